Source: an optimization exercise on an open RTL-to-GDS flow (aim: small area). Production flows keep margins and buffers that such runs may drop. Function was checked by simulation only, so behaviour that the tests miss may differ from the original. Order is by start time. A run may have started before the one above it ended, and the first run may already hold edits. Not every run is shown, and edits may drop behaviour that the tests do not exercise. No activity file was given, so power comes from the tool's default toggle rates.

<file path="config.mk">
export PLATFORM = sky130hd
export DESIGN_NAME = register_file
export DESIGN_NICKNAME = register_file
export VERILOG_FILES = /design/flow/design.v
export SDC_FILE = /design/flow/constraint.sdc
export NUM_CORES = 4
export LEC_CHECK = 0
export CAP_MARGIN = 20
export CORE_MARGIN = 2
export CORE_UTILIZATION = 45
export PLACE_DENSITY = 0.6
export SLEW_MARGIN = 20
</file>
<file path="constraint.sdc">
create_clock -name core_clock -period 6.5 [get_ports {clk}]
set_input_delay 1.3000 -clock core_clock [delete_from_list [all_inputs] [get_ports {clk}]]
set_output_delay 1.3000 -clock core_clock [all_outputs]
set_load 0.01 [all_outputs]
</file>
<file path="design.v">
package mips_pkg;
    localparam int DATA_WIDTH = 32;
    localparam int ADDR_WIDTH = 5;
    localparam int NUM_REGS   = 32;
    localparam logic [ADDR_WIDTH-1:0] REG_ZERO = 5'd0;
    typedef logic [DATA_WIDTH-1:0] word_t;
    typedef logic [ADDR_WIDTH-1:0] reg_idx_t;
endpackage
module rf_read_port (
    input  logic [mips_pkg::NUM_REGS-1:0][mips_pkg::DATA_WIDTH-1:0] regs,
    input  mips_pkg::reg_idx_t idx,
    input  mips_pkg::reg_idx_t wa,
    input  mips_pkg::word_t    wd,
    input  logic               we,
    output mips_pkg::word_t    q
);
    assign q = (idx == mips_pkg::REG_ZERO) ? '0 : (we && wa == idx) ? wd : regs[idx];
endmodule
module register_file (
    input  logic               clk,
    input  logic               rst,
    input  mips_pkg::word_t    din,
    input  logic               writeBack,
    input  mips_pkg::reg_idx_t rd,
    input  mips_pkg::reg_idx_t rs,
    input  mips_pkg::reg_idx_t rt,
    output mips_pkg::word_t    regA,
    output mips_pkg::word_t    regB
);
    logic [mips_pkg::NUM_REGS-1:0][mips_pkg::DATA_WIDTH-1:0] regs;
    logic  we;
    assign we = writeBack && rst && (rd != mips_pkg::REG_ZERO);
    always_ff @(posedge clk or negedge rst) begin
        if (!rst) begin
            for (int i = 0; i < mips_pkg::NUM_REGS; i++) regs[i] <= '0;
        end else if (we) begin
            regs[rd] <= din;
        end
    end
    rf_read_port u_port_a (.regs(regs), .idx(rs), .wa(rd), .wd(din), .we(we), .q(regA));
    rf_read_port u_port_b (.regs(regs), .idx(rt), .wa(rd), .wd(din), .we(we), .q(regB));
endmodule
</file>
<file path="run.sh">
#!/bin/bash
# synth_recipe.tcl (not shown) runs the flow's synth.tcl, then flattens the netlist and writes it again
# the make line also repeats each setting of config.mk as NAME=value (left out here)
make -C /OpenROAD-flow-scripts/flow DESIGN_CONFIG=/design/flow/config.mk WORK_HOME=/design/flow/orfs CLKGATE_MAP_FILE= SYNTH_SCRIPT=/design/flow/synth_recipe.tcl finish
</file>
==> results of run 1 <==
-- cells in the mapped netlist (61+ instances only) --
cell      instances
o21ai_0         588
dfrtp_1        1024
buf_2           106
a22o_1          371
mux4_2          389
o21ai_1          72
nand2_1         775
a221oi_1         81
nor2_1           83
mux2i_1         309
a22oi_1          61
clkbuf_1        320
a21oi_1          67
-- what timing repair did --
action	in CTS	in global routing
setup buffers	0	0
resized for setup	0	1
setup endpoints to repair	0	5
-- metal layers --
layer  vias up  track usage [%]  wire, um
li1      17500                -         -
met1     21700             45.9     81700
met2      2664             50.3     91900
met3       651             10.5     25500
met4        12             18.6     13000
met5         -            0.432       139
-- final timing paths --
kind                             end  slack (ns)
hold / removal               regs[7]        0.40
min in group asynchronous  regs[939]        0.46
max in group asynchronous  regs[893]        3.19
setup reg to reg           regs[483]        5.70
hold reg to reg              regs[7]        0.40
setup / recovery            regB[25]        0.16
-- power groups by stage --
stage | sequential [W] | clock, W | combinational, W
after floorplan | 0.00805 | 0 | 0.00249
after global placement | 0.00826 | 0 | 0.00347
after detailed placement | 0.00830 | 0 | 0.00353
after CTS | 0.00820 | 0.00679 | 0.00354
after global routing | 0.00836 | 0.00704 | 0.00386
final | 0.00825 | 0.00677 | 0.00358
-- cell families after synthesis --
| kind of cell | Yosys count | share of synthesized area [%] |
|---|---|---|
| multiplexers | 745 | 22.8 |
| adder cells (fa/ha/maj) | 2 | 0.0461 |
| AND/OR/NAND/NOR | 1002 | 7.62 |
| buffers and inverters | 529 | 4.88 |
| flip-flops | 1024 | 47.2 |
| XOR/XNOR | 12 | 0.194 |
| AO/OA/AOI/OAI | 1400 | 17.3 |
-- cell type report --
cell class              instances  area, um^2
clock inverters                36         487
diodes                          1        2.50
inverters                      12        47.5
multi-input cells            3161       26400
fillers                     10700       59100
clock buffers                 167        3360
flip-flops and latches       1024       25600
repair buffers                284        2770
well taps                    1612        2020
-- metrics by stage --
step / setup WS, ns / utilization (%) / area [um^2] / hold slack [ns]
floorplan: 1.57 / - / 54300 / 0.441
global placement: 0.236 / 47.4 / 56800 / 0.379
detailed placement: 0.211 / 47.4 / 56800 / 0.384
CTS: 0.189 / 50.6 / 60600 / 0.397
global route: 0.0386 / 50.6 / 60700 / 0.410
finish: 0.155 / 50.6 / 60700 / 0.397
==> impl_metrics.toml, run 1 <==
[status]
outcome = "finished clean"

[timing]
setup_viol = 0
timing_worst_slew_pin_value_ns = 1.21
max_clock_freq_mhz = 158
maxSlewHeadroom_pct = 19.3
clock-skew-final_ns = 0
hold_violations = 0
final.period_utilization_pct = 97.6
finalCriticalPeriod_ns = 6.34
timing.setup.tns_ns = 0
grt_setup_unrepaired = "no"
slew_viol_final = 0

[grt]
antenna_found_initial = 6
grt-ovfl-total = 0
grtUsageTotal_pct = 34.4
wire_length_of_the_first_global_routing_pass_um = 305000
grt_max_degree = 164
number_of_global_route_vias_before_repair = 41500

[logic_synthesis]
post_synth_inst_count = 4714
ys_warn_count = 1
postSynth.topFlopCell = "dfrtp_1"
yosys_register_bits = 1024
syn-num-nets = 4766
ys_async_sr_fraction_pct = 100
netlist.area_leader.share_pct = 47.2
post_syn_area_um2 = 54300
post_synth_main_area_contributors = "dfrtp_1 (47%), mux4_2 (16%), a22o_1 (6.0%)"
syn-mean-instance-area_um2 = 11.5
synth-edff-count = 0
synth.largest_area_cell = "dfrtp_1"
synthDistinctLibCells = 68
yosysSeqAreaShare_pct = 47.2

[worst_setup_path]
crit_path_top_delay_cell = "clkdlybuf4s50_1"
critPathRequiredTime_ns = 5.20
cp.arrival_ns = 5.04
worst-path-buf-inv = 4
worst-r2r-cell-count = 1
critical_path.cell_chain = "clkdlybuf4s50_1 > inv_1 > ha_1 > nor3b_1 > ha_1 > nand3b_1 > nor2_1 > nand3_1 > nand2b_2 > nor2_2 > buf_4 > a221o_1 > clkdlybuf4s50_1"
cp-start-kind = "input pin"
critPathTopFamily = "simple AND/OR/NAND/NOR gates"
regToRegStartpoint = "regs[483]"
critical-path-max-stage-delay_ns = 0.55
setup.worst_path.start = "rd[0]"
criticalPathCategory = "input pin to output pin"
cp_num_cells = 13
end_kind = "output pin"
critical_path.max_fanout = 11

[clock_network]
clk_latency_ns = 0.72
ctsHtreeMaxLevel = 3
clock_tree_from_tritoncts = "done"
cts.sink_count = 1024
numCtsBuffers = 108
path_clk_slew_ns = 0.05
cts.root.buffer_cell = "clkbuf_16"
max-clock-path-buffers = 3
post_cts_hold_buffer_count = 0

[routing]
drt_iter0_drc = 5719
detailedRoute.firstPassIterationCount = 5
drt.antenna.violating_nets = 0
detail_route.wl_per_cell_um = 33.7
drt-vias-per-instance = 6.76
postRouteWirelength_um = 212000
via_count = 42500
detail_route.drc_violations = 0

[worst_hold_path]
hp-class = "flip-flop to flip-flop"
min_delay_path_depth = 0
timing.hold.worst.start = "regs[7]"

[power_and_ir_drop]
power.ir.vdd_worst_mv = 0.239
p_seq_share_pct = 44.3
power.share.combinational_pct = 19.3
switching_power_w = 0.00542
intPower_w = 0.0132
total_power_w = 0.0186
swShare_pct = 29.1
power_leakage_nw = 26.7
power.density_cell_area_nw_per_um2 = 307
power.clock.fraction_pct = 36.4

[flow_run]
max_cap_viol_count = 0

[placed_design]
routability_congestion = 0.917
buffer_ports.inserted = 113
placed_cells = 6091
dp_hpwl_um = 126000

[final_layout]
max_reg_flops = 1024
final_net_count = 4643
post_route_cells_drive_above_1_share_pct = 18.7
area_growth_syn_to_layout_pct = 11.7
layoutNonFillerInstCount = 6297
mostFrequentLayoutCells = "dfrtp_1 (1024), nand2_1 (747), o21ai_0 (588), mux4_2 (389), a22o_1 (371)"
mostFrequentLayoutCell = "dfrtp_1"
reg.largest.list = "regs: 1024 flops"
largest_register = "regs"

[floorplan]
die_h_um = 351
fp.dieArea_um2 = 123000
die_w_um = 351
design.core.area_um2 = 120000
initial_core_util_pct = 45.3
rows = 127
io-pin-count = 114
==> run 2, diff against run 1 <==
==> design.v (replaced) <==
package mips_pkg;
    localparam int DATA_WIDTH = 32;
    localparam int ADDR_WIDTH = 5;
    localparam int NUM_REGS   = 32;
    localparam logic [ADDR_WIDTH-1:0] REG_ZERO = 5'd0;
    typedef logic [DATA_WIDTH-1:0] word_t;
    typedef logic [ADDR_WIDTH-1:0] reg_idx_t;
endpackage
module rf_read_bit (
    input  logic [mips_pkg::NUM_REGS-1:0] sel,
    input  logic [mips_pkg::NUM_REGS-1:0] d,
    output logic                          q
);
    localparam int N = mips_pkg::NUM_REGS;
    localparam int G = N / 3;            
    logic [G:0] y;                       
    logic [2:0] z;                       
    for (genvar g = 0; g < G; g++) begin : g_grp
        rf_aoi222 u_aoi (.a(sel[3*g +: 3]), .b(d[3*g +: 3]), .y(y[g]));
    end
    rf_aoi22 u_tail (.a(sel[N-1:3*G]), .b(d[N-1:3*G]), .y(y[G]));
    rf_and4 u_z0 (.a(y[3:0]), .y(z[0]));
    rf_and4 u_z1 (.a(y[7:4]), .y(z[1]));
    rf_and3 u_z2 (.a(y[10:8]), .y(z[2]));
    assign q = ~&z;
endmodule
module rf_and4 (
    input  logic [3:0] a,
    output logic       y
);
    assign y = &a;
endmodule
module rf_and3 (
    input  logic [2:0] a,
    output logic       y
);
    assign y = &a;
endmodule
module rf_aoi222 (
    input  logic [2:0] a,
    input  logic [2:0] b,
    output logic       y
);
    assign y = ~|(a & b);
endmodule
module rf_aoi22 (
    input  logic [1:0] a,
    input  logic [1:0] b,
    output logic       y
);
    assign y = ~|(a & b);
endmodule
module rf_bit_next (
    input  logic sel,
    input  logic hold,
    input  logic wd,
    input  logic q,
    output logic d
);
    assign d = ~((hold | wd) & (sel | q));
endmodule
module register_file (
    input  logic               clk,
    input  logic               rst,
    input  mips_pkg::word_t    din,
    input  logic               writeBack,
    input  mips_pkg::reg_idx_t rd,
    input  mips_pkg::reg_idx_t rs,
    input  mips_pkg::reg_idx_t rt,
    output mips_pkg::word_t    regA,
    output mips_pkg::word_t    regB
);
    localparam int N = mips_pkg::NUM_REGS;
    localparam int W = mips_pkg::DATA_WIDTH;
    logic [N-1:0][W-1:0] mem, mem_d;
    logic [N-1:0] valid;
    logic [N-1:0] wsel, rsel, tsel, selA, selB;
    logic         we, phase;
    mips_pkg::word_t din_p, rawA, rawB;
    assign we = writeBack && rst && (rd != mips_pkg::REG_ZERO);
    always_comb begin
        for (int i = 0; i < N; i++) begin
            wsel[i] = (i != 0) && we && (rd == i);
            rsel[i] = (rs == i);
            tsel[i] = (rt == i);
        end
    end
    always_ff @(posedge clk or negedge rst) begin
        if (!rst) begin
            valid <= '0;
            phase <= 1'b0;
        end else begin
            valid <= valid | wsel;
            phase <= ~phase;
        end
    end
    assign din_p = din ^ {W{phase}};
    for (genvar g = 1; g < N; g++) begin : g_word
        for (genvar b = 0; b < W; b++) begin : g_bit
            rf_bit_next u_next (.sel(wsel[g]), .hold(~wsel[g]), .wd(din_p[b]), .q(mem[g][b]), .d(mem_d[g][b]));
        end
    end
    always_ff @(posedge clk) begin
        for (int i = 1; i < N; i++) mem[i] <= mem_d[i];
    end
    assign selA[0] = we && (rd == rs);
    assign selB[0] = we && (rd == rt);
    assign selA[N-1:1] = rsel[N-1:1] & valid[N-1:1] & ~wsel[N-1:1];
    assign selB[N-1:1] = tsel[N-1:1] & valid[N-1:1] & ~wsel[N-1:1];
    for (genvar b = 0; b < W; b++) begin : g_read
        logic [N-1:0] col;
        always_comb begin
            col[0] = din[b];
            for (int i = 1; i < N; i++) col[i] = mem[i][b];
        end
        rf_read_bit u_a (.sel(selA), .d(col), .q(rawA[b]));
        rf_read_bit u_b (.sel(selB), .d(col), .q(rawB[b]));
    end
    assign regA = rawA ^ {W{phase & |selA[N-1:1]}};
    assign regB = rawB ^ {W{phase & |selB[N-1:1]}};
endmodule
--- a/config.mk
+++ b/config.mk
@@ -7,6 +7,7 @@
 export LEC_CHECK = 0
-export CAP_MARGIN = 20
+export CAP_MARGIN = 10
 export CORE_MARGIN = 2
-export CORE_UTILIZATION = 45
-export PLACE_DENSITY = 0.6
-export SLEW_MARGIN = 20
+export CORE_UTILIZATION = 55
+export PLACE_DENSITY = 0.65
+export SLEW_MARGIN = 10
+export SYNTH_HIERARCHICAL = 1
==> impl_metrics.toml, run 2 <==
[worst_setup_path]
cp-start-kind = "input pin"
worst-r2r-setup-slack_ns = 3.52
end_kind = "output pin"
critical-path-max-stage-delay_ns = 0.85
crit-reg2reg-capture = "mem[590]"
critical_path.max_fanout = 13
critical_path.cell_chain = "clkdlybuf4s50_1 > nor2_1 > nand2_1 > buf_4 > nor3_2 > buf_4 > a222oi_1 > and4_1 > nand3_1 > xnor2_1 > clkdlybuf4s50_1"
crit_path_top_delay_cell = "nor3_2"
worst-r2r-cell-count = 4
critPathRequiredTime_ns = 5.20
criticalPathCategory = "input pin to output pin"
critPathTopFamily = "simple AND/OR/NAND/NOR gates"
cp.arrival_ns = 5.31
worst-path-buf-inv = 4
regToRegStartpoint = "phase"

[final_layout]
final_net_count = 3961
max_reg_flops = 992
reg.largest.list = "mem: 992 flops, valid: 31 flops, phase: 1 flops"
area_growth_syn_to_layout_pct = 25.0
fillerInstances = 5214
layoutNonFillerInstCount = 4937
mostFrequentLayoutCells = "o22ai_1 (992), dfxtp_1 (992), a222oi_1 (640), buf_4 (313), and4_1 (129)"
utilization_pct = 69.1
post_route_cells_drive_above_1_share_pct = 18.3
final_design_area_no_fill_um2 = 48200
largest_register = "mem"

[placed_design]
total_cell_area_at_the_placement_stage_um2 = 44500
routability_congestion = 1.04
buffer_ports.inserted = 113
post-place-ws_ns = -0.0319
placed_cells = 4743
dp_hpwl_um = 121000

[grt]
number_of_global_route_vias_before_repair = 41900
grt-ovfl-total = 0
antenna_found_initial = 13
grtUsageTotal_pct = 52.8
grt_max_degree = 35
wire_length_of_the_first_global_routing_pass_um = 280000

[clock_network]
cts.root.buffer_cell = "clkbuf_16"
numCtsBuffers = 103
max-clock-path-buffers = 3
clock_tree_from_tritoncts = "done"
path_clk_slew_ns = 0.06
clk_latency_ns = 0.67
ctsHtreeMaxLevel = 3
cts.sink_count = 1024
post_cts_hold_buffer_count = 0

[logic_synthesis]
yosys_register_bits = 1024
synth-edff-count = 0
syn-mean-instance-area_um2 = 11.4
synth_common_cells = "dfxtp_1 (992), o22ai_1 (992), a222oi_1 (640)"
post_synth_main_area_contributors = "dfxtp_1 (51%), a222oi_1 (17%), o22ai_1 (16%)"
postSynth.topFlopCell = "dfxtp_1"
post_synth_inst_count = 3378
netlist.area_leader.share_pct = 51.5
ys_warn_count = 7
post_syn_area_um2 = 38600
yosysSeqAreaShare_pct = 53.6
ys_async_sr_fraction_pct = 3.13
synthDistinctLibCells = 42
synth.largest_area_cell = "dfxtp_1"
syn-num-nets = 3428

[floorplan]
die_h_um = 269
fp.dieArea_um2 = 72300
design.core.area_um2 = 69800
rows = 97
io-pin-count = 114
die_w_um = 269
initial_core_util_pct = 55.3

[timing]
max_clock_freq_mhz = 151
clock-skew-final_ns = 0.0219
timing.final.ws_setup_ns = -0.111
maxSlewHeadroom_pct = 9.06
finalCriticalPeriod_ns = 6.61
timing_worst_slew_pin_value_ns = 1.36
setup_viol = 18
fin_hold_ws_ns = 0.471
final.period_utilization_pct = 102
hold_violations = 0
slew_viol_final = 0

[routing]
drt.antenna.violating_nets = 0
via_count = 43400
detail_route.drc_violations = 0
drt-vias-per-instance = 8.78
detail_route.wl_per_cell_um = 40.2
drt_iter0_drc = 12200
postRouteWirelength_um = 198000
detailedRoute.firstPassIterationCount = 14

[status]
outcome = "complete, but fails checks"
check-failures = "negative setup slack"

[power_and_ir_drop]
power.ir.vdd_worst_mv = 0.264
power_leakage_nw = 16.7
power.density_cell_area_nw_per_um2 = 349

[worst_hold_path]
timing.hold.worst.start = "mem[806]"
hp-class = "flip-flop to flip-flop"
min_delay_path_depth = 1
min_to = "mem[806]"

[flow_run]
max_cap_viol_count = 0
==> run 2: cell count changes after synthesis, moves of 138 or more <==
cell and delta:
dfrtp_1 -992, dfxtp_1 +992, o22ai_1 +976, nand2_1 -748
a222oi_1 +640, o21ai_0 -585, mux4_2 -389, a22o_1 -371
mux2i_1 -309, clkbuf_1 -302, and4_1 +138
==> run 2: layer usage <==
layer	vias to the layer above	GRT usage [%]	routed length [um]
li1	16600	-	-
met1	20500	64.4	66400
met2	4875	70.6	76300
met3	1366	27.9	38500
met4	26	36.7	16900
met5	-	1.49	295
==> run 2: final cells by class <==
cell class | count | area, um^2 | area share [%]
Multi-Input combinational cell | 2290 | 18500 | 38.4
Inverter | 33 | 124 | 0.257
Sequential cell | 1024 | 20700 | 42.8
Tap cell | 940 | 1180 | 2.44
Antenna cell | 4 | 10.0 | 0.0208
Timing Repair Buffer | 459 | 4120 | 8.55
Clock buffer | 150 | 3100 | 6.43
Clock inverter | 37 | 498 | 1.03
==> run 2: worst register-to-register path: cells and delay by family (launching register included) <==
kind / cells / cell delay, ns
buffers and inverters: 2 / 1.12
XOR/XNOR: 1 / 0.58
flip-flops: 1 / 0.92
AO/OA/AOI/OAI: 1 / 0.19
==> run 2: logic make-up (layout without fill, tap and decap cells) <==
group,after synthesis,in the layout,synth area share (%)
AND/OR/NAND/NOR,471,471,8.14
XOR/XNOR,106,106,2.41
other,0,4,0
buffers and inverters,64,679,0.791
AO/OA/AOI/OAI,1713,1713,35.1
flip-flops,1024,1024,53.6
==> run 2: worst max path at each step <==
stage | from | endpoint | cells past startpoint
2_1_floorplan | rs[0] | regA[0] | 8
3_3_place_gp | rd[0] | regA[6] | 12
3_5_place_dp | rd[0] | regA[14] | 12
4_1_cts | rd[0] | regA[18] | 11
5_1_grt | rd[1] | regB[16] | 12
6_report | rt[3] | regB[20] | 11
==> run 2: modules after synthesis, one instance, submodules excluded <==
module | cells inside | flip-flops and latches | area (um^2) | copies in the design
rf_aoi222 | 1 | 0 | 10.0 | 640
rf_bit_next | 1 | 0 | 6.26 | 992
rf_and4 | 1 | 0 | 8.76 | 128
rf_aoi22 | 1 | 0 | 12.5 | 64
register_file | 1426 | 1024 | 23300 | 1
rf_read_bit | 1 | 0 | 5.00 | 64
rf_and3 | 1 | 0 | 6.26 | 64
==> run 2: power breakdown <==
group / internal, W / switching (W) / total, W
logic: 0.00106 / 0.00107 / 0.00213
registers: 0.00742 / 0.000936 / 0.00836
clock network: 0.00374 / 0.00260 / 0.00634
total: 0.0122 / 0.00461 / 0.0168
==> run 2: timing repair <==
item	CTS	global route
setup buffers	0	2
setup endpoints to repair	16	63
resized for setup	3	29
cloned	0	0
pin swaps	0	6
==> run 2: per-stage QoR <==
step	total power (W)	setup TNS, ns
finish	0.0168	-0.556
global route	0.0172	-0.0271
CTS	0.0166	-0.00109
detailed placement	0.0104	-0.157
global placement	0.0103	-2.47
floorplan	0.00934	0
==> run 3, diff against run 2 <==
==> flow/run.sh (new file) <==
#!/bin/bash
# The standard layout (standard.sh, unchanged synthesis and steps), with two
# changes passed to ORFS through its own variables:
#  - port buffers use buf_2 instead of the buffer buffer_ports picks itself;
#  - clock tree synthesis inserts no dummy loads.
# Each run's full output goes to a log file in the work folder; ORFS keeps each
# tool's own log under orfs/logs/.
set -euo pipefail
export BUFFER_PORTS_ARGS="-buffer_cell sky130_fd_sc_hd__buf_2"
export CTS_ARGS="-sink_clustering_enable -repair_clock_nets -dont_use_dummy_load"
bash standard.sh > standard_flow.log 2>&1
==> standard.sh (new file) <==
#!/bin/bash
# synth_recipe.tcl (not shown) runs the flow's synth.tcl, then flattens the netlist and writes it again
# the make line also repeats each setting of config.mk as NAME=value (left out here)
make -C /OpenROAD-flow-scripts/flow DESIGN_CONFIG=/design/flow/config.mk WORK_HOME=/design/flow/orfs CLKGATE_MAP_FILE= SYNTH_SCRIPT=/design/flow/synth_recipe.tcl "${@:-finish}"
removed: run.sh
==> impl_metrics.toml, run 3 <==
[clock_network]
cts.sink_count = 1024
cts.root.buffer_cell = "clkbuf_16"
cts.repair_timing.setup_buffer_count = 0
post_cts_hold_buffer_count = 0
clk_latency_ns = 0.67
path_clk_slew_ns = 0.05
max-clock-path-buffers = 3
cts-resized-gates = 0
numCtsBuffers = 103
clock_tree_from_tritoncts = "done"
ctsHtreeMaxLevel = 3

[power_and_ir_drop]
swShare_pct = 28.2
p_seq_share_pct = 54.5
power_leakage_nw = 15.3
intPower_w = 0.0110
power.clock.fraction_pct = 33.2
power.density_cell_area_nw_per_um2 = 340
power.ir.vdd_worst_mv = 0.277
power.share.combinational_pct = 12.2
switching_power_w = 0.00432

[worst_setup_path]
crit_path_top_delay_cell = "nor4_4"
critical_path.max_fanout = 20
worst-path-buf-inv = 4
critical-path-max-stage-delay_ns = 0.96
regToRegStartpoint = "phase"
end_kind = "output pin"
cp.arrival_ns = 4.81
critPathRequiredTime_ns = 5.20
cp_num_cells = 11
criticalPathCategory = "input pin to output pin"
critical_path.cell_chain = "buf_2 > nand2b_1 > nor3_4 > nor4_4 > buf_4 > nor4_1 > nand4_1 > o21ai_4 > buf_4 > xnor2_1 > buf_2"
worst-r2r-cell-count = 4
crit-reg2reg-capture = "mem[400]"
cp-start-kind = "input pin"
critPathTopFamily = "simple AND/OR/NAND/NOR gates"
worst-r2r-setup-slack_ns = 3.86

[logic_synthesis]
post_synth_inst_count = 3378
synth_common_cells = "dfxtp_1 (992), o22ai_1 (992), a222oi_1 (640)"
post_synth_main_area_contributors = "dfxtp_1 (51%), a222oi_1 (17%), o22ai_1 (16%)"
synthDistinctLibCells = 42
ys_warn_count = 7
netlist.area_leader.share_pct = 51.5
syn-num-nets = 3428
synth.largest_area_cell = "dfxtp_1"
ys_async_sr_fraction_pct = 3.13
post_syn_area_um2 = 38600
syn-mean-instance-area_um2 = 11.4
synth-edff-count = 0
yosys_register_bits = 1024
postSynth.topFlopCell = "dfxtp_1"
yosysSeqAreaShare_pct = 53.6

[final_layout]
multi_input_gate_area_in_the_final_layout_um2 = 18500
mostFrequentLayoutCells = "o22ai_1 (992), dfxtp_1 (992), a222oi_1 (640), buf_4 (196), and4_1 (138)"
post_route_cells_drive_above_1_share_pct = 16.1
final_design_area_no_fill_um2 = 45100
ff_latch_area_um2 = 20700
largest_register = "mem"
fillerInstances = 5410
max_reg_flops = 992
reg.largest.list = "mem: 992 flops, valid: 31 flops, phase: 1 flops"
area_growth_syn_to_layout_pct = 16.9
final_net_count = 3813

[routing]
postRouteWirelength_um = 190000
drt.antenna.violating_nets = 0
detail_route.drc_violations = 0
detailedRoute.firstPassIterationCount = 15
detail_route.wl_per_cell_um = 40.3
drt-vias-per-instance = 8.89
via_count = 41800
drt_iter0_drc = 10700

[worst_hold_path]
timing.hold.worst.start = "valid[30]"
min_delay_path_depth = 1
min_to = "valid[30]"
hp-class = "flip-flop to flip-flop"

[timing]
fin_hold_ws_ns = 0.473
finalCriticalPeriod_ns = 6.11
clock-skew-final_ns = 0.0539
setup_viol = 0
grt_setup_unrepaired = "no"
hold_violations = 0
timing_worst_slew_pin_value_ns = 1.34
slew_viol_final = 0
timing.setup.tns_ns = 0
max_clock_freq_mhz = 164
maxSlewHeadroom_pct = 10.2
final.period_utilization_pct = 94.0

[floorplan]
io-pin-count = 114
die_w_um = 269
rows = 97
initial_core_util_pct = 55.3
fp.dieArea_um2 = 72300
design.core.area_um2 = 69800
die_h_um = 269

[grt]
antenna_found_initial = 11
wire_length_of_the_first_global_routing_pass_um = 268000
number_of_global_route_vias_before_repair = 40000
grt-ovfl-total = 0
grt_max_degree = 35
grtUsageTotal_pct = 50.3

[placed_design]
total_cell_area_at_the_placement_stage_um2 = 42500
dp_hpwl_um = 115000
routability_congestion = 1.04
buffer_ports.inserted = 113

[flow_run]
max_cap_viol_count = 0

[status]
outcome = "finished clean"
## run 3: cell counts after synthesis
No cell type changed its count.
## run 3: final cells by class
type | instances | share of cell area [%]
flip-flops and latches | 1024 | 45.8
multi-input cells | 2290 | 40.9
repair buffers | 311 | 4.61
inverters | 33 | 0.275
diodes | 6 | 0.0333
clock buffers | 103 | 5.72
well taps | 940 | 2.61
## run 3: modules after synthesis (local to each module, per instance)
| module | cell area [um^2] | cells inside | copies in the design |
|---|---|---|---|
| rf_and4 | 8.76 | 1 | 128 |
| rf_bit_next | 6.26 | 1 | 992 |
| rf_aoi222 | 10.0 | 1 | 640 |
| rf_read_bit | 5.00 | 1 | 64 |
| rf_and3 | 6.26 | 1 | 64 |
| rf_aoi22 | 12.5 | 1 | 64 |
| register_file | 23300 | 1426 | 1 |
## run 3: through the flow
step           utilization, %  cells  setup slack, ns  power [W]
6_report                 64.6   4707            0.393     0.0153
5_1_grt                  64.6   4703            0.295     0.0157
4_1_cts                  64.6   4700            0.576     0.0152
3_5_place_dp             60.9   4597            0.602     0.0102
3_3_place_gp             60.9   4597            0.669     0.0100
2_1_floorplan               -   3378           0.0229    0.00934
## run 3: worst reg2reg max path: cells and delay by family (launching register included)
kind / cells / cell delay (ns)
buffers and inverters: 2 / 1.10
xor gates and xnor gates: 1 / 0.22
AOI/OAI and AO/OA: 1 / 0.24
DFF: 1 / 0.85
## run 3: cells by family after synthesis
| group | count (synthesis) | share of synthesized area, % |
|---|---|---|
| flip-flops | 1024 | 53.6 |
| AO/OA/AOI/OAI | 1713 | 35.1 |
| buffers and inverters | 64 | 0.791 |
| AND/OR/NAND/NOR | 471 | 8.14 |
| XOR/XNOR | 106 | 2.41 |
## run 3: power groups by stage
stage	clock network, W	logic [W]	registers (W)
after floorplan	0	0.00117	0.00817
after global placement	0	0.00171	0.00833
after detailed placement	0	0.00180	0.00841
after CTS	0.00506	0.00180	0.00830
after global routing	0.00531	0.00196	0.00846
final	0.00510	0.00187	0.00836
## run 3: layer usage
layer / track usage, % / vias up / share of wire (%)
li1: - / 16200 / -
met1: 60.3 / 19900 / 33
met2: 70.0 / 4474 / 40
met3: 22.0 / 1190 / 18
met4: 40.3 / 8 / 10
met5: 0.135 / - / 0.021
## run 3: how the worst max path moves through the flow
stage	from	to	slack, ns
2_1_floorplan	rs[0]	regA[0]	0.02
3_3_place_gp	rd[1]	regB[3]	0.67
3_5_place_dp	rd[1]	regB[5]	0.60
4_1_cts	rd[1]	regB[20]	0.58
5_1_grt	rd[1]	regA[15]	0.29
6_report	rd[1]	regB[20]	0.39
==> run 4, diff against run 3 <==
==> flow/run.sh (replaced) <==
#!/bin/bash
# The standard layout (standard.sh, unchanged synthesis and steps), with changes
# passed to ORFS through its own variables:
#  - port buffers use buf_2 instead of the buffer buffer_ports picks itself;
#  - clock tree synthesis inserts no dummy loads and clusters sinks into
#    larger groups driven by clkbuf_8.
# The run's full output goes to standard_flow.log in the work folder; ORFS keeps
# each tool's own log under orfs/logs/.
set -euo pipefail
export BUFFER_PORTS_ARGS="-buffer_cell sky130_fd_sc_hd__buf_2"
export CTS_ARGS="-sink_clustering_enable -repair_clock_nets -dont_use_dummy_load -sink_clustering_size 14 -sink_clustering_max_diameter 60 -buf_list sky130_fd_sc_hd__clkbuf_8"
bash standard.sh > standard_flow.log 2>&1
==> impl_metrics.toml, run 4 <==
[logic_synthesis]
yosys_register_bits = 1024
synth.largest_area_cell = "dfxtp_1"
syn-num-nets = 3428
postSynth.topFlopCell = "dfxtp_1"
post_synth_inst_count = 3378
synthDistinctLibCells = 42
synth-edff-count = 0
post_synth_main_area_contributors = "dfxtp_1 (51%), a222oi_1 (17%), o22ai_1 (16%)"
netlist.area_leader.share_pct = 51.5
ys_async_sr_fraction_pct = 3.13
post_syn_area_um2 = 38600
synth_common_cells = "dfxtp_1 (992), o22ai_1 (992), a222oi_1 (640)"
syn-mean-instance-area_um2 = 11.4
ys_warn_count = 7
yosysSeqAreaShare_pct = 53.6

[worst_setup_path]
critPathTopFamily = "simple AND/OR/NAND/NOR gates"
worst-path-buf-inv = 3
cp_num_cells = 10
cp-start-kind = "input pin"
worst-r2r-cell-count = 4
crit-reg2reg-capture = "mem[393]"
setup.worst_path.start = "rd[1]"
cp.arrival_ns = 4.86
crit_path_top_delay_cell = "nor4_4"
regToRegStartpoint = "phase"
critical_path.cell_chain = "buf_2 > nand2b_1 > nor3_4 > nor4_4 > buf_4 > nor4_1 > nand4_1 > o21ai_4 > xnor2_1 > buf_2"
critPathRequiredTime_ns = 5.20
worst-r2r-setup-slack_ns = 3.88
criticalPathCategory = "input pin to output pin"
end_kind = "output pin"
cp-endpoint = "regB[0]"
most_used_cell_along_the_critical_path = "buf_2"
critical_path.max_fanout = 13
critical-path-max-stage-delay_ns = 0.98

[grt]
grt-ovfl-total = 0
wire_length_of_the_first_global_routing_pass_um = 267000
grt_max_degree = 35
antenna_found_initial = 11
grtUsageTotal_pct = 50.1
number_of_global_route_vias_before_repair = 39900

[timing]
timing.setup.tns_ns = 0
grt_setup_unrepaired = "no"
finalCriticalPeriod_ns = 6.16
slew_viol_final = 0
timing_worst_slew_pin_value_ns = 1.37
final.period_utilization_pct = 94.8
maxSlewHeadroom_pct = 7.98
max_clock_freq_mhz = 162
clock-skew-final_ns = 0.0467
hold_violations = 0
setup_viol = 0

[clock_network]
path_clk_slew_ns = 0.10
cts.root.buffer_cell = "clkbuf_8"
clock_tree_from_tritoncts = "done"
numCtsBuffers = 84
clk_latency_ns = 0.76
ctsHtreeMaxLevel = 3
cts-resized-gates = 0
max-clock-path-buffers = 3
post_cts_hold_buffer_count = 0
cts.sink_count = 1024
cts.repair_timing.setup_buffer_count = 0

[placed_design]
routability_congestion = 1.04
dp_hpwl_um = 115000
buffer_ports.inserted = 113

[power_and_ir_drop]
power.ir.vdd_worst_mv = 0.224
total_power_w = 0.0135
power.density_cell_area_nw_per_um2 = 308
power_leakage_nw = 14.6

[floorplan]
die_w_um = 269
design.core.area_um2 = 69800
io-pin-count = 114
rows = 97
fp.dieArea_um2 = 72300
die_h_um = 269
initial_core_util_pct = 55.3

[final_layout]
reg.largest.list = "mem: 992 flops, valid: 31 flops, phase: 1 flops"
fillerInstances = 5595
largest_register = "mem"
multi_input_gate_area_in_the_final_layout_um2 = 18500
ff_latch_area_um2 = 20700
max_reg_flops = 992
mostFrequentLayoutCells = "o22ai_1 (992), dfxtp_1 (992), a222oi_1 (640), buf_4 (196), and4_1 (138)"
post_route_cells_drive_above_1_share_pct = 15.7
area_growth_syn_to_layout_pct = 13.2
final_net_count = 3794

[routing]
postRouteWirelength_um = 189000
via_count = 41500
drt-vias-per-instance = 8.86
drt_iter0_drc = 10400
detailedRoute.firstPassIterationCount = 14
detail_route.wl_per_cell_um = 40.3
detail_route.drc_violations = 0
drt.antenna.violating_nets = 0

[worst_hold_path]
hp-class = "input pin to async pin"

[flow_run]
max_cap_viol_count = 0

[status]
outcome = "finished clean"
## run 4: cell count changes in the layout (fill, tap and decap cells not counted)
cell	change
clkbuf_8	+84
diode_2	+4
clkbuf_16	-103
## run 4: worst min path at each step
| stage | slack [ns] | end | startpoint |
|---|---|---|---|
| 2_1_floorplan | 0.43 | valid[16] | valid[16] |
| 3_3_place_gp | 0.45 | mem[191] | mem[191] |
| 3_5_place_dp | 0.45 | valid[26] | valid[26] |
| 4_1_cts | 0.40 | valid[14] | rst |
| 5_1_grt | 0.43 | valid[16] | rst |
| 6_report | 0.42 | valid[14] | rst |
## run 4: cell families (layout without fill, tap and decap cells)
group                     after synthesis  after routing  synth area share [%]
AOI/OAI and AO/OA                    1713           1713                  35.1
DFF                                  1024           1024                  53.6
and+or+nand+nor                       471            471                  8.14
xor gates and xnor gates              106            106                  2.41
buffers and inverters                  64            428                 0.791
other                                   0             10                     0
## run 4: metrics by stage
step,hold slack (ns),utilization [%],instances,area [um^2],setup slack [ns]
floorplan,0.427,-,3378,38700,0.0229
global placement,0.449,60.9,4597,42500,0.669
detailed placement,0.453,60.9,4597,42500,0.602
CTS,0.402,62.5,4681,43600,0.576
global route,0.425,62.6,4686,43700,0.296
finish,0.417,62.6,4692,43700,0.336
## run 4: modules after synthesis (local to each module, per instance)
module | area (um^2) | copies in the design | cells inside | flip-flops and latches
register_file | 23300 | 1 | 1426 | 1024
rf_aoi22 | 12.5 | 64 | 1 | 0
rf_aoi222 | 10.0 | 640 | 1 | 0
rf_and4 | 8.76 | 128 | 1 | 0
rf_and3 | 6.26 | 64 | 1 | 0
rf_bit_next | 6.26 | 992 | 1 | 0
rf_read_bit | 5.00 | 64 | 1 | 0
## run 4: cell type report
type | count | share of cell area, %
sequential | 1024 | 47.3
multi-input combinational | 2290 | 42.3
timing repair buffer | 311 | 4.76
tap | 940 | 2.69
clock buffer | 84 | 2.65
inverter | 33 | 0.284
antenna | 10 | 0.0573
## run 4: power by group
| part | switching (W) | internal [W] | total, W |
|---|---|---|---|
| clock network | 0.00210 | 0.00116 | 0.00325 |
| logic | 0.00105 | 0.000821 | 0.00187 |
| registers | 0.000931 | 0.00741 | 0.00834 |
## run 4: metal layers
| layer | GRT usage, % | part of all wire [%] | routed length [um] |
|---|---|---|---|
| met1 | 60.1 | 33 | 62700 |
| met4 | 38.3 | 9.4 | 17800 |
| met5 | 0.135 | 0.017 | 33 |
| met3 | 22.3 | 18 | 33300 |
| met2 | 70.1 | 40 | 75400 |
==> run 5, diff against run 4 <==
==> flow/run.sh (replaced) <==
#!/bin/bash
# The standard layout (standard.sh, unchanged synthesis and steps), with changes
# passed to ORFS through its own variables:
#  - port buffers use buf_2 instead of the buffer buffer_ports picks itself;
#  - clock tree synthesis inserts no dummy loads and clusters sinks into
#    larger groups driven by clkbuf_8;
#  - after global routing, ORFS's power recovery (repair_timing -recover_power)
#    downsizes gates on paths with positive slack.
# The run's full output goes to standard_flow.log in the work folder; ORFS keeps
# each tool's own log under orfs/logs/.
set -euo pipefail
export BUFFER_PORTS_ARGS="-buffer_cell sky130_fd_sc_hd__buf_2"
export CTS_ARGS="-sink_clustering_enable -repair_clock_nets -dont_use_dummy_load -sink_clustering_size 16 -sink_clustering_max_diameter 60 -buf_list sky130_fd_sc_hd__clkbuf_8"
export RECOVER_POWER=100
bash standard.sh > standard_flow.log 2>&1
==> impl_metrics.toml, run 5 <==
[status]
outcome = "complete, but fails checks"
check-failures = "max-capacitance violations, max-slew violations"

[clock_network]
path_clk_slew_ns = 0.10
clk_latency_ns = 0.74
clock_tree_from_tritoncts = "done"
cts.sink_count = 1024
post_cts_hold_buffer_count = 0
numCtsBuffers = 77
cts.repair_timing.setup_buffer_count = 0
cts-resized-gates = 0
ctsHtreeMaxLevel = 3
max-clock-path-buffers = 3
cts.root.buffer_cell = "clkbuf_8"

[placed_design]
placed_cells = 4597
total_cell_area_at_the_placement_stage_um2 = 42500
routability_congestion = 1.04
post-place-ws_ns = 0.602
dp_hpwl_um = 115000
buffer_ports.inserted = 113

[floorplan]
die_h_um = 269
io-pin-count = 114
rows = 97
die_w_um = 269
design.core.area_um2 = 69800
fp.dieArea_um2 = 72300
initial_core_util_pct = 55.3

[worst_setup_path]
cp-start-kind = "input pin"
criticalPathCategory = "input pin to output pin"
critPathRequiredTime_ns = 5.20
critical_path.max_fanout = 22
crit_path_top_delay_cell = "nor3_2"
critical-path-max-stage-delay_ns = 1.09
worst-r2r-setup-slack_ns = 0.27
cp.arrival_ns = 5.11
critical_path.cell_chain = "buf_2 > nand3b_1 > nor3_2 > clkbuf_2 > nor4_1 > nand4_1 > o21ai_4 > buf_4 > xnor2_1 > clkbuf_1"
end_kind = "output pin"

[flow_run]
max_cap_viol_count = 70

[logic_synthesis]
synth_common_cells = "dfxtp_1 (992), o22ai_1 (992), a222oi_1 (640)"
syn-mean-instance-area_um2 = 11.4
post_synth_main_area_contributors = "dfxtp_1 (51%), a222oi_1 (17%), o22ai_1 (16%)"
netlist.area_leader.share_pct = 51.5
synth-edff-count = 0
synthDistinctLibCells = 42
postSynth.topFlopCell = "dfxtp_1"
post_syn_area_um2 = 38600
synth.largest_area_cell = "dfxtp_1"
ys_async_sr_fraction_pct = 3.13
post_synth_inst_count = 3378
syn-num-nets = 3428
yosysSeqAreaShare_pct = 53.6
ys_warn_count = 7
yosys_register_bits = 1024

[routing]
drt_iter0_drc = 10700
detailedRoute.firstPassIterationCount = 13
drt-vias-per-instance = 8.84
detail_route.wl_per_cell_um = 40.3
drt.antenna.violating_nets = 0
via_count = 41400
postRouteWirelength_um = 188000
detail_route.drc_violations = 0

[worst_hold_path]
hp-class = "input pin to async pin"

[final_layout]
reg.largest.list = "mem: 992 flops, valid: 31 flops, phase: 1 flops"
area_growth_syn_to_layout_pct = 11.6
largest_register = "mem"
max_reg_flops = 992
layoutNonFillerInstCount = 4680
final_design_area_no_fill_um2 = 43000
post_route_cells_drive_above_1_share_pct = 11.4
mostFrequentLayoutCells = "o22ai_1 (992), dfxtp_1 (992), a222oi_1 (640), and4_1 (138), clkbuf_1 (131)"
final_net_count = 3786

[timing]
timing.final.ws_setup_ns = 0.0914
clock-skew-final_ns = 0.0558
timing_worst_slew_pin_value_ns = 3.39
timing.setup.tns_ns = 0
max_clock_freq_mhz = 156
setup_viol = 0
maxSlewHeadroom_pct = -127
grt_setup_unrepaired = "no"
final.period_utilization_pct = 98.6
finalCriticalPeriod_ns = 6.41
hold_violations = 0
slew_viol_final = 2136

[grt]
number_of_global_route_vias_before_repair = 39600
grt_max_degree = 35
grt-ovfl-total = 0
wire_length_of_the_first_global_routing_pass_um = 266000
antenna_found_initial = 14
grtUsageTotal_pct = 50.0

[power_and_ir_drop]
power_leakage_nw = 14.0
power.density_cell_area_nw_per_um2 = 309
power.ir.vdd_worst_mv = 0.219
-- run 5: cell counts after synthesis --
Identical to the previous run, type by type.
-- run 5: cell type report --
class,instances,area [um^2]
inverter,33,124
timing repair buffer,310,1720
multi-input combinational,2290,18300
fill,5694,26700
tap,940,1180
clock buffer,77,1060
sequential,1024,20700
antenna,6,15.0
-- run 5: logic make-up after synthesis --
logic type	count (synthesis)	share of synthesized area [%]
AOI/OAI and AO/OA	1713	35.1
and+or+nand+nor	471	8.14
buffers and inverters	64	0.791
DFF	1024	53.6
xor gates and xnor gates	106	2.41
-- run 5: final timing paths --
| check | from | endpoint | depth (start not counted) |
|---|---|---|---|
| worst max-delay path | rt[0] | regB[11] | 10 |
| worst min-delay path | rst | valid[16] | 1 |
| worst max register to register | phase | mem[434] | 4 |
| worst min register to register | valid[30] | valid[30] | 1 |
| max in group asynchronous | rst | valid[20] | 2 |
| min in group core_clock | valid[30] | valid[30] | 1 |
-- run 5: metrics by stage --
| stage | util, % | total power [W] | hold slack, ns |
|---|---|---|---|
| 2_1_floorplan | - | 0.00934 | 0.427 |
| 3_3_place_gp | 60.9 | 0.0100 | 0.449 |
| 3_5_place_dp | 60.9 | 0.0102 | 0.453 |
| 4_1_cts | 62.4 | 0.0132 | 0.408 |
| 5_1_grt | 61.7 | 0.0137 | 0.408 |
| 6_report | 61.7 | 0.0133 | 0.424 |
-- run 5: modules after synthesis, one instance, submodules excluded --
module,area [um^2],flip-flops and latches,cells,times used
rf_read_bit,5.00,0,1,64
rf_and4,8.76,0,1,128
register_file,23300,1024,1426,1
rf_aoi222,10.0,0,1,640
rf_bit_next,6.26,0,1,992
rf_and3,6.26,0,1,64
rf_aoi22,12.5,0,1,64
-- run 5: power by group --
group | leakage [nW] | internal, W | switching (W)
Clock | 0.554 | 0.00106 | 0.00205
Sequential | 9.08 | 0.00742 | 0.000927
Combinational | 4.41 | 0.000776 | 0.00105
-- run 5: worst max-delay path, delay by kind of cell --
| kind | cells | cell delay, ns |
|---|---|---|
| xor+xnor | 1 | 0.25 |
| simple gates | 4 | 1.78 |
| buf+inv | 4 | 1.65 |
| compound gates | 1 | 0.10 |
-- run 5: metal layers --
metal | vias to the layer above | share of wire (%) | track usage, %
met5 | - | 0.19 | 0
li1 | 16200 | - | -
met1 | 19700 | 33 | 60.5
met4 | 16 | 9.9 | 40.0
met2 | 4345 | 40 | 69.5
met3 | 1137 | 17 | 20.7
==> run 6, diff against run 5 <==
==> flow/run.sh (replaced) <==
#!/bin/bash
# The standard layout (standard.sh, unchanged synthesis and steps), with changes
# passed to ORFS through its own variables:
#  - port buffers use buf_2 instead of the buffer buffer_ports picks itself;
#  - clock tree synthesis inserts no dummy loads and clusters sinks into
#    larger groups driven by clkbuf_8;
#  - before global placement, flow/downsize.tcl starts two gate types that
#    synthesis sized up at drive strength 1 (placement's repair still resizes).
# The run's full output goes to standard_flow.log in the work folder; ORFS keeps
# each tool's own log under orfs/logs/ (the sizing step's in 3_3_place_gp.log).
set -euo pipefail
export BUFFER_PORTS_ARGS="-buffer_cell sky130_fd_sc_hd__buf_2"
export CTS_ARGS="-sink_clustering_enable -repair_clock_nets -dont_use_dummy_load -sink_clustering_size 14 -sink_clustering_max_diameter 60 -buf_list sky130_fd_sc_hd__clkbuf_8"
export PRE_GLOBAL_PLACE_TCL="$(pwd)/flow/downsize.tcl"
bash standard.sh > standard_flow.log 2>&1
==> flow/downsize.tcl (new file) <==
# Sizing step before global placement: synthesis maps the last two-pair AOI of
# each read bit to a22oi_2 and the write-data XORs to xor2_2 for the load it
# assumes at a module port; start them at drive strength 1 instead. Placement's
# own repair_design and repair_timing still resize or buffer any of them that
# need it.
set n 0
foreach inst [[ord::get_db_block] getInsts] {
  set m [[$inst getMaster] getName]
  if {$m eq "sky130_fd_sc_hd__a22oi_2"} {
    replace_cell [get_cells [$inst getName]] sky130_fd_sc_hd__a22oi_1
    incr n
  } elseif {$m eq "sky130_fd_sc_hd__xor2_2"} {
    replace_cell [get_cells [$inst getName]] sky130_fd_sc_hd__xor2_1
    incr n
  }
}
puts "downsize.tcl: resized $n instances to drive strength 1"
==> impl_metrics.toml, run 6 <==
[worst_setup_path]
crit_path_top_delay_cell = "o21ai_4"
cp-endpoint = "regB[24]"
critical-path-max-stage-delay_ns = 0.74
critical_path.cell_chain = "buf_2 > nand3_1 > buf_4 > nor3_4 > nor4b_4 > buf_4 > nor4_1 > nand4_1 > o21ai_4 > buf_4 > xnor2_1 > buf_2"
most_used_cell_along_the_critical_path = "buf_4"
criticalPathCategory = "input pin to output pin"
setup.worst_path.start = "rd[4]"
regToRegStartpoint = "phase"
critical_path.max_fanout = 33
cp-start-kind = "input pin"
worst-r2r-setup-slack_ns = 3.50
critPathTopFamily = "simple AND/OR/NAND/NOR gates"
cp.arrival_ns = 5.09
worst-r2r-cell-count = 4
worst-path-buf-inv = 5
crit-reg2reg-capture = "mem[159]"
cp_num_cells = 12
critPathRequiredTime_ns = 5.20
end_kind = "output pin"

[logic_synthesis]
synth_common_cells = "dfxtp_1 (992), o22ai_1 (992), a222oi_1 (640)"
post_syn_area_um2 = 38600
ys_async_sr_fraction_pct = 3.13
share_of_the_synthesized_netlist_area_taken_by_xor_and_xnor_gates_pct = 2.41
syn-num-nets = 3428
yosysSeqAreaShare_pct = 53.6
yosys_register_bits = 1024
synthDistinctLibCells = 42
ys_warn_count = 7
post_synth_main_area_contributors = "dfxtp_1 (51%), a222oi_1 (17%), o22ai_1 (16%)"
syn-mean-instance-area_um2 = 11.4
synth.largest_area_cell = "dfxtp_1"
synth_adder_area_share_pct = 0
synth_comb_area_leader = "compound AO/OA/AOI/OAI gates"
netlist.area_leader.share_pct = 51.5
post_synth_inst_count = 3378
postSynth.topFlopCell = "dfxtp_1"
synthSimpleGateAreaFrac_pct = 8.14
synth.area.mux_share_pct = 0
synth-edff-count = 0
synth-compound-area-share_pct = 35.1

[power_and_ir_drop]
total_power_w = 0.0135
power.density_cell_area_nw_per_um2 = 310
power_leakage_nw = 14.6
power.ir.vdd_worst_mv = 0.235

[floorplan]
die_h_um = 269
design.core.area_um2 = 69800
fp.dieArea_um2 = 72300
io-pin-count = 114
rows = 97
die_w_um = 269
initial_core_util_pct = 55.3

[timing]
maxSlewHeadroom_pct = -0.641
finalCriticalPeriod_ns = 6.39
timing_worst_slew_pin_value_ns = 1.50
slew_viol_final = 1
final.period_utilization_pct = 98.3
timing.setup.tns_ns = 0
grt_setup_unrepaired = "no"
clock-skew-final_ns = 0.0700
max_clock_freq_mhz = 156
hold_violations = 0
setup_viol = 0

[clock_network]
numCtsBuffers = 86
path_clk_slew_ns = 0.03
cts.root.buffer_cell = "clkbuf_8"
ctsHtreeMaxLevel = 3
clock_tree_from_tritoncts = "done"
max-clock-path-buffers = 3
cts-resized-gates = 0
post_cts_hold_buffer_count = 0
cts.sink_count = 1024
cts.repair_timing.setup_buffer_count = 0
clk_latency_ns = 0.70

[routing]
drt_iter0_drc = 10600
postRouteWirelength_um = 191000
detail_route.drc_violations = 0
via_count = 41600
drt.antenna.violating_nets = 0
detailedRoute.firstPassIterationCount = 14
drt-vias-per-instance = 8.87
detail_route.wl_per_cell_um = 40.7

[status]
check-failures = "max-capacitance violations, max-slew violations"
outcome = "complete, but fails checks"

[placed_design]
routability_congestion = 1.05
buffer_ports.inserted = 113
dp_hpwl_um = 115000

[final_layout]
mostFrequentLayoutCells = "o22ai_1 (992), dfxtp_1 (992), a222oi_1 (640), buf_4 (194), and4_1 (138)"
largest_register = "mem"
post_route_cells_drive_above_1_share_pct = 13.9
reg.largest.list = "mem: 992 flops, valid: 31 flops, phase: 1 flops"
final_net_count = 3794
max_reg_flops = 992
area_growth_syn_to_layout_pct = 12.4

[grt]
wire_length_of_the_first_global_routing_pass_um = 269000
grt-ovfl-total = 0
number_of_global_route_vias_before_repair = 39500
grtUsageTotal_pct = 50.7
antenna_found_initial = 11
grt_max_degree = 35

[flow_run]
max_cap_viol_count = 1

[worst_hold_path]
hp-class = "flip-flop to flip-flop"
==> run 6: area by class of cell <==
cell class,count,area [um^2]
tap,940,1180
timing repair buffer,309,2070
clock buffer,86,1180
fill,5673,26400
inverter,33,124
multi-input combinational,2290,18100
antenna,10,25.0
sequential,1024,20700
==> run 6: modules after synthesis, one instance, submodules excluded <==
module         flops+latches  cells inside  area (um^2)
rf_and4                    0             1         8.76
rf_and3                    0             1         6.26
rf_aoi22                   0             1         12.5
register_file           1024          1426        23300
rf_aoi222                  0             1         10.0
rf_bit_next                0             1         6.26
rf_read_bit                0             1         5.00
==> run 6: worst min-delay path by stage <==
| stage | start | endpoint | cells after the start |
|---|---|---|---|
| after floorplan | valid[16] | valid[16] | 1 |
| after global placement | mem[449] | mem[449] | 1 |
| after detailed placement | valid[16] | valid[16] | 1 |
| after CTS | valid[29] | valid[29] | 1 |
| after global routing | mem[899] | mem[899] | 1 |
| final | valid[29] | valid[29] | 1 |
==> run 6: cells by family after synthesis <==
family / count (synthesis)
AO/OA/AOI/OAI: 1713
XOR/XNOR: 106
buffers and inverters: 64
flip-flops: 1024
AND/OR/NAND/NOR: 471
==> run 6: metrics by stage <==
step                      cells  util, %  worst slack (ns)  hold WS (ns)  instance area, um^2
after global placement     4595     60.4             0.336         0.448                42100
after detailed placement   4595     60.4             0.290         0.449                42100
after global routing       4687     62.1             0.101         0.488                43400
after floorplan            3378        -            0.0229         0.427                38700
final                      4692     62.2             0.107         0.472                43400
after CTS                  4681     62.1             0.272         0.469                43300
==> run 6: report_power, final <==
group | switching, W | total, W | internal [W]
combinational | 0.00106 | 0.00187 | 0.000811
sequential | 0.000904 | 0.00832 | 0.00741
clock | 0.00209 | 0.00327 | 0.00118
total | 0.00406 | 0.0135 | 0.00940
==> run 6: per-layer routing <==
metal / routed length [um] / vias up / GRT usage, %
li1: - / 16200 / -
met4: 17900 / 8 / 38.4
met2: 74700 / 4507 / 69.4
met1: 63200 / 19800 / 61.9
met5: 55 / - / 0.0676
met3: 35200 / 1148 / 22.9
==> run 7, diff against run 6 <==
--- a/flow/run.sh
+++ b/flow/run.sh
@@ -6,4 +6,5 @@
 #    larger groups driven by clkbuf_8;
-#  - before global placement, flow/downsize.tcl starts two gate types that
-#    synthesis sized up at drive strength 1 (placement's repair still resizes).
+#  - before global placement, flow/downsize.tcl starts the logic gates that
+#    synthesis sized up at drive strength 1 (placement's repair still resizes
+#    and buffers them, and repair_timing sizes critical ones back up).
 # The run's full output goes to standard_flow.log in the work folder; ORFS keeps
==> flow/downsize.tcl (replaced) <==
set n 0
foreach inst [[ord::get_db_block] getInsts] {
  set m [[$inst getMaster] getName]
  if {[regexp {^sky130_fd_sc_hd__((nor|nand|or|and|a|o)[0-9a-z]*)_(2|4)$} $m -> base]} {
    set to sky130_fd_sc_hd__${base}_1
    if {[llength [get_lib_cells $to]] == 0} continue
    replace_cell [get_cells [$inst getName]] $to
    incr n
  }
}
puts "downsize.tcl: resized $n instances to drive strength 1"
--- a/config.mk
+++ b/config.mk
@@ -11,2 +11,3 @@
 export PLACE_DENSITY = 0.65
+export SETUP_SLACK_MARGIN = 0.3
 export SLEW_MARGIN = 10
==> impl_metrics.toml, run 7 <==
[clock_network]
path_clk_slew_ns = 0.06
cts.sink_count = 1024
post_cts_hold_buffer_count = 0
cts-resized-gates = 0
clock_tree_from_tritoncts = "done"
cts.repair_timing.setup_buffer_count = 0
cts.root.buffer_cell = "clkbuf_8"
max-clock-path-buffers = 3
clk_latency_ns = 0.74
numCtsBuffers = 84
ctsHtreeMaxLevel = 3

[final_layout]
post_route_cells_drive_above_1_share_pct = 13.1
final_net_count = 3782
mostFrequentLayoutCells = "o22ai_1 (992), dfxtp_1 (992), a222oi_1 (640), buf_4 (181), and4_1 (139)"
reg.largest.list = "mem: 992 flops, valid: 31 flops, phase: 1 flops"
area_growth_syn_to_layout_pct = 11.6
multi_input_gate_area_in_the_final_layout_um2 = 17900
fillerInstances = 5719
ff_latch_area_um2 = 20700
max_reg_flops = 992
largest_register = "mem"

[power_and_ir_drop]
p_seq_share_pct = 61.8
power.density_cell_area_nw_per_um2 = 312
power.share.combinational_pct = 14.1
power.ir.vdd_worst_mv = 0.192
power_leakage_nw = 14.4
intPower_w = 0.00938
switching_power_w = 0.00405
power.clock.fraction_pct = 24.1
swShare_pct = 30.1
total_power_w = 0.0134

[logic_synthesis]
post_syn_area_um2 = 38600
syn-num-nets = 3428
yosysSeqAreaShare_pct = 53.6
post_synth_inst_count = 3378
netlist.area_leader.share_pct = 51.5
synth.largest_area_cell = "dfxtp_1"
ys_warn_count = 7
synthDistinctLibCells = 42
ys_async_sr_fraction_pct = 3.13
synth-edff-count = 0
yosys_register_bits = 1024
synth_common_cells = "dfxtp_1 (992), o22ai_1 (992), a222oi_1 (640)"
postSynth.topFlopCell = "dfxtp_1"
syn-mean-instance-area_um2 = 11.4
post_synth_main_area_contributors = "dfxtp_1 (51%), a222oi_1 (17%), o22ai_1 (16%)"

[timing]
finalCriticalPeriod_ns = 6.14
fin_hold_ws_ns = 0.461
hold_violations = 0
grt_setup_unrepaired = "no"
clock-skew-final_ns = 0.0519
final.period_utilization_pct = 94.5
max_clock_freq_mhz = 163
timing.setup.tns_ns = 0
maxSlewHeadroom_pct = 11.2
timing_worst_slew_pin_value_ns = 1.32
setup_viol = 0
slew_viol_final = 0

[routing]
detail_route.wl_per_cell_um = 42.3
via_count = 42000
drt.antenna.violating_nets = 0
detailedRoute.firstPassIterationCount = 11
detail_route.drc_violations = 0
postRouteWirelength_um = 198000
drt-vias-per-instance = 8.99
drt_iter0_drc = 11000

[placed_design]
buffer_ports.inserted = 113
dp_hpwl_um = 116000
routability_congestion = 1.09

[worst_setup_path]
end_kind = "output pin"
critPathRequiredTime_ns = 5.20
cp.arrival_ns = 4.84
critical_path.max_fanout = 13
cp-start-kind = "input pin"
criticalPathCategory = "input pin to output pin"

[status]
outcome = "finished clean"

[floorplan]
io-pin-count = 114
die_w_um = 269
initial_core_util_pct = 55.3
design.core.area_um2 = 69800
fp.dieArea_um2 = 72300
rows = 97
die_h_um = 269

[grt]
grtUsageTotal_pct = 52.3
grt_max_degree = 36
wire_length_of_the_first_global_routing_pass_um = 277000
number_of_global_route_vias_before_repair = 40000
antenna_found_initial = 10
grt-ovfl-total = 0

[worst_hold_path]
hp-class = "input pin to async pin"

[flow_run]
max_cap_viol_count = 0
## run 7: cell counts after synthesis
No cell type changed its count.
## run 7: stage by stage
step / instance area [um^2] / util, % / cells / setup slack, ns
2_1_floorplan: 38800 / - / 3378 / 0.215
3_3_place_gp: 41900 / 60.0 / 4585 / 0.226
3_5_place_dp: 41900 / 60.0 / 4586 / 0.492
4_1_cts: 43000 / 61.7 / 4670 / 0.461
5_1_grt: 43000 / 61.7 / 4673 / 0.309
6_report: 43100 / 61.7 / 4676 / 0.358
## run 7: worst paths after layout
check | slack, ns | from | end | cells after the start
min in group core_clock | 0.48 | mem[152] | mem[152] | 1
min reg2reg | 0.48 | mem[152] | mem[152] | 1
max reg2reg | 3.98 | phase | mem[791] | 4
max | 0.36 | rd[4] | regA[16] | 12
max in group asynchronous | 5.37 | rst | valid[14] | 2
min | 0.46 | rst | valid[25] | 1
## run 7: cells by family after synthesis
logic type,Yosys count,share of synthesized area (%)
XOR/XNOR,106,2.41
AND/OR/NAND/NOR,471,8.14
buffers and inverters,64,0.791
flip-flops,1024,53.6
AO/OA/AOI/OAI,1713,35.1
## run 7: worst max-delay path, cell delays in order
cell and delay [ns]:
buf_2 0.14, nand3b_1 0.41, buf_4 0.30, nor3_2 0.40, nor3_2 0.11, nor4_1 0.29, nand4_1 0.24, o21ai_4 0.75
buf_16 0.25, buf_4 0.29, xnor2_1 0.17, buf_2 0.16
## run 7: metal layers
layer	GRT usage (%)	part of all wire [%]
met2	70.6	39
met3	25.5	19
met5	3.04	0.12
met1	63.4	33
met4	39.4	9.2
## run 7: power by group through the flow
stage | logic, W | registers, W | clock network (W)
3_5_place_dp | 0.00180 | 0.00837 | 0
5_1_grt | 0.00197 | 0.00841 | 0.00342
2_1_floorplan | 0.00117 | 0.00817 | 0
4_1_cts | 0.00180 | 0.00825 | 0.00320
3_3_place_gp | 0.00171 | 0.00829 | 0
6_report | 0.00189 | 0.00830 | 0.00324
## run 7: final cells by class
cell class / instances / share of cell area [%]
flip-flops and latches: 1024 / 48.0
multi-input cells: 2290 / 41.5
repair buffers: 299 / 4.72
well taps: 940 / 2.73
clock buffers: 84 / 2.69
inverters: 33 / 0.288
diodes: 6 / 0.0349
## run 7: per-module statistics from Yosys, one instance, submodules excluded
module | cell area (um^2) | flops+latches
rf_and3 | 6.26 | 0
register_file | 23300 | 1024
rf_and4 | 8.76 | 0
rf_bit_next | 6.26 | 0
rf_aoi222 | 10.0 | 0
rf_read_bit | 5.00 | 0
rf_aoi22 | 12.5 | 0
==> run 8, diff against run 7 <==
--- a/flow/run.sh
+++ b/flow/run.sh
@@ -13,3 +13,3 @@
 export BUFFER_PORTS_ARGS="-buffer_cell sky130_fd_sc_hd__buf_2"
-export CTS_ARGS="-sink_clustering_enable -repair_clock_nets -dont_use_dummy_load -sink_clustering_size 14 -sink_clustering_max_diameter 60 -buf_list sky130_fd_sc_hd__clkbuf_8"
+export CTS_ARGS="-sink_clustering_enable -repair_clock_nets -dont_use_dummy_load -sink_clustering_size 16 -sink_clustering_max_diameter 60 -buf_list sky130_fd_sc_hd__clkbuf_8"
 export PRE_GLOBAL_PLACE_TCL="$(pwd)/flow/downsize.tcl"
==> impl_metrics.toml, run 8 <==
[grt]
antenna_found_initial = 6
number_of_global_route_vias_before_repair = 39800
grt_max_degree = 36
grtUsageTotal_pct = 52.3
wire_length_of_the_first_global_routing_pass_um = 277000
grt-ovfl-total = 0

[power_and_ir_drop]
switching_power_w = 0.00402
p_seq_share_pct = 62.4
total_power_w = 0.0133
power.ir.vdd_worst_mv = 0.197
swShare_pct = 30.2
power_leakage_nw = 14.4
power.density_cell_area_nw_per_um2 = 310
power.clock.fraction_pct = 23.4
power.share.combinational_pct = 14.2
intPower_w = 0.00929

[logic_synthesis]
synth_comb_area_leader = "compound AO/OA/AOI/OAI gates"
yosys_register_bits = 1024
syn-num-nets = 3428
synth.area.mux_share_pct = 0
ys_warn_count = 7
synthSimpleGateAreaFrac_pct = 8.14
netlist.area_leader.share_pct = 51.5
yosysSeqAreaShare_pct = 53.6
syn-mean-instance-area_um2 = 11.4
synthDistinctLibCells = 42
synth-compound-area-share_pct = 35.1
post_synth_main_area_contributors = "dfxtp_1 (51%), a222oi_1 (17%), o22ai_1 (16%)"
synth_adder_area_share_pct = 0
share_of_the_synthesized_netlist_area_taken_by_xor_and_xnor_gates_pct = 2.41
synth-edff-count = 0
post_synth_inst_count = 3378
ys_async_sr_fraction_pct = 3.13
post_syn_area_um2 = 38600
postSynth.topFlopCell = "dfxtp_1"
synth.largest_area_cell = "dfxtp_1"
synth_common_cells = "dfxtp_1 (992), o22ai_1 (992), a222oi_1 (640)"

[placed_design]
dp_hpwl_um = 116000
total_cell_area_at_the_placement_stage_um2 = 41900
routability_congestion = 1.09
buffer_ports.inserted = 113
post-place-ws_ns = 0.492

[clock_network]
clock_tree_from_tritoncts = "done"
cts.repair_timing.setup_buffer_count = 0
numCtsBuffers = 77
ctsHtreeMaxLevel = 3
path_clk_slew_ns = 0.06
cts.sink_count = 1024
cts.root.buffer_cell = "clkbuf_8"
post_cts_hold_buffer_count = 0
max-clock-path-buffers = 3
cts-resized-gates = 0
clk_latency_ns = 0.70

[worst_setup_path]
critical_path.max_fanout = 35
critical_path.cell_chain = "buf_2 > nor2b_1 > nand3_2 > buf_4 > and4_1 > buf_4 > a222oi_1 > and4_1 > nand3_1 > xnor2_1 > buf_2"
end_kind = "output pin"
crit_path_top_delay_cell = "and4_1"
worst-path-buf-inv = 4
cp.arrival_ns = 4.78
critPathRequiredTime_ns = 5.20
criticalPathCategory = "input pin to output pin"
cp-start-kind = "input pin"
critical-path-max-stage-delay_ns = 0.48
critPathTopFamily = "simple AND/OR/NAND/NOR gates"

[final_layout]
reg.largest.list = "mem: 992 flops, valid: 31 flops, phase: 1 flops"
max_reg_flops = 992
post_route_cells_drive_above_1_share_pct = 13.0
final_net_count = 3777
largest_register = "mem"
mostFrequentLayoutCells = "o22ai_1 (992), dfxtp_1 (992), a222oi_1 (640), buf_4 (182), and4_1 (139)"
fillerInstances = 5713
area_growth_syn_to_layout_pct = 11.4
ff_latch_area_um2 = 20700
final_design_area_no_fill_um2 = 43000
multi_input_gate_area_in_the_final_layout_um2 = 17900

[routing]
detail_route.drc_violations = 0
drt-vias-per-instance = 8.97
via_count = 41900
drt_iter0_drc = 11000
detail_route.wl_per_cell_um = 42.3
postRouteWirelength_um = 197000
detailedRoute.firstPassIterationCount = 14
drt.antenna.violating_nets = 0

[timing]
clock-skew-final_ns = 0.0417
hold_violations = 0
timing.setup.tns_ns = 0
finalCriticalPeriod_ns = 6.08
maxSlewHeadroom_pct = 21.5
final.period_utilization_pct = 93.5
timing.final.ws_setup_ns = 0.422
setup_viol = 0
max_clock_freq_mhz = 165
grt_setup_unrepaired = "no"
timing_worst_slew_pin_value_ns = 1.17
slew_viol_final = 0

[status]
outcome = "finished clean"

[floorplan]
io-pin-count = 114
rows = 97
initial_core_util_pct = 55.3
design.core.area_um2 = 69800
die_h_um = 269
die_w_um = 269
fp.dieArea_um2 = 72300

[flow_run]
max_cap_viol_count = 0

[worst_hold_path]
hp-class = "input pin to async pin"
[run 8: cell counts after synthesis]
No cell type changed its count.
[run 8: cells by family after synthesis]
family	Yosys count
simple gates	471
buf+inv	64
flops	1024
xor+xnor	106
compound gates	1713
[run 8: area by class of cell]
cell class | instances | share of cell area [%]
Clock buffer | 77 | 2.47
Sequential cell | 1024 | 48.1
Inverter | 33 | 0.288
Multi-Input combinational cell | 2290 | 41.6
Timing Repair Buffer | 301 | 4.81
Antenna cell | 3 | 0.0175
Tap cell | 940 | 2.74
[run 8: worst reg2reg max path, cell delays in order (launching register included)]
cell and delay, ns:
dfrtp_4 0.83, buf_4 0.66, xor2_2 0.23, buf_4 0.46
o22ai_1 0.23
[run 8: through the flow]
| stage | hold WS, ns | cells | utilization, % |
|---|---|---|---|
| detailed placement | 0.458 | 4586 | 60.0 |
| global placement | 0.448 | 4585 | 60.0 |
| floorplan | 0.427 | 3378 | - |
| CTS | 0.433 | 4663 | 61.5 |
| finish | 0.459 | 4668 | 61.6 |
| global route | 0.459 | 4667 | 61.6 |
[run 8: per-module statistics from Yosys (local to each module, per instance)]
module / times used / area (um^2) / cells inside
rf_aoi22: 64 / 12.5 / 1
rf_bit_next: 992 / 6.26 / 1
rf_read_bit: 64 / 5.00 / 1
rf_and3: 64 / 6.26 / 1
rf_and4: 128 / 8.76 / 1
rf_aoi222: 640 / 10.0 / 1
register_file: 1 / 23300 / 1426
[run 8: layer usage]
layer  routed length (um)  track usage, %  vias to the layer above  part of all wire, %
met5                  106           0.541                        -                0.054
met4                18500            39.5                       12                  9.4
met3                36900            25.4                     1171                   19
met2                76400            70.6                     4638                   39
met1                65500            63.7                    19900                   33
li1                     -               -                    16100                    -
[run 8: worst paths after layout]
path	from	end	slack (ns)	depth (start not counted)
worst max-delay path	rd[1]	regB[2]	0.42	11
worst min-delay path	rst	valid[26]	0.46	1
worst max register to register	phase	mem[791]	3.96	4
worst min register to register	mem[414]	mem[414]	0.48	1
max in group asynchronous	rst	valid[22]	5.37	2
min in group core_clock	mem[414]	mem[414]	0.48	1
[run 8: power by group through the flow]
stage / combinational, W / clock (W) / sequential [W]
6_report: 0.00189 / 0.00312 / 0.00830
5_1_grt: 0.00197 / 0.00330 / 0.00841
4_1_cts: 0.00180 / 0.00308 / 0.00825
3_5_place_dp: 0.00180 / 0 / 0.00837
3_3_place_gp: 0.00171 / 0 / 0.00829
2_1_floorplan: 0.00117 / 0 / 0.00817
==> run 9, diff against run 8 <==
==> design.v (replaced) <==
package mips_pkg;
    localparam int DATA_WIDTH = 32;
    localparam int ADDR_WIDTH = 5;
    localparam int NUM_REGS   = 32;
    localparam logic [ADDR_WIDTH-1:0] REG_ZERO = 5'd0;
    typedef logic [DATA_WIDTH-1:0] word_t;
    typedef logic [ADDR_WIDTH-1:0] reg_idx_t;
endpackage
module rf_read_bit (
    input  logic [mips_pkg::NUM_REGS-1:0] sel,
    input  logic [mips_pkg::NUM_REGS-1:0] d,
    input  logic                          inv,
    output logic                          q
);
    localparam int N = mips_pkg::NUM_REGS;
    localparam int G = N / 3;            
    logic [G-1:0] y;                     
    logic [2:0] z;                       
    for (genvar g = 0; g < G; g++) begin : g_grp
        rf_aoi222 u_aoi (.a(sel[3*g +: 3]), .b(d[3*g +: 3]), .y(y[g]));
    end
    rf_nand4 u_z0 (.a(y[3:0]), .y(z[0]));
    rf_nand4 u_z1 (.a(y[7:4]), .y(z[1]));
    rf_tail  u_z2 (.a(sel[N-1:3*G]), .b(d[N-1:3*G]), .y(y[9:8]), .z(z[2]));
    rf_out u_out (.z(z), .inv(inv), .q(q));
endmodule
module rf_aoi222 (
    input  logic [2:0] a,
    input  logic [2:0] b,
    output logic       y
);
    assign y = ~|(a & b);
endmodule
module rf_tail (
    input  logic [1:0] a,
    input  logic [1:0] b,
    input  logic [1:0] y,
    output logic       z
);
    assign z = (|(a & b)) | ~&y;
endmodule
module rf_nand4 (
    input  logic [3:0] a,
    output logic       y
);
    assign y = ~&a;
endmodule
module rf_out (
    input  logic [2:0] z,
    input  logic       inv,
    output logic       q
);
    logic m;
    assign m = ~|z;
    assign q = ~(m ^ inv);
endmodule
module rf_bit_next (
    input  logic sel,
    input  logic hold,
    input  logic wd,
    input  logic q,
    output logic d
);
    assign d = ~((hold | wd) & (sel | q));
endmodule
module rf_ctrl (
    input  logic                          rst,
    input  logic                          writeBack,
    input  mips_pkg::reg_idx_t            rd,
    input  mips_pkg::reg_idx_t            rs,
    input  mips_pkg::reg_idx_t            rt,
    input  mips_pkg::word_t               din,
    input  logic [mips_pkg::NUM_REGS-1:1] valid,
    input  logic                          phase,
    output logic [mips_pkg::NUM_REGS-1:1] wsel,
    output logic [mips_pkg::NUM_REGS-1:1] hold,
    output logic [mips_pkg::NUM_REGS-1:0] selA,
    output logic [mips_pkg::NUM_REGS-1:0] selB,
    output logic                          invA,
    output logic                          invB,
    output mips_pkg::word_t               din_p
);
    localparam int N = mips_pkg::NUM_REGS;
    logic we;
    logic [N-1:1] rsel, tsel;
    assign we = writeBack && rst && (rd != mips_pkg::REG_ZERO);
    always_comb begin
        for (int i = 1; i < N; i++) begin
            wsel[i] = we && (rd == i);
            rsel[i] = (rs == i);
            tsel[i] = (rt == i);
        end
    end
    assign hold = ~wsel;
    assign selA[0] = we && (rd == rs);
    assign selB[0] = we && (rd == rt);
    assign selA[N-1:1] = rsel[N-1:1] & valid[N-1:1] & ~wsel[N-1:1];
    assign selB[N-1:1] = tsel[N-1:1] & valid[N-1:1] & ~wsel[N-1:1];
    assign invA = phase && |selA[N-1:1];
    assign invB = phase && |selB[N-1:1];
    assign din_p = din ^ {mips_pkg::DATA_WIDTH{phase}};
endmodule
module register_file (
    input  logic               clk,
    input  logic               rst,
    input  mips_pkg::word_t    din,
    input  logic               writeBack,
    input  mips_pkg::reg_idx_t rd,
    input  mips_pkg::reg_idx_t rs,
    input  mips_pkg::reg_idx_t rt,
    output mips_pkg::word_t    regA,
    output mips_pkg::word_t    regB
);
    localparam int N = mips_pkg::NUM_REGS;
    localparam int W = mips_pkg::DATA_WIDTH;
    logic [N-1:0][W-1:0] mem, mem_d;
    logic [N-1:1] valid, wsel, hold;
    logic [N-1:0] selA, selB;
    logic         invA, invB, phase;
    mips_pkg::word_t din_p;
    rf_ctrl u_ctrl (
        .rst(rst), .writeBack(writeBack), .rd(rd), .rs(rs), .rt(rt), .din(din),
        .valid(valid), .phase(phase), .wsel(wsel), .hold(hold),
        .selA(selA), .selB(selB), .invA(invA), .invB(invB), .din_p(din_p)
    );
    always_ff @(posedge clk or negedge rst) begin
        if (!rst) begin
            valid <= '0;
            phase <= 1'b0;
        end else begin
            valid <= valid | wsel;
            phase <= ~phase;
        end
    end
    for (genvar g = 1; g < N; g++) begin : g_word
        for (genvar b = 0; b < W; b++) begin : g_bit
            rf_bit_next u_next (.sel(wsel[g]), .hold(hold[g]), .wd(din_p[b]), .q(mem[g][b]), .d(mem_d[g][b]));
        end
    end
    always_ff @(posedge clk) begin
        for (int i = 1; i < N; i++) mem[i] <= mem_d[i];
    end
    for (genvar b = 0; b < W; b++) begin : g_read
        logic [N-1:0] col;
        always_comb begin
            col[0] = din[b];
            for (int i = 1; i < N; i++) col[i] = mem[i][b];
        end
        rf_read_bit u_a (.sel(selA), .d(col), .inv(invA), .q(regA[b]));
        rf_read_bit u_b (.sel(selB), .d(col), .inv(invB), .q(regB[b]));
    end
endmodule
--- a/flow/run.sh
+++ b/flow/run.sh
@@ -13,3 +13,3 @@
 export BUFFER_PORTS_ARGS="-buffer_cell sky130_fd_sc_hd__buf_2"
-export CTS_ARGS="-sink_clustering_enable -repair_clock_nets -dont_use_dummy_load -sink_clustering_size 16 -sink_clustering_max_diameter 60 -buf_list sky130_fd_sc_hd__clkbuf_8"
+export CTS_ARGS="-sink_clustering_enable -repair_clock_nets -dont_use_dummy_load -sink_clustering_size 14 -sink_clustering_max_diameter 60 -buf_list sky130_fd_sc_hd__clkbuf_8"
 export PRE_GLOBAL_PLACE_TCL="$(pwd)/flow/downsize.tcl"
--- a/config.mk
+++ b/config.mk
@@ -7,3 +7,3 @@
 export LEC_CHECK = 0
-export CAP_MARGIN = 10
+export CAP_MARGIN = 20
 export CORE_MARGIN = 2
@@ -12,3 +12,3 @@
 export SETUP_SLACK_MARGIN = 0.3
-export SLEW_MARGIN = 10
+export SLEW_MARGIN = 20
 export SYNTH_HIERARCHICAL = 1
==> impl_metrics.toml, run 9 <==
[logic_synthesis]
ys_warn_count = 8
syn-num-nets = 3495
post_syn_area_um2 = 38300
postSynth.topFlopCell = "dfxtp_1"
syn-mean-instance-area_um2 = 11.1
synth.largest_area_cell = "dfxtp_1"
post_synth_inst_count = 3445
ys_async_sr_fraction_pct = 3.13
yosysSeqAreaShare_pct = 54.0
synth_common_cells = "dfxtp_1 (992), o22ai_1 (992), a222oi_1 (640)"
synthDistinctLibCells = 49
netlist.area_leader.share_pct = 51.9
synth-edff-count = 0
post_synth_main_area_contributors = "dfxtp_1 (52%), a222oi_1 (17%), o22ai_1 (16%)"
yosys_register_bits = 1024

[worst_setup_path]
critical_path.cell_chain = "buf_2 > or2_1 > o31ai_1 > nor4_2 > buf_4 > a222oi_1 > nand4_1 > nor3_1 > xnor2_1 > buf_2"
worst-path-buf-inv = 3
critical-path-max-stage-delay_ns = 0.81
critPathTopFamily = "simple AND/OR/NAND/NOR gates"
crit_path_top_delay_cell = "nor4_2"
end_kind = "output pin"
most_used_cell_along_the_critical_path = "buf_2"
cp-start-kind = "input pin"
critical_path.max_fanout = 27
criticalPathCategory = "input pin to output pin"
cp.arrival_ns = 4.92
critPathRequiredTime_ns = 5.20

[power_and_ir_drop]
switching_power_w = 0.00404
total_power_w = 0.0134
power_leakage_nw = 15.0
power.share.combinational_pct = 13.7
p_seq_share_pct = 61.9
power.ir.vdd_worst_mv = 0.231
power.clock.fraction_pct = 24.4
swShare_pct = 30.1
power.density_cell_area_nw_per_um2 = 313
intPower_w = 0.00938

[floorplan]
initial_core_util_pct = 55.7
rows = 96
die_w_um = 268
io-pin-count = 114
design.core.area_um2 = 68700
die_h_um = 268
fp.dieArea_um2 = 71700

[timing]
timing.setup.tns_ns = 0
slew_viol_final = 0
timing.final.ws_setup_ns = 0.276
grt_setup_unrepaired = "no"
fin_hold_ws_ns = 0.466
finalCriticalPeriod_ns = 6.22
setup_viol = 0
final.period_utilization_pct = 95.8
hold_violations = 0
maxSlewHeadroom_pct = 22.4
clock-skew-final_ns = 0.0822
max_clock_freq_mhz = 161
timing_worst_slew_pin_value_ns = 1.16

[routing]
drt_iter0_drc = 11300
drt-vias-per-instance = 9.01
drt.antenna.violating_nets = 0
via_count = 42800
detailedRoute.firstPassIterationCount = 17
detail_route.drc_violations = 0
postRouteWirelength_um = 196000
detail_route.wl_per_cell_um = 41.3

[placed_design]
buffer_ports.inserted = 113
dp_hpwl_um = 114000
routability_congestion = 1.02
total_cell_area_at_the_placement_stage_um2 = 41600
post-place-ws_ns = 0.355

[clock_network]
ctsHtreeMaxLevel = 3
clock_tree_from_tritoncts = "done"
path_clk_slew_ns = 0.07
cts.root.buffer_cell = "clkbuf_8"
cts.sink_count = 1024
cts.repair_timing.setup_buffer_count = 0
numCtsBuffers = 85
max-clock-path-buffers = 3
clk_latency_ns = 0.76

[final_layout]
final_design_area_no_fill_um2 = 42800
max_reg_flops = 992
reg.largest.list = "mem: 992 flops, valid: 31 flops, phase: 1 flops"
post_route_cells_drive_above_1_share_pct = 13.7
fillerInstances = 5663
area_growth_syn_to_layout_pct = 12.0
mostFrequentLayoutCells = "o22ai_1 (992), dfxtp_1 (992), a222oi_1 (640), buf_4 (198), nand4_1 (197)"
multi_input_gate_area_in_the_final_layout_um2 = 17600
largest_register = "mem"
final_net_count = 3868
ff_latch_area_um2 = 20700

[grt]
grt_max_degree = 35
number_of_global_route_vias_before_repair = 41600
grt-ovfl-total = 0
antenna_found_initial = 8
grtUsageTotal_pct = 53.0
wire_length_of_the_first_global_routing_pass_um = 279000

[worst_hold_path]
hp-class = "flip-flop to flip-flop"

[flow_run]
max_cap_viol_count = 0

[status]
outcome = "finished clean"
==> run 9: power groups by stage <==
stage | clock network, W | registers (W) | logic [W]
final | 0.00327 | 0.00831 | 0.00184
after global routing | 0.00346 | 0.00842 | 0.00193
after CTS | 0.00323 | 0.00825 | 0.00175
after detailed placement | 0 | 0.00837 | 0.00176
after global placement | 0 | 0.00830 | 0.00167
after floorplan | 0 | 0.00816 | 0.00117
==> run 9: kinds of logic after synthesis <==
kind of cell,count (synthesis),share of synthesized area (%)
buffers and inverters,62,0.739
XOR/XNOR,106,2.43
AO/OA/AOI/OAI,1655,33.5
AND/OR/NAND/NOR,598,9.38
flip-flops,1024,54.0
==> run 9: modules after synthesis, one instance, submodules excluded, a selection <==
module,cells inside,cell area (um^2)
register_file,1056,20900
rf_ctrl,309,1920
rf_out,2,18.8
rf_tail,3,13.8
rf_aoi222,1,10.0
rf_bit_next,1,6.26
rf_nand4,1,6.26
==> run 9: worst paths after layout <==
path	start	to	slack, ns	cells after the start
worst max-delay path	rd[0]	regB[24]	0.28	10
worst min-delay path	valid[31]	valid[31]	0.47	1
worst max register to register	phase	mem[329]	3.66	4
worst min register to register	valid[31]	valid[31]	0.47	1
max in group asynchronous	rst	valid[5]	5.40	2
min in group asynchronous	rst	valid[16]	0.65	2
==> run 9: what timing repair did <==
item                                    CTS  global route
hold buffers                              0             0
endpoints found under the hold margin     0             0
resized for setup                         0             6
endpoints found under the setup margin    0            34
==> run 9: per-layer routing <==
metal | routed length (um) | track usage (%) | vias up
met5 | 184 | 1.35 | -
met4 | 17800 | 37.7 | 12
met3 | 38800 | 27.8 | 1491
met2 | 75700 | 71.3 | 4955
met1 | 63900 | 64.2 | 20000
li1 | - | - | 16300
==> run 9: area by class of cell <==
cell class | instances | area share [%]
flip-flops and latches | 1024 | 48.2
multi-input cells | 2359 | 41.2
repair buffers | 312 | 4.82
clock buffers | 85 | 2.73
well taps | 931 | 2.72
inverters | 36 | 0.327
diodes | 6 | 0.0350
==> run 9: metrics by stage <==
step           instances  util (%)
6_report            4753      62.4
5_1_grt             4748      62.3
4_1_cts             4747      62.3
3_5_place_dp        4662      60.6
3_3_place_gp        4662      60.6
2_1_floorplan       3445         -
==> run 10, diff against run 9 <==
--- a/flow/run.sh
+++ b/flow/run.sh
@@ -13,3 +13,3 @@
 export BUFFER_PORTS_ARGS="-buffer_cell sky130_fd_sc_hd__buf_2"
-export CTS_ARGS="-sink_clustering_enable -repair_clock_nets -dont_use_dummy_load -sink_clustering_size 14 -sink_clustering_max_diameter 60 -buf_list sky130_fd_sc_hd__clkbuf_8"
+export CTS_ARGS="-sink_clustering_enable -repair_clock_nets -dont_use_dummy_load -sink_clustering_size 16 -sink_clustering_max_diameter 60 -buf_list sky130_fd_sc_hd__clkbuf_8"
 export PRE_GLOBAL_PLACE_TCL="$(pwd)/flow/downsize.tcl"
==> impl_metrics.toml, run 10 <==
[logic_synthesis]
post_syn_area_um2 = 38300
postSynth.topFlopCell = "dfxtp_1"
yosysSeqAreaShare_pct = 54.0
synth_common_cells = "dfxtp_1 (992), o22ai_1 (992), a222oi_1 (640)"
synthSimpleGateAreaFrac_pct = 9.38
synth.largest_area_cell = "dfxtp_1"
synth_comb_area_leader = "compound AO/OA/AOI/OAI gates"
synth-compound-area-share_pct = 33.5
synth_adder_area_share_pct = 0
post_synth_main_area_contributors = "dfxtp_1 (52%), a222oi_1 (17%), o22ai_1 (16%)"
yosys_register_bits = 1024
ys_warn_count = 8
synth-edff-count = 0
netlist.area_leader.share_pct = 51.9
syn-num-nets = 3495
syn-mean-instance-area_um2 = 11.1
share_of_the_synthesized_netlist_area_taken_by_xor_and_xnor_gates_pct = 2.43
synthDistinctLibCells = 49
synth.area.mux_share_pct = 0
post_synth_inst_count = 3445
ys_async_sr_fraction_pct = 3.13

[floorplan]
io-pin-count = 114
die_w_um = 268
die_h_um = 268
fp.dieArea_um2 = 71700
rows = 96
design.core.area_um2 = 68700
initial_core_util_pct = 55.7

[power_and_ir_drop]
switching_power_w = 0.00401
power_leakage_nw = 14.9
intPower_w = 0.00927
power.share.combinational_pct = 13.8
total_power_w = 0.0133
power.clock.fraction_pct = 23.6
power.ir.vdd_worst_mv = 0.228
swShare_pct = 30.2
p_seq_share_pct = 62.6
power.density_cell_area_nw_per_um2 = 311

[timing]
final.period_utilization_pct = 96.8
slew_viol_final = 0
hold_violations = 0
finalCriticalPeriod_ns = 6.29
clock-skew-final_ns = 0.0534
maxSlewHeadroom_pct = 17.1
timing.setup.tns_ns = 0
setup_viol = 0
max_clock_freq_mhz = 159
timing_worst_slew_pin_value_ns = 1.23
grt_setup_unrepaired = "no"

[clock_network]
path_clk_slew_ns = 0.07
cts.root.buffer_cell = "clkbuf_8"
cts.sink_count = 1024
numCtsBuffers = 77
cts.repair_timing.setup_buffer_count = 0
clock_tree_from_tritoncts = "done"
ctsHtreeMaxLevel = 3
clk_latency_ns = 0.78
max-clock-path-buffers = 3

[worst_hold_path]
timing.hold.worst.start = "valid[31]"
hp-class = "flip-flop to flip-flop"

[status]
outcome = "finished clean"

[routing]
postRouteWirelength_um = 196000
drt-vias-per-instance = 9.02
drt_iter0_drc = 11500
detail_route.drc_violations = 0
drt.antenna.violating_nets = 0
via_count = 42800
detailedRoute.firstPassIterationCount = 14
detail_route.wl_per_cell_um = 41.3

[final_layout]
largest_register = "mem"
post_route_cells_drive_above_1_share_pct = 13.5
multi_input_gate_area_in_the_final_layout_um2 = 17600
reg.largest.list = "mem: 992 flops, valid: 31 flops, phase: 1 flops"
area_growth_syn_to_layout_pct = 11.6
ff_latch_area_um2 = 20700
mostFrequentLayoutCells = "o22ai_1 (992), dfxtp_1 (992), a222oi_1 (640), buf_4 (198), nand4_1 (197)"
final_net_count = 3860
max_reg_flops = 992
fillerInstances = 5692

[grt]
number_of_global_route_vias_before_repair = 41400
grt-ovfl-total = 0
wire_length_of_the_first_global_routing_pass_um = 279000
grtUsageTotal_pct = 52.9
grt_max_degree = 35
antenna_found_initial = 8

[worst_setup_path]
cp.arrival_ns = 4.99
most_used_cell_along_the_critical_path = "buf_2"
criticalPathCategory = "input pin to output pin"
regToRegStartpoint = "phase"
setup.worst_path.start = "rd[0]"
cp-start-kind = "input pin"
end_kind = "output pin"
critical_path.cell_chain = "buf_2 > or2_1 > o31ai_1 > nor4_2 > buf_4 > a222oi_1 > nand4_1 > nor3_1 > xnor2_1 > buf_2"
critical-path-max-stage-delay_ns = 0.83
critPathRequiredTime_ns = 5.20
critical_path.max_fanout = 27
crit_path_top_delay_cell = "nor4_2"

[flow_run]
max_cap_viol_count = 0

[placed_design]
dp_hpwl_um = 114000
routability_congestion = 1.02
buffer_ports.inserted = 113
-- run 10: final timing paths --
| path | end | slack (ns) | cells after the start |
|---|---|---|---|
| hold / removal | valid[31] | 0.47 | 1 |
| min in group asynchronous | valid[15] | 0.66 | 2 |
| hold reg to reg | valid[31] | 0.47 | 1 |
| setup reg to reg | mem[521] | 3.72 | 4 |
| max in group asynchronous | valid[29] | 5.40 | 2 |
| setup / recovery | regB[24] | 0.21 | 10 |
-- run 10: logic make-up (layout without fill, tap and decap cells) --
group / count (synthesis) / after routing
other cells: 0 / 8
xor+xnor: 106 / 106
flops: 1024 / 1024
simple gates: 598 / 598
buf+inv: 62 / 425
compound gates: 1655 / 1655
-- run 10: worst max-delay path: cells and delay by family --
family / cells / cell delay (ns)
simple gates: 4 / 1.67
buf+inv: 3 / 1.11
xor+xnor: 1 / 0.48
compound gates: 2 / 0.40
-- run 10: cell type report --
cell class	count	area share, %
Antenna cell	8	0.0468
Tap cell	931	2.73
Multi-Input combinational cell	2359	41.2
Inverter	36	0.328
Timing Repair Buffer	312	4.83
Clock buffer	77	2.48
Sequential cell	1024	48.4
-- run 10: what timing repair did --
item	CTS	global route
endpoints found under the setup margin	0	35
hold buffers	0	0
resized for setup	0	5
-- run 10: per-module statistics from Yosys, one instance, submodules excluded, excerpt --
module         cell area [um^2]  copies in the design  flops+latches  cells
rf_tail                    13.8                    64              0      3
rf_aoi222                  10.0                   640              0      1
rf_ctrl                    1920                     1              0    309
rf_bit_next                6.26                   992              0      1
register_file             20900                     1           1024   1056
rf_nand4                   6.26                   128              0      1
rf_out                     18.8                    64              0      2
-- run 10: metrics by stage --
stage | cell area (um^2) | std cells | utilization [%] | hold slack (ns) | worst slack [ns]
finish | 42700 | 4747 | 62.2 | 0.470 | 0.209
global route | 42700 | 4740 | 62.2 | 0.473 | 0.329
CTS | 42700 | 4739 | 62.1 | 0.463 | 0.338
global placement | 41600 | 4662 | 60.6 | 0.443 | 0.395
floorplan | 38500 | 3445 | - | 0.392 | 0.323
detailed placement | 41600 | 4662 | 60.6 | 0.443 | 0.355
-- run 10: power by group through the flow --
stage	logic (W)	clock network [W]	registers (W)
4_1_cts	0.00175	0.00310	0.00825
5_1_grt	0.00193	0.00332	0.00842
3_5_place_dp	0.00176	0	0.00837
3_3_place_gp	0.00167	0	0.00830
6_report	0.00184	0.00314	0.00831
2_1_floorplan	0.00117	0	0.00816
-- run 10: metal layers --
metal / routed length [um] / vias up / global-route usage, %
li1: - / 16300 / -
met1: 63900 / 20100 / 64.1
met2: 74400 / 4931 / 70.5
met3: 39100 / 1460 / 28.2
met4: 18400 / 6 / 38.8
met5: 191 / - / 0.203
==> run 11, diff against run 10 <==
--- a/config.mk
+++ b/config.mk
@@ -11,3 +11,3 @@
 export PLACE_DENSITY = 0.65
-export SETUP_SLACK_MARGIN = 0.3
+export SETUP_SLACK_MARGIN = 0.2
 export SLEW_MARGIN = 20
==> impl_metrics.toml, run 11 <==
[logic_synthesis]
synth_common_cells = "dfxtp_1 (992), o22ai_1 (992), a222oi_1 (640)"
syn-mean-instance-area_um2 = 11.1
yosysSeqAreaShare_pct = 54.0
synthDistinctLibCells = 49
post_synth_main_area_contributors = "dfxtp_1 (52%), a222oi_1 (17%), o22ai_1 (16%)"
synth-edff-count = 0
postSynth.topFlopCell = "dfxtp_1"
syn-num-nets = 3495
ys_async_sr_fraction_pct = 3.13
ys_warn_count = 8
yosys_register_bits = 1024
synth.largest_area_cell = "dfxtp_1"
netlist.area_leader.share_pct = 51.9
post_syn_area_um2 = 38300
post_synth_inst_count = 3445

[final_layout]
utilization_pct = 62.3
final_net_count = 3858
max_reg_flops = 992
post_route_cells_drive_above_1_share_pct = 13.3
mostFrequentLayoutCells = "o22ai_1 (992), dfxtp_1 (992), a222oi_1 (640), nand4_1 (197), buf_4 (185)"
area_growth_syn_to_layout_pct = 11.8
largest_register = "mem"
reg.largest.list = "mem: 992 flops, valid: 31 flops, phase: 1 flops"

[routing]
drt_iter0_drc = 12300
via_count = 42600
drt.antenna.violating_nets = 0
postRouteWirelength_um = 195000
detail_route.wl_per_cell_um = 41.1
detail_route.drc_violations = 0
detailedRoute.firstPassIterationCount = 17
drt-vias-per-instance = 8.98

[floorplan]
fp.dieArea_um2 = 71700
rows = 96
die_h_um = 268
design.core.area_um2 = 68700
io-pin-count = 114
die_w_um = 268
initial_core_util_pct = 55.7

[timing]
maxSlewHeadroom_pct = 16.5
slew_viol_final = 0
timing.setup.tns_ns = 0
setup_viol = 0
max_clock_freq_mhz = 160
hold_violations = 0
grt_setup_unrepaired = "no"
timing_worst_slew_pin_value_ns = 1.25
final.period_utilization_pct = 96.2
clock-skew-final_ns = 0.0664
finalCriticalPeriod_ns = 6.25

[grt]
gr-usage-met2_pct = 71.1
wire_length_of_the_first_global_routing_pass_um = 274000
antenna_found_initial = 4
busiest_layer = "met2"
grt_max_degree = 35
grt_use_met3_pct = 26.9
global_route.usage.met1_pct = 63.0
grtUsageTotal_pct = 52.0
grt-ovfl-total = 0
number_of_global_route_vias_before_repair = 40200

[clock_network]
clk_latency_ns = 0.75
cts-resized-gates = 0
max-clock-path-buffers = 3
clock_tree_from_tritoncts = "done"
ctsHtreeMaxLevel = 3
numCtsBuffers = 79
path_clk_slew_ns = 0.10
cts.repair_timing.setup_buffer_count = 0
cts.root.buffer_cell = "clkbuf_8"
cts.sink_count = 1024
post_cts_hold_buffer_count = 0

[worst_setup_path]
most_used_cell_along_the_critical_path = "buf_2"
end_kind = "output pin"
worst-path-buf-inv = 3
critPathRequiredTime_ns = 5.20
critical_path.cell_chain = "buf_2 > or2_1 > o31ai_1 > nor4_2 > buf_4 > a222oi_1 > nand4_1 > nor3_1 > xnor2_1 > buf_2"
critical_path.max_fanout = 22
critPathTopFamily = "simple AND/OR/NAND/NOR gates"
cp-start-kind = "input pin"
crit_path_top_delay_cell = "nor3_1"
critical-path-max-stage-delay_ns = 0.71
criticalPathCategory = "input pin to output pin"
cp.arrival_ns = 4.95

[placed_design]
buffer_ports.inserted = 113
routability_congestion = 1.03
dp_hpwl_um = 114000

[power_and_ir_drop]
power.ir.vdd_worst_mv = 0.253
power_leakage_nw = 14.9
power.density_cell_area_nw_per_um2 = 312

[flow_run]
max_cap_viol_count = 0

[status]
outcome = "finished clean"

[worst_hold_path]
hp-class = "input pin to async pin"
==> run 11: cell count changes in the layout (fill, tap and decap cells not counted), sizes merged <==
| cell | delta |
|---|---|
| inv | -4 |
| clkbuf | +2 |
| diode | -4 |
| clkinv | +4 |
| buf | -4 |
==> run 11: per-stage QoR <==
stage	area [um^2]	hold slack [ns]	total power (W)	setup WS [ns]	instances
2_1_floorplan	38500	0.392	0.00933	0.233	3445
3_3_place_gp	41700	0.448	0.00999	0.669	4657
3_5_place_dp	41700	0.450	0.0101	0.619	4657
4_1_cts	42700	0.384	0.0131	0.619	4736
5_1_grt	42800	0.407	0.0137	0.359	4738
6_report	42800	0.402	0.0133	0.249	4741
==> run 11: worst paths after layout <==
| check | startpoint | end | slack, ns | depth (start not counted) |
|---|---|---|---|---|
| max | rd[1] | regA[15] | 0.25 | 10 |
| min | rst | valid[14] | 0.40 | 1 |
| max reg2reg | phase | mem[343] | 3.31 | 4 |
| min reg2reg | valid[21] | valid[21] | 0.47 | 1 |
| max in group asynchronous | rst | valid[29] | 5.36 | 2 |
| min in group core_clock | valid[21] | valid[21] | 0.47 | 1 |
==> run 11: modules after synthesis, one instance, submodules excluded, excerpt <==
module / copies in the design / flip-flops and latches / cells inside / cell area [um^2]
rf_aoi222: 640 / 0 / 1 / 10.0
rf_tail: 64 / 0 / 3 / 13.8
rf_nand4: 128 / 0 / 1 / 6.26
rf_ctrl: 1 / 0 / 309 / 1920
register_file: 1 / 1024 / 1056 / 20900
rf_out: 64 / 0 / 2 / 18.8
==> run 11: area by class of cell <==
type | instances | area, um^2
antenna | 4 | 10.0
clock buffer | 79 | 1090
fill | 5638 | 25900
inverter | 36 | 140
multi-input combinational | 2359 | 17600
sequential | 1024 | 20700
tap | 931 | 1160
timing repair buffer | 308 | 2150
==> run 11: layer usage <==
layer	part of all wire (%)	vias up	wire, um
li1	-	16300	-
met1	32	20100	63100
met2	39	4789	75300
met3	20	1380	38700
met4	9.0	4	17600
met5	0.021	-	40
==> run 11: cell families (layout without fill, tap and decap cells) <==
group	count (synthesis)	in the layout	synth area share [%]
buf+inv	62	423	0.739
other cells	0	4	0
flops	1024	1024	54.0
xor+xnor	106	106	2.43
simple gates	598	598	9.38
compound gates	1655	1655	33.5
==> run 11: power by group <==
| group | leakage [nW] | total (W) | internal, W | switching, W |
|---|---|---|---|---|
| logic | 5.27 | 0.00183 | 0.000799 | 0.00103 |
| clock network | 0.568 | 0.00318 | 0.00109 | 0.00208 |
| registers | 9.08 | 0.00833 | 0.00741 | 0.000915 |
==> run 11: worst register-to-register path, cell delays in order, from the launching register on <==
cell and delay, ns:
dfrtp_4 0.79, buf_4 0.71, xor2_2 0.97, buf_4 0.41, o22ai_1 0.13

afterwards: timing with drivers on the ports:
No port has a modelled driver above. Below, the same layouts with a new extraction and two added sets of constraints. Step 1, drivers: a clkbuf_16 drives clk and a buf_2 each remaining input, both assumed. Step 2 moves the port delays by t, midway between the first and last clock arrival at a register: inputs arrive t later, outputs are due t later. That takes back most of the time a late clock gives input paths. Slacks: ideal / step 1 / step 2; pairs: ideal / step 1.
run	shift t [ns]	slack for setup (ns)	pins driven straight from the clock port
run 1	0.802	0.155 / 0.129 / 0.129	1
run 2	0.735	-0.111 / -0.134 / -0.134	1
run 3	0.722	0.393 / 0.276 / 0.276	1
run 4	0.788	0.336 / 0.216 / 0.216	1
run 5	0.787	0.091 / 0.008 / -0.698	1
run 6	0.764	0.107 / -0.041 / -0.041	1
run 7	0.769	0.358 / 0.248 / 0.248	1
run 8	0.770	0.422 / 0.331 / 0.331	1
run 9	0.782	0.276 / 0.238 / 0.238	1
run 10	0.787	0.209 / 0.180 / 0.180	1
run 11	0.794	0.249 / 0.216 / 0.216	1
The setup slack of run 5, which loses most, moves by -0.083 ns with the drivers and by -0.789 ns with both steps.
